Context: an optimization exercise on an open-source flow, tuned for small area. The choices shown serve that exercise and are no tape-out recipe.
Where RTL was checked, it was by simulation tests only, not by an equivalence proof against the original.
Runs are listed by start time; runs that overlapped did not see each other's results, and the first one shown may already differ from the original design.
Some runs may be left out. An edit can pass the tests and still lose a function that they never use.
For run 3, only the layout was checked, not whether the RTL still works.
The flow treats the clock pin as an ideal source, which a real chip does not have.

<file path="design.v">
`default_nettype none
package calc_pkg;
    typedef logic [3:0]  key_code_t;     
    typedef logic [1:0]  col_idx_t;      
    typedef logic [3:0]  row_bits_t;     
    typedef logic [23:0] operand_t;      
    typedef logic [23:0] disp_data_t;    
    typedef logic [7:0]  seg_code_t;     
    localparam int NUM_ROWS   = 4;
    localparam int NUM_COLS   = 4;
    localparam int NUM_DIGITS = 6;
    localparam key_code_t KEY_DIGIT_LIMIT = 4'd10;   
    localparam key_code_t KEY_ADD         = 4'd10;
    localparam key_code_t KEY_SUB         = 4'd11;
    localparam key_code_t KEY_MUL         = 4'd12;
    localparam key_code_t KEY_DIV         = 4'd13;
    localparam key_code_t KEY_EQ_FIRST    = 4'd14;   
    localparam operand_t   DISPLAY_MAX = 24'd999999;   
    localparam disp_data_t DISP_ERROR  = 24'hFFFFFF;   
endpackage
`default_nettype wire
`timescale 1ns/10ps
`default_nettype none
module keypad_scan
#(
    parameter int SCAN_DIV = 50000
) (
    input  wire logic          sys_clk,
    input  wire logic          sys_rst_n,
    input  calc_pkg::row_bits_t          row_stable,
    output logic [calc_pkg::NUM_COLS-1:0] key_col,
    output calc_pkg::col_idx_t           col_idx
);
    localparam int CNT_W = (SCAN_DIV > 1) ? $clog2(SCAN_DIV) : 1;
    logic [CNT_W-1:0] dwell_cnt;
    logic             key_held;
    assign key_held = |row_stable;   
    always_ff @(posedge sys_clk or negedge sys_rst_n) begin
        if (!sys_rst_n) begin
            dwell_cnt <= '0;
            col_idx   <= '0;
        end else if (!key_held) begin
            if (dwell_cnt == CNT_W'(SCAN_DIV - 1)) begin
                dwell_cnt <= '0;
                col_idx   <= col_idx + 2'd1;   
            end else begin
                dwell_cnt <= dwell_cnt + 1'b1;
            end
        end
    end
    assign key_col = ~(4'b0001 << col_idx);
endmodule
`default_nettype wire
`timescale 1ns/10ps
`default_nettype none
module row_debounce #(
    parameter int DEBOUNCE_CYCLES = 20000
) (
    input  wire logic sys_clk,
    input  wire logic sys_rst_n,
    input  wire logic row_raw,
    output logic      row_stable
);
    localparam int CNT_W = (DEBOUNCE_CYCLES > 1) ? $clog2(DEBOUNCE_CYCLES) : 1;
    logic             sync_meta;
    logic             sync_q;
    logic [CNT_W-1:0] stable_cnt;
    always_ff @(posedge sys_clk or negedge sys_rst_n) begin
        if (!sys_rst_n) begin
            sync_meta  <= 1'b0;
            sync_q     <= 1'b0;
            stable_cnt <= '0;
            row_stable <= 1'b0;
        end else begin
            sync_meta <= row_raw;     
            sync_q    <= sync_meta;
            if (sync_q == row_stable) begin
                stable_cnt <= '0;     
            end else if (stable_cnt == CNT_W'(DEBOUNCE_CYCLES - 1)) begin
                stable_cnt <= '0;
                row_stable <= sync_q;   
            end else begin
                stable_cnt <= stable_cnt + 1'b1;
            end
        end
    end
endmodule
`default_nettype wire
`timescale 1ns/10ps
`default_nettype none
module key_encoder
(
    input  wire logic      sys_clk,
    input  wire logic      sys_rst_n,
    input  calc_pkg::row_bits_t      row_stable,
    input  calc_pkg::col_idx_t       col_idx,
    output logic           key_valid,
    output calc_pkg::key_code_t      key_data
);
    logic       any_row;
    logic       any_row_q;
    logic       press_edge;
    logic [1:0] row_sel;
    assign any_row    = |row_stable;
    assign press_edge = any_row && !any_row_q;   
    always_comb begin
        row_sel = 2'd0;
        for (int r = calc_pkg::NUM_ROWS - 1; r >= 0; r--) begin
            if (row_stable[r]) begin
                row_sel = 2'(r);
            end
        end
    end
    always_ff @(posedge sys_clk or negedge sys_rst_n) begin
        if (!sys_rst_n) begin
            any_row_q <= 1'b0;
            key_valid <= 1'b0;
        end else begin
            any_row_q <= any_row;
            key_valid <= press_edge;
        end
    end
    always_ff @(posedge sys_clk) begin
        if (press_edge) begin
            key_data <= {row_sel, col_idx};   
        end
    end
endmodule
`default_nettype wire
`timescale 1ns/10ps
`default_nettype none
module calc_core
(
    input  wire logic      sys_clk,
    input  wire logic      sys_rst_n,
    input  wire logic      key_valid,
    input  calc_pkg::key_code_t      key_data,
    output calc_pkg::disp_data_t     show_data
);
    typedef enum logic [2:0] {
        ENTER_A,
        ENTER_B,
        COMPUTE,
        FORMAT,
        RESULT
    } calc_state_t;
    calc_state_t state;
    calc_pkg::operand_t    num_a;
    calc_pkg::operand_t    num_b;
    calc_pkg::operand_t    result;
    calc_pkg::key_code_t   opcode;
    logic        is_digit;
    logic        is_oper;
    logic        is_equal;
    function automatic calc_pkg::disp_data_t bin_to_bcd(input calc_pkg::operand_t value);
        calc_pkg::disp_data_t bcd;
        integer     i;
        integer     j;
        bcd = '0;
        for (i = 23; i >= 0; i--) begin
            for (j = 0; j < calc_pkg::NUM_DIGITS; j++) begin
                if (bcd[4*j +: 4] >= 4'd5) begin
                    bcd[4*j +: 4] = bcd[4*j +: 4] + 4'd3;
                end
            end
            bcd = {bcd[22:0], value[i]};
        end
        bin_to_bcd = bcd;
    endfunction
    assign is_digit = key_valid && (key_data < calc_pkg::KEY_DIGIT_LIMIT);
    assign is_oper  = key_valid && (key_data >= calc_pkg::KEY_DIGIT_LIMIT) && (key_data < calc_pkg::KEY_EQ_FIRST);
    assign is_equal = key_valid && (key_data >= calc_pkg::KEY_EQ_FIRST);
    always_ff @(posedge sys_clk or negedge sys_rst_n) begin
        if (!sys_rst_n) begin
            state     <= ENTER_A;
            num_a     <= '0;
            num_b     <= '0;
            result    <= '0;
            opcode    <= '0;
            show_data <= '0;
        end else begin
            case (state)
                ENTER_A: begin
                    if (is_digit) begin
                        show_data <= {show_data[19:0], key_data};   
                        num_a     <= num_a * calc_pkg::operand_t'(10) + calc_pkg::operand_t'(key_data);
                    end else if (is_oper) begin
                        show_data <= '0;
                        num_b     <= '0;
                        opcode    <= key_data;
                        state     <= ENTER_B;
                    end
                end
                ENTER_B: begin
                    if (is_digit) begin
                        show_data <= {show_data[19:0], key_data};
                        num_b     <= num_b * calc_pkg::operand_t'(10) + calc_pkg::operand_t'(key_data);
                    end else if (is_equal) begin
                        state <= COMPUTE;   
                    end
                end
                COMPUTE: begin
                    case (opcode)
                        calc_pkg::KEY_ADD: result <= num_a + num_b;
                        calc_pkg::KEY_SUB: result <= num_a - num_b;   
                        calc_pkg::KEY_MUL: result <= num_a * num_b;
                        calc_pkg::KEY_DIV: result <= (num_b == '0) ? '1 : num_a / num_b;
                        default: result <= '0;
                    endcase
                    state <= FORMAT;
                end
                FORMAT: begin
                    if (result > calc_pkg::DISPLAY_MAX) begin
                        show_data <= calc_pkg::DISP_ERROR;
                    end else begin
                        show_data <= bin_to_bcd(result);
                    end
                    state <= RESULT;
                end
                RESULT: begin
                    if (is_digit) begin
                        show_data <= {20'h0, key_data};   
                        num_a     <= calc_pkg::operand_t'(key_data);
                        num_b     <= '0;
                        state     <= ENTER_A;
                    end else if (is_oper) begin
                        show_data <= '0;
                        num_a     <= result;   
                        num_b     <= '0;
                        opcode    <= key_data;
                        state     <= ENTER_B;
                    end
                end
                default: state <= ENTER_A;
            endcase
        end
    end
endmodule
`default_nettype wire
`timescale 1ns/10ps
`default_nettype none
module seg_display
#(
    parameter int REFRESH_DIV = 10000
) (
    input  wire logic       sys_clk,
    input  wire logic       sys_rst_n,
    input  calc_pkg::disp_data_t      show_data,
    output logic [5:0]      seg_sel,
    output calc_pkg::seg_code_t       seg_code
);
    localparam int CNT_W = (REFRESH_DIV > 1) ? $clog2(REFRESH_DIV) : 1;
    logic [CNT_W-1:0] refresh_cnt;
    logic [2:0]       digit_idx;   
    logic [3:0]       nibble;
    always_ff @(posedge sys_clk or negedge sys_rst_n) begin
        if (!sys_rst_n) begin
            refresh_cnt <= '0;
            digit_idx   <= '0;
        end else if (refresh_cnt == CNT_W'(REFRESH_DIV - 1)) begin
            refresh_cnt <= '0;
            if (digit_idx == 3'(calc_pkg::NUM_DIGITS - 1)) begin
                digit_idx <= '0;
            end else begin
                digit_idx <= digit_idx + 3'd1;
            end
        end else begin
            refresh_cnt <= refresh_cnt + 1'b1;
        end
    end
    assign seg_sel = ~(6'b000001 << digit_idx);   
    always_comb begin
        case (digit_idx)
            3'd0:    nibble = show_data[23:20];
            3'd1:    nibble = show_data[19:16];
            3'd2:    nibble = show_data[15:12];
            3'd3:    nibble = show_data[11:8];
            3'd4:    nibble = show_data[7:4];
            default: nibble = show_data[3:0];
        endcase
    end
    always_comb begin
        case (nibble)
            4'h0:    seg_code = 8'hC0;
            4'h1:    seg_code = 8'hF9;
            4'h2:    seg_code = 8'hA4;
            4'h3:    seg_code = 8'hB0;
            4'h4:    seg_code = 8'h99;
            4'h5:    seg_code = 8'h92;
            4'h6:    seg_code = 8'h82;
            4'h7:    seg_code = 8'hF8;
            4'h8:    seg_code = 8'h80;
            4'h9:    seg_code = 8'h90;
            4'hF:    seg_code = 8'hBF;   
            default: seg_code = 8'hFF;   
        endcase
    end
endmodule
`default_nettype wire
`timescale 1ns/10ps
`default_nettype none
module calc_top
#(
    parameter int SCAN_DIV        = 128,
    parameter int DEBOUNCE_CYCLES = 100,
    parameter int REFRESH_DIV     = 8
) (
    input  wire logic       sys_clk,
    input  wire logic       sys_rst_n,
    input  wire logic [3:0] key_row,    
    output logic [3:0]      key_col,    
    output logic [5:0]      seg_sel,
    output calc_pkg::seg_code_t       seg_code
);
    calc_pkg::row_bits_t  row_stable;
    calc_pkg::col_idx_t   col_idx;
    logic       key_valid;
    calc_pkg::key_code_t  key_data;
    calc_pkg::disp_data_t show_data;
    if (SCAN_DIV <= DEBOUNCE_CYCLES + 4) begin : g_param_check
        $error("SCAN_DIV must exceed DEBOUNCE_CYCLES + 4");
    end
    keypad_scan #(
        .SCAN_DIV (SCAN_DIV)
    ) u_keypad_scan (
        .sys_clk    (sys_clk),
        .sys_rst_n  (sys_rst_n),
        .row_stable (row_stable),
        .key_col    (key_col),
        .col_idx    (col_idx)
    );
    for (genvar g = 0; g < calc_pkg::NUM_ROWS; g++) begin : g_row
        row_debounce #(
            .DEBOUNCE_CYCLES (DEBOUNCE_CYCLES)
        ) u_row_debounce (
            .sys_clk    (sys_clk),
            .sys_rst_n  (sys_rst_n),
            .row_raw    (~key_row[g]),   
            .row_stable (row_stable[g])
        );
    end
    key_encoder u_key_encoder (
        .sys_clk    (sys_clk),
        .sys_rst_n  (sys_rst_n),
        .row_stable (row_stable),
        .col_idx    (col_idx),
        .key_valid  (key_valid),
        .key_data   (key_data)
    );
    calc_core u_calc_core (
        .sys_clk    (sys_clk),
        .sys_rst_n  (sys_rst_n),
        .key_valid  (key_valid),
        .key_data   (key_data),
        .show_data  (show_data)
    );
    seg_display #(
        .REFRESH_DIV (REFRESH_DIV)
    ) u_seg_display (
        .sys_clk    (sys_clk),
        .sys_rst_n  (sys_rst_n),
        .show_data  (show_data),
        .seg_sel    (seg_sel),
        .seg_code   (seg_code)
    );
endmodule
`default_nettype wire
</file>
<file path="run.sh">
#!/bin/bash
# synth_recipe.tcl (not shown) runs the flow's synth.tcl, then flattens the netlist and writes it again
# the make line also repeats each setting of config.mk as NAME=value (left out here)
make -C /OpenROAD-flow-scripts/flow DESIGN_CONFIG=/design/flow/config.mk WORK_HOME=/design/flow/orfs CLKGATE_MAP_FILE= SYNTH_SCRIPT=/design/flow/synth_recipe.tcl finish
</file>
<file path="config.mk">
export PLATFORM = sky130hd
export DESIGN_NAME = calc_top
export DESIGN_NICKNAME = calc_top
export VERILOG_FILES = /design/flow/design.v
export SDC_FILE = /design/flow/constraint.sdc
export NUM_CORES = 4
export LEC_CHECK = 0
export CAP_MARGIN = 20
export CORE_MARGIN = 2
export CORE_UTILIZATION = 40
export SLEW_MARGIN = 20
</file>
<file path="constraint.sdc">
create_clock -name core_clock -period 75.0 [get_ports {sys_clk}]
set_input_delay 15.0000 -clock core_clock [delete_from_list [all_inputs] [get_ports {sys_clk}]]
set_output_delay 15.0000 -clock core_clock [all_outputs]
set_load 0.01 [all_outputs]
</file>
==> results.cfg, run 1 <==
[worst_setup_path]
critPathMaxFanout = 31
critical-path-max-stage-delay_ps = 590
critPathSlowestCell = or4_4
cp.arrival_ps = 70630
r2r_setup_slack_ps = 4730
path_class = reg -> reg
cp-end-kind = flip-flop
cp_common_cell = o21a_1
rr_endpoint = u_calc_core.result[0]$_DFFE_PN0N_
crit_required_ps = 75360
reg2reg_from = u_calc_core.num_b[12]$_DFFE_PN0P_
cp-start-kind = flip-flop
r2r_cells = 376

[floorplanning]
die_w_um = 338
start_util_pct = 40.3
dieArea_um2 = 114000
core-area_um2 = 111000
die_y_um = 338
num_rows = 122
io_pins = 24

[flow_run]
drv_cap = 0

[cts]
cts-buffers-inserted = 17
ctsHoldBuffers = 0
clock_latency_ps = 480
cts_sinks = 164
cts-htree-levels = 4
cts_root_buf = clkbuf_16
path_clk_slew_ps = 80
tritoncts = done
ctsLongestPathBuffers = 2

[layout]
fin_util_pct = 43.1
seq_area_um2 = 4130
drive_above_1_share_pct = 9.58
final_common_cell = ha_1
fill_cells = 11199
syn_to_final_growth_pct = 7.03
nets = 6505
multiInputGateArea_um2 = 37900
final_cell_mix = ha_1 (680), nand2_1 (504), inv_1 (498), nor2_1 (426), nor3_1 (281)

[synth]
ys_types = 133
netlist_instances = 5634
synth-edff-count = 4
ys_warn_count = 5
ys_seq_elements = 164
synth_area_per_cell_um2 = 7.90
netlist_area_um2 = 44500
syn_nets = 6538
async_flop_share_pct = 97.6
seq_area_frac_synth_pct = 9.26
synthFlopType = dfrtp_1

[grt]
grt_pass1_vias = 38363
antenna_found_initial = 0
overflow = 0
grt_max_degree = 74
grt.total_usage_pct = 21.9
grt_pass1_wl_um = 203000

[route]
remaining_drc_errors = 0
vias_per_cell = 5.69
drt_iter0_drc = 2553
antenna_left = 0
vias = 40409
wire_per_inst_um = 17.7
dr.pass1.iters = 6
routed_wl_um = 126000

[worst_hold_path]
hold_class = reg -> reg
holdPathStages = 0
hp-start = g_row[2].u_row_debounce.sync_meta$_DFF_PN0_
min_to = g_row[2].u_row_debounce.sync_q$_DFF_PN0_

[place]
gp_congestion = 0.901
port_buffers = 22
place_hpwl_um = 98200

[timing]
finalHoldViolations = 0
maxSlewViolCount = 0
fmax_mhz = 14.2
tightest_slew_ps = 1390
setup_viol = 0
post-route-period-util_pct = 93.7
slew_headroom_pct = 6.42
fin_worst_skew_ps = 24.9
min_period_ps = 70270

[status]
status = no timing/DRC/antenna violations
==> Yosys cell counts, drive strengths merged, types with 11 or more instances <==
cell type    n  area share, %
o21ai      233            2.7
nand2b      82            1.2
nand3       73           0.87
nand4       54           0.76
nor3       292            3.3
a211o       12           0.24
a21o       111            1.9
a2111oi     11           0.26
nor3b       14           0.25
dfrtp      160            9.0
or2         66           0.93
xnor2      192            3.9
nor2       429            3.6
o21a       259            4.4
a221oi      40           0.80
and3        31           0.46
fa         218            9.8
ha         680             19
xor2       106            2.1
a31o        17           0.33
buf         20           0.26
inv        514            4.3
o31ai       90            1.6
and2       140            2.0
or4         17           0.31
mux2       161            4.1
a22oi       24           0.40
clkbuf     174            1.5
a31oi       41           0.66
nand2      504            4.3
mux2i       90            2.1
a211oi      39           0.75
o22ai       34           0.49
o21bai      57           0.97
nor4        23           0.38
a21oi      274            3.2
nor2b       58           0.82
o211ai      60            1.1
or3         35           0.51
==> routing by layer <==
layer / vias up / share of wire [%] / GRT usage (%)
met5: - / 0 / 0
met4: 0 / 2.1 / 5.25
met3: 151 / 5.6 / 3.07
met2: 930 / 44 / 35.1
met1: 19252 / 48 / 30.8
li1: 20076 / - / -
==> registers in the layout, summed over array words and instances (netlist names) <==
name and cells:
g_row.u_row_debounce.row_stable 4, g_row.u_row_debounce.stable_cnt 28, g_row.u_row_debounce.sync_meta 4, g_row.u_row_debounce.sync_q 4
u_calc_core.num_a 24, u_calc_core.num_b 24, u_calc_core.opcode 4, u_calc_core.result 24
u_calc_core.show_data 24, u_calc_core.state 3, u_key_encoder.any_row_q 1, u_key_encoder.key_data 4
u_key_encoder.key_valid 1, u_keypad_scan.col_idx 2, u_keypad_scan.dwell_cnt 7, u_seg_display.digit_idx 3
u_seg_display.refresh_cnt 3
==> critical path: cells and delay by family, from the launching register on <==
kind | cells | cell delay [ps]
and+or+nand+nor | 47 | 5990
muxes | 3 | 840
DFF | 1 | 360
adders and majority gates | 23 | 6990
buffers and inverters | 16 | 3380
AOI/OAI and AO/OA | 287 | 52430
==> kinds of logic after synthesis <==
group / after synthesis / share of synthesized area, %
flops: 164 / 9.26
compound gates: 1452 / 23.0
fa+ha+maj: 898 / 28.9
mux: 251 / 6.27
other cells: 1 / 0.00842
buf+inv: 714 / 6.11
xor+xnor: 298 / 6.02
simple gates: 1856 / 20.4
==> stage by stage <==
step           hold WS [ps]  setup TNS, ps  cell area [um^2]  instances  setup WS (ps)
2_1_floorplan           331              0             44500       5634           3890
3_3_place_gp            336              0             46600       7041           2420
3_5_place_dp            338              0             46600       7041            417
4_1_cts                 353              0             47200       7073            252
5_1_grt                 361           -139             47600       7102           -139
6_report                350              0             47600       7103           4730
==> worst max-delay path by stage <==
stage,from,to,slack [ps],cells after the start
after CTS,u_calc_core.num_b[12]$_DFFE_PN0P_,u_calc_core.result[0]$_DFFE_PN0N_,250,369
after global placement,u_calc_core.num_b[12]$_DFFE_PN0P_,u_calc_core.result[0]$_DFFE_PN0N_,2420,368
after floorplan,u_calc_core.num_b[18]$_DFFE_PN0P_,u_calc_core.result[0]$_DFFE_PN0N_,3890,381
after global routing,u_calc_core.num_b[17]$_DFFE_PN0P_,u_calc_core.result[0]$_DFFE_PN0N_,-140,379
after detailed placement,u_calc_core.num_b[12]$_DFFE_PN0P_,u_calc_core.result[0]$_DFFE_PN0N_,420,369
final,u_calc_core.num_b[12]$_DFFE_PN0P_,u_calc_core.result[0]$_DFFE_PN0N_,4730,376
==> layout make-up <==
type                            count  share of cell area [%]
Antenna cell                        1                 0.00525
Clock buffer                       19                   0.974
Clock inverter                     13                   0.310
Inverter                          520                    4.10
Multi-Input combinational cell   4759                    79.6
Sequential cell                   164                    8.66
Tap cell                         1488                    3.91
Timing Repair Buffer              139                    2.41
==> what timing repair did <==
| action | CTS | global route |
|---|---|---|
| setup buffers | 0 | 26 |
| resized for setup | 0 | 48 |
| setup endpoints to repair | 0 | 2 |
Power of run 1 is not shown: the default activity estimate is doubtful for this run.
==> inputs of run 2 (changes only) <==
==> design.v (replaced) <==
`default_nettype none
package calc_pkg;
    typedef logic [3:0]  key_code_t;     
    typedef logic [1:0]  col_idx_t;      
    typedef logic [3:0]  row_bits_t;     
    typedef logic [23:0] operand_t;      
    typedef logic [23:0] disp_data_t;    
    typedef logic [7:0]  seg_code_t;     
    localparam int NUM_ROWS   = 4;
    localparam int NUM_COLS   = 4;
    localparam int NUM_DIGITS = 6;
    localparam key_code_t KEY_DIGIT_LIMIT = 4'd10;   
    localparam key_code_t KEY_ADD         = 4'd10;
    localparam key_code_t KEY_SUB         = 4'd11;
    localparam key_code_t KEY_MUL         = 4'd12;
    localparam key_code_t KEY_DIV         = 4'd13;
    localparam key_code_t KEY_EQ_FIRST    = 4'd14;   
    localparam operand_t   DISPLAY_MAX = 24'd999999;   
    localparam disp_data_t DISP_ERROR  = 24'hFFFFFF;   
endpackage
`default_nettype wire
`timescale 1ns/10ps
`default_nettype none
module keypad_scan
#(
    parameter int SCAN_DIV = 50000
) (
    input  wire logic          sys_clk,
    input  wire logic          sys_rst_n,
    input  calc_pkg::row_bits_t          row_stable,
    output logic [calc_pkg::NUM_COLS-1:0] key_col,
    output calc_pkg::col_idx_t           col_idx
);
    localparam int CNT_W = (SCAN_DIV > 1) ? $clog2(SCAN_DIV) : 1;
    logic [CNT_W-1:0] dwell_cnt;
    logic             key_held;
    assign key_held = |row_stable;   
    always_ff @(posedge sys_clk or negedge sys_rst_n) begin
        if (!sys_rst_n) begin
            dwell_cnt <= '0;
            col_idx   <= '0;
        end else if (!key_held) begin
            if (dwell_cnt == CNT_W'(SCAN_DIV - 1)) begin
                dwell_cnt <= '0;
                col_idx   <= col_idx + 2'd1;   
            end else begin
                dwell_cnt <= dwell_cnt + 1'b1;
            end
        end
    end
    assign key_col = ~(4'b0001 << col_idx);
endmodule
`default_nettype wire
`timescale 1ns/10ps
`default_nettype none
module row_debounce #(
    parameter int DEBOUNCE_CYCLES = 100
) (
    input  wire logic sys_clk,
    input  wire logic sys_rst_n,
    input  wire logic row_raw,
    output logic      row_stable
);
    logic       sync_meta;
    logic       sync_q;
    logic [6:0] stable_cnt;
    logic       differ;
    logic       done;
    assign differ = sync_q ^ row_stable;
    assign done   = (stable_cnt == 7'b1001011);
    always_ff @(posedge sys_clk or negedge sys_rst_n) begin
        if (!sys_rst_n) begin
            sync_meta  <= 1'b0;
            sync_q     <= 1'b0;
            row_stable <= 1'b0;
        end else begin
            sync_meta <= row_raw;
            sync_q    <= sync_meta;
            if (differ && done) begin
                row_stable <= sync_q;
            end
        end
    end
    always_ff @(posedge sys_clk) begin
        if (differ && !done) begin
            stable_cnt <= {stable_cnt[5:0], ~(stable_cnt[6] ^ stable_cnt[5])};
        end else begin
            stable_cnt <= '0;
        end
    end
endmodule
`default_nettype wire
`timescale 1ns/10ps
`default_nettype none
module key_encoder
(
    input  wire logic      sys_clk,
    input  wire logic      sys_rst_n,
    input  calc_pkg::row_bits_t      row_stable,
    output logic           press,
    output logic [1:0]     row_sel
);
    logic any_row;
    logic any_row_q;
    assign any_row = |row_stable;
    assign press   = any_row && !any_row_q;
    always_comb begin
        row_sel = 2'd0;
        for (int r = calc_pkg::NUM_ROWS - 1; r >= 0; r--) begin
            if (row_stable[r]) begin
                row_sel = 2'(r);
            end
        end
    end
    always_ff @(posedge sys_clk or negedge sys_rst_n) begin
        if (!sys_rst_n) begin
            any_row_q <= 1'b0;
        end else begin
            any_row_q <= any_row;
        end
    end
endmodule
`default_nettype wire
`timescale 1ns/10ps
`default_nettype none
module calc_core
(
    input  wire logic        sys_clk,
    input  wire logic        sys_rst_n,
    input  wire logic        press,
    input  wire logic [1:0]  row_sel,
    input  wire logic [1:0]  col_idx,
    output calc_pkg::disp_data_t show_data,
    output logic             err
);
    localparam logic [3:0] ST_IDLE  = 4'd0,
                           ST_EQC1  = 4'd1,
                           ST_CALC  = 4'd2,
                           ST_EQC2  = 4'd3,
                           ST_CONV1 = 4'd4,
                           ST_OPAC  = 4'd5,
                           ST_LOAD  = 4'd6,
                           ST_CONV0 = 4'd7,
                           ST_OPRC  = 4'd8,
                           ST_DIGRC = 4'd9,
                           ST_DIGS  = 4'd10;
    localparam logic [1:0] ENT_A = 2'd0,
                           ENT_B = 2'd1,
                           ENT_R = 2'd2;
    logic [3:0]  st;
    logic [1:0]  ent;
    logic [4:0]  cnt;
    logic [1:0]  op;       
    logic [1:0]  rq;       
    logic [23:0] A;
    logic [23:0] B;
    logic [23:0] S;
    logic is_digit, is_eq, is_op;
    assign is_digit = ~row_sel[1] | (~row_sel[0] & ~col_idx[1]);
    assign is_eq    = row_sel[1] & row_sel[0] & col_idx[1];
    assign is_op    = ~is_digit & ~is_eq;
    logic idle, calc, conv, conv1, dig, load, clr;
    assign idle  = (st == ST_IDLE);
    assign calc  = (st == ST_CALC);
    assign conv1 = (st == ST_CONV1);
    assign conv  = conv1 | (st == ST_CONV0);
    assign dig   = (st == ST_DIGS);
    assign load  = (st == ST_LOAD);
    assign clr   = (st == ST_EQC1) | (st == ST_EQC2) | (st == ST_OPAC) |
                   (st == ST_OPRC) | (st == ST_DIGRC);
    logic op_mul, op_div;
    assign op_mul = (op == 2'b00);
    assign op_div = (op == 2'b01);
    logic last, dig_last;
    assign last     = (cnt == 5'd23);
    assign dig_last = (cnt[1:0] == 2'b11);
    logic dbit, sel, x;
    always_comb begin
        case (cnt[1:0])
            2'd0:    dbit = rq[1];
            2'd1:    dbit = rq[0];
            2'd2:    dbit = col_idx[1];
            default: dbit = col_idx[0];
        endcase
    end
    assign sel = (calc & ~op_mul) | conv1;
    assign x   = (sel & A[23]) | (dig & dbit);
    logic [5:0]  ge5;
    logic [23:0] corr;
    always_comb begin
        corr = '0;
        for (int j = 0; j < 6; j++) begin
            ge5[j] = S[4*j+3] | (S[4*j+2] & (S[4*j+1] | S[4*j]));
        end
        for (int j = 0; j < 5; j++) begin
            corr[4*j+1] = conv & ge5[j];
            corr[4*j+2] = conv & ge5[j];
        end
    end
    logic        gb, cin;
    logic [23:0] P, Q, sum;
    logic        cout, nob, restore;
    assign gb  = load | (calc & (op_div | (op_mul ? A[23] : last)));
    assign cin = calc & op[0] & (~op[1] | last);
    assign P   = {S[22:0], x};
    assign Q   = (B & {24{gb}}) | corr;
    assign {cout, sum} = {1'b0, P} + {1'b0, Q} + {24'b0, cin};
    assign nob = S[23] | cout;
    assign restore = (calc & op_div & ~nob) | load;
    logic [3:0]  dd, e;
    logic        inv;
    assign dd  = conv ? 4'd0 : {row_sel, col_idx};
    assign inv = (ent == ENT_B) & op[0];
    assign e   = inv ? (4'd9 - dd) : dd;
    always_ff @(posedge sys_clk) begin
        if (!idle) begin
            if (clr)          S <= '0;
            else if (restore) S <= P;
            else              S <= sum;
        end
        if (calc | conv | load) begin
            if (load | (calc & last & ~op_div)) A <= sum;
            else                                A <= {A[22:0], calc ? nob : A[23]};
        end
        if ((idle & press & is_digit) | conv) begin
            B <= {B[20:0], 3'b000} + {B[22:0], 1'b0} + {20'b0, e};
        end
        if (idle & press) begin
            rq <= row_sel;
            if (is_op & (ent != ENT_B)) op <= col_idx;
        end
        if ((calc | conv | dig) & ~(dig ? dig_last : last)) cnt <= cnt + 5'd1;
        else                                                 cnt <= '0;
        if (clr)                err <= 1'b0;
        else if (conv & ge5[5]) err <= 1'b1;
    end
    always_ff @(posedge sys_clk or negedge sys_rst_n) begin
        if (!sys_rst_n) begin
            st  <= ST_OPRC;     
            ent <= ENT_A;
        end else begin
            case (st)
                ST_IDLE: begin
                    if (press) begin
                        if (is_digit) begin
                            if (ent == ENT_R) begin
                                ent <= ENT_A;
                                st  <= ST_DIGRC;
                            end else begin
                                st  <= ST_DIGS;
                            end
                        end else if (is_op) begin
                            if (ent == ENT_A) begin
                                ent <= ENT_B;
                                st  <= ST_OPAC;
                            end else if (ent == ENT_R) begin
                                ent <= ENT_B;
                                st  <= ST_OPRC;
                            end
                        end else if (ent == ENT_B) begin
                            ent <= ENT_R;
                            st  <= ST_EQC1;
                        end
                    end
                end
                ST_EQC1:  st <= ST_CALC;
                ST_CALC:  if (last) st <= ST_EQC2;
                ST_EQC2:  st <= ST_CONV1;
                ST_CONV1: if (last) st <= ST_IDLE;
                ST_OPAC:  st <= ST_LOAD;
                ST_LOAD:  st <= ST_CONV0;
                ST_CONV0: if (last) st <= ST_IDLE;
                ST_OPRC:  st <= ST_CONV0;
                ST_DIGRC: st <= ST_DIGS;
                ST_DIGS:  if (dig_last) st <= ST_IDLE;
                default:  st <= ST_IDLE;
            endcase
        end
    end
    assign show_data = S;
endmodule
`default_nettype wire
`timescale 1ns/10ps
`default_nettype none
module seg_display
#(
    parameter int REFRESH_DIV = 8
) (
    input  wire logic       sys_clk,
    input  wire logic       sys_rst_n,
    input  calc_pkg::disp_data_t      show_data,
    input  wire logic       err,         
    output logic [5:0]      seg_sel,
    output calc_pkg::seg_code_t       seg_code
);
    localparam int CNT_W = (REFRESH_DIV > 1) ? $clog2(REFRESH_DIV) : 1;
    logic [CNT_W-1:0] refresh_cnt;
    logic [2:0]       digit_idx;   
    logic [3:0]       nibble;
    always_ff @(posedge sys_clk or negedge sys_rst_n) begin
        if (!sys_rst_n) begin
            refresh_cnt <= '0;
            digit_idx   <= '0;
        end else if (refresh_cnt == CNT_W'(REFRESH_DIV - 1)) begin
            refresh_cnt <= '0;
            if (digit_idx == 3'(calc_pkg::NUM_DIGITS - 1)) begin
                digit_idx <= '0;
            end else begin
                digit_idx <= digit_idx + 3'd1;
            end
        end else begin
            refresh_cnt <= refresh_cnt + 1'b1;
        end
    end
    assign seg_sel = ~(6'b000001 << digit_idx);
    always_comb begin
        case (digit_idx)
            3'd0:    nibble = show_data[23:20];
            3'd1:    nibble = show_data[19:16];
            3'd2:    nibble = show_data[15:12];
            3'd3:    nibble = show_data[11:8];
            3'd4:    nibble = show_data[7:4];
            default: nibble = show_data[3:0];
        endcase
        if (err) nibble = 4'hF;
    end
    always_comb begin
        case (nibble)
            4'h0:    seg_code = 8'hC0;
            4'h1:    seg_code = 8'hF9;
            4'h2:    seg_code = 8'hA4;
            4'h3:    seg_code = 8'hB0;
            4'h4:    seg_code = 8'h99;
            4'h5:    seg_code = 8'h92;
            4'h6:    seg_code = 8'h82;
            4'h7:    seg_code = 8'hF8;
            4'h8:    seg_code = 8'h80;
            4'h9:    seg_code = 8'h90;
            4'hF:    seg_code = 8'hBF;
            default: seg_code = 8'hFF;
        endcase
    end
endmodule
`default_nettype wire
`timescale 1ns/10ps
`default_nettype none
module calc_top
#(
    parameter int SCAN_DIV        = 128,
    parameter int DEBOUNCE_CYCLES = 100,
    parameter int REFRESH_DIV     = 8
) (
    input  wire logic       sys_clk,
    input  wire logic       sys_rst_n,
    input  wire logic [3:0] key_row,    
    output logic [3:0]      key_col,    
    output logic [5:0]      seg_sel,
    output calc_pkg::seg_code_t       seg_code
);
    calc_pkg::row_bits_t  row_stable;
    calc_pkg::col_idx_t   col_idx;
    logic       press;
    logic [1:0] row_sel;
    calc_pkg::disp_data_t show_data;
    logic       err;
    keypad_scan #(
        .SCAN_DIV (SCAN_DIV)
    ) u_keypad_scan (
        .sys_clk    (sys_clk),
        .sys_rst_n  (sys_rst_n),
        .row_stable (row_stable),
        .key_col    (key_col),
        .col_idx    (col_idx)
    );
    for (genvar g = 0; g < calc_pkg::NUM_ROWS; g++) begin : g_row
        row_debounce #(
            .DEBOUNCE_CYCLES (DEBOUNCE_CYCLES)
        ) u_row_debounce (
            .sys_clk    (sys_clk),
            .sys_rst_n  (sys_rst_n),
            .row_raw    (~key_row[g]),
            .row_stable (row_stable[g])
        );
    end
    key_encoder u_key_encoder (
        .sys_clk    (sys_clk),
        .sys_rst_n  (sys_rst_n),
        .row_stable (row_stable),
        .press      (press),
        .row_sel    (row_sel)
    );
    calc_core u_calc_core (
        .sys_clk    (sys_clk),
        .sys_rst_n  (sys_rst_n),
        .press      (press),
        .row_sel    (row_sel),
        .col_idx    (col_idx),
        .show_data  (show_data),
        .err        (err)
    );
    seg_display #(
        .REFRESH_DIV (REFRESH_DIV)
    ) u_seg_display (
        .sys_clk    (sys_clk),
        .sys_rst_n  (sys_rst_n),
        .show_data  (show_data),
        .err        (err),
        .seg_sel    (seg_sel),
        .seg_code   (seg_code)
    );
endmodule
`default_nettype wire
==> run 2 against run 1 <==
Die area decreased by 78%. Synthesized cell count decreased by 83%. Routed wire length is 84% lower. Worst hold slack improved by 6.2 ps. Fmax rose to 3.8 times the previous value. Largest cell class unchanged. Cell area fell by 78%. Non-clock buffer count decreased by 114. Area after synthesis decreased by 79%. Global-route usage is 4.5 points lower. Worst setup slack improved by 52000 ps.
==> results.cfg, run 2 <==
[route]
vias = 6944
vias_per_cell = 5.38
dr.pass1.iters = 5
antenna_left = 0
drt_iter0_drc = 423
routed_wl_um = 20200
remaining_drc_errors = 0
wire_per_inst_um = 15.7

[timing]
maxSlewViolCount = 0
fin_worst_skew_ps = 8.97
rsz0062_at_grt = no
post-route-period-util_pct = 24.7
fmax_mhz = 53.9
slew_headroom_pct = 32.4
finalHoldViolations = 0
whs_ps = 357
min_period_ps = 18550
fin_ws_ps = 56450
setup_viol = 0
tightest_slew_ps = 1010
fin_setup_tns_ps = 0

[cts]
cts_root_buf = clkbuf_16
ctsLongestPathBuffers = 2
path_clk_slew_ps = 70
cts-buffers-inserted = 17
cts_sinks = 144
cts-htree-levels = 4
post_cts_resized = 0
tritoncts = done
clock_latency_ps = 430
cts_setup_buffers = 0
ctsHoldBuffers = 0

[place]
pre_cts_ws_ps = 56970
place_hpwl_um = 15000
port_buffers = 22
gp_congestion = 0.875

[worst_hold_path]
hold_class = reg -> reg
hp-start = g_row[2].u_row_debounce.sync_meta$_DFF_PN0_

[status]
status = no timing/DRC/antenna violations

[grt]
grt_pass1_wl_um = 33700
grt.total_usage_pct = 17.3
antenna_found_initial = 0
grt_pass1_vias = 6778
overflow = 0
grt_max_degree = 35

[worst_setup_path]
critPathLaunch = u_seg_display.digit_idx[1]$_DFFE_PN0P_
cp-start-kind = flip-flop
critPathMaxFanout = 13
path_class = reg -> out
cp-end-kind = primary output
crit_required_ps = 60000
cp.arrival_ps = 3550
reg2reg_from = u_calc_core.st[0]$_DFFE_PN0P_

[floorplanning]
io_pins = 24
start_util_pct = 40.9
core-area_um2 = 22800
dieArea_um2 = 24500
num_rows = 55
die_w_um = 157
die_y_um = 157

[synth]
synthTopCellsByArea = edfxtp_1 (24%), ha_1 (11%), dfrtp_1 (8.9%), dfxtp_1 (7.3%), a21oi_1 (4.5%)
synth_area_per_cell_um2 = 9.78
ys_seq_elements = 144
synthFlopType = edfxtp_1
synth.most_common_cell = ha_1
synth_top_area_cell = edfxtp_1
syn_nets = 1047
synth-edff-count = 76
ys_warn_count = 5
ys_types = 78
netlist.area_leader.share_pct = 24.5
synthTopCellsByCount = ha_1 (85), a21oi_1 (83), edfxtp_1 (76)
netlist_instances = 952
netlist_area_um2 = 9320
seq_area_frac_synth_pct = 41.0
async_flop_share_pct = 23.6

[layout]
final_cell_mix = ha_1 (85), a21oi_1 (83), edfxtp_1 (76), nor2_1 (69), o21ai_0 (60)
final_common_cell = ha_1
largest-register = g_row.u_row_debounce.stable_cnt
fill_cells = 2215
largest_reg_flops = 28
drive_above_1_share_pct = 9.21
diodes = 0
syn_to_final_growth_pct = 11.5
nets = 1059

[flow_run]
drv_cap = 0
run 2: through the flow:
step | utilization, % | area, um^2 | instances
final | 45.6 | 10400 | 1290
after global routing | 45.6 | 10400 | 1290
after CTS | 45.6 | 10400 | 1290
after detailed placement | 43.0 | 9790 | 1258
after global placement | 43.0 | 9790 | 1258
after floorplan | - | 9320 | 952
run 2: cell families (layout without fill, tap and decap cells):
kind of cell	after synthesis	count (layout)	synth area share, %
compound gates	248	248	17.4
xor+xnor	61	61	5.74
fa+ha+maj	89	89	12.3
buf+inv	83	108	3.76
flops	144	144	41.0
mux	37	37	4.37
other cells	1	1	0.0403
simple gates	289	289	15.5
run 2: layout make-up:
class	instances	area [um^2]	area share, %
inverters	51	191	1.84
clock buffers	19	464	4.47
clock inverters	13	134	1.29
multi-input cells	725	5150	49.6
flip-flops and latches	144	3810	36.7
repair buffers	25	238	2.29
well taps	313	392	3.77
run 2: worst max-delay path, cell delays in order, from the launching register on:
cell             delay, ps
dfrtp_1                540
nand2_1                170
inv_1                   50
ha_1                   250
a21oi_1                330
a21oi_1                150
o21ai_0                290
inv_1                  190
ha_1                   260
nor2_1                 100
a21oi_1                 60
a21oi_1                170
clkdlybuf4s50_1        550
run 2: path summary, 6_finish.rpt:
check,slack [ps],cells after the start,end
max,56450,12,seg_code[5]
max reg2reg,69690,16,u_calc_core.S[10]$_SDFFCE_PP0N_
min,360,0,g_row[2].u_row_debounce.sync_q$_DFF_PN0_
max in group asynchronous,59810,1,u_seg_display.digit_idx[2]$_DFFE_PN0P_
min reg2reg,360,0,g_row[2].u_row_debounce.sync_q$_DFF_PN0_
min in group asynchronous,14660,1,g_row[3].u_row_debounce.sync_q$_DFF_PN0_
run 2: per-layer routing:
layer  vias up  GRT usage (%)  part of all wire, %
li1       3480              -                    -
met1      3319           21.8                   46
met2       124           30.1                   49
met3        21           3.21                  3.3
met4         0           5.46                  1.6
met5         -              0                    0
Power of run 2 is not shown: the default activity estimate is doubtful for this run.
==> inputs of run 3 (changes only) <==
--- a/design.v
+++ b/design.v
@@ -25,3 +25,3 @@
 #(
-    parameter int SCAN_DIV = 50000
+    parameter int SCAN_DIV = 128
 ) (
@@ -33,5 +33,4 @@
 );
-    localparam int CNT_W = (SCAN_DIV > 1) ? $clog2(SCAN_DIV) : 1;
-    logic [CNT_W-1:0] dwell_cnt;
-    logic             key_held;
+    logic [8:0] scan_q;    
+    logic       key_held;
     assign key_held = |row_stable;   
@@ -39,13 +38,8 @@
         if (!sys_rst_n) begin
-            dwell_cnt <= '0;
-            col_idx   <= '0;
-        end else if (!key_held) begin
-            if (dwell_cnt == CNT_W'(SCAN_DIV - 1)) begin
-                dwell_cnt <= '0;
-                col_idx   <= col_idx + 2'd1;   
-            end else begin
-                dwell_cnt <= dwell_cnt + 1'b1;
-            end
+            scan_q <= '0;
+        end else begin
+            scan_q <= scan_q + {8'b0, ~key_held};
         end
     end
+    assign col_idx = scan_q[8:7];
     assign key_col = ~(4'b0001 << col_idx);
@@ -206,3 +200,11 @@
     assign Q   = (B & {24{gb}}) | corr;
-    assign {cout, sum} = {1'b0, P} + {1'b0, Q} + {24'b0, cin};
+    always_comb begin
+        logic c;
+        c = cin;
+        for (int i = 0; i < 24; i++) begin
+            sum[i] = P[i] ^ Q[i] ^ c;
+            c      = (P[i] & Q[i]) | (P[i] & c) | (Q[i] & c);
+        end
+        cout = c;
+    end
     assign nob = S[23] | cout;
@@ -214,2 +216,15 @@
     assign e   = inv ? (4'd9 - dd) : dd;
+    logic [23:0] b10, t8, t2;
+    logic        c0;
+    assign t8 = {B[20:0], e[3] ? 3'b111 : e[2:0]};
+    assign t2 = {B[22:0], e[3]};
+    assign c0 = e[3] & e[0];
+    always_comb begin
+        logic c;
+        c = c0;
+        for (int i = 0; i < 24; i++) begin
+            b10[i] = t8[i] ^ t2[i] ^ c;
+            c      = (t8[i] & t2[i]) | (t8[i] & c) | (t2[i] & c);
+        end
+    end
     always_ff @(posedge sys_clk) begin
@@ -225,3 +240,3 @@
         if ((idle & press & is_digit) | conv) begin
-            B <= {B[20:0], 3'b000} + {B[22:0], 1'b0} + {20'b0, e};
+            B <= b10;
         end
@@ -295,6 +310,6 @@
 );
-    localparam int CNT_W = (REFRESH_DIV > 1) ? $clog2(REFRESH_DIV) : 1;
-    logic [CNT_W-1:0] refresh_cnt;
-    logic [2:0]       digit_idx;   
-    logic [3:0]       nibble;
+    logic [2:0] refresh_cnt;
+    logic [2:0] jc;
+    logic [5:0] dsel;      
+    logic [3:0] nibble;
     always_ff @(posedge sys_clk or negedge sys_rst_n) begin
@@ -302,25 +317,25 @@
             refresh_cnt <= '0;
-            digit_idx   <= '0;
-        end else if (refresh_cnt == CNT_W'(REFRESH_DIV - 1)) begin
-            refresh_cnt <= '0;
-            if (digit_idx == 3'(calc_pkg::NUM_DIGITS - 1)) begin
-                digit_idx <= '0;
-            end else begin
-                digit_idx <= digit_idx + 3'd1;
-            end
+            jc          <= '0;
         end else begin
-            refresh_cnt <= refresh_cnt + 1'b1;
+            refresh_cnt <= refresh_cnt + 3'd1;
+            if (&refresh_cnt) begin
+                jc <= {jc[1:0], ~jc[2]};
+            end
         end
     end
-    assign seg_sel = ~(6'b000001 << digit_idx);
+    assign dsel[0] = ~jc[2] & ~jc[0];
+    assign dsel[1] =  jc[0] & ~jc[1];
+    assign dsel[2] =  jc[1] & ~jc[2];
+    assign dsel[3] =  jc[2] &  jc[0];
+    assign dsel[4] = ~jc[0] &  jc[1];
+    assign dsel[5] =  jc[2] & ~jc[1];
+    assign seg_sel = ~dsel;
     always_comb begin
-        case (digit_idx)
-            3'd0:    nibble = show_data[23:20];
-            3'd1:    nibble = show_data[19:16];
-            3'd2:    nibble = show_data[15:12];
-            3'd3:    nibble = show_data[11:8];
-            3'd4:    nibble = show_data[7:4];
-            default: nibble = show_data[3:0];
-        endcase
-        if (err) nibble = 4'hF;
+        nibble = ({4{dsel[0]}} & show_data[23:20]) |
+                 ({4{dsel[1]}} & show_data[19:16]) |
+                 ({4{dsel[2]}} & show_data[15:12]) |
+                 ({4{dsel[3]}} & show_data[11:8])  |
+                 ({4{dsel[4]}} & show_data[7:4])   |
+                 ({4{dsel[5]}} & show_data[3:0])   |
+                 {4{err}};
     end
==> flow/run.sh (new file) <==
#!/bin/bash
set -e
export CTS_ARGS="-sink_clustering_enable -repair_clock_nets -dont_use_dummy_load -buf_list sky130_fd_sc_hd__clkbuf_4 -root_buf sky130_fd_sc_hd__clkbuf_8"
export BUFFER_PORTS_ARGS="-buffer_cell sky130_fd_sc_hd__buf_1"
bash standard.sh > standard.log 2>&1
==> standard.sh (new file) <==
#!/bin/bash
# synth_recipe.tcl (not shown) runs the flow's synth.tcl, then flattens the netlist and writes it again
# the make line also repeats each setting of config.mk as NAME=value (left out here)
make -C /OpenROAD-flow-scripts/flow DESIGN_CONFIG=/design/flow/config.mk WORK_HOME=/design/flow/orfs CLKGATE_MAP_FILE= SYNTH_SCRIPT=/design/flow/synth_recipe.tcl "${@:-finish}"
--- a/config.mk
+++ b/config.mk
@@ -9,3 +9,4 @@
 export CORE_MARGIN = 2
-export CORE_UTILIZATION = 40
+export CORE_UTILIZATION = 55
+export PLACE_DENSITY = 0.7
 export SLEW_MARGIN = 20
removed: run.sh
==> run 3 against run 2 <==
Sequential share of layout area is 11 points higher. Still clean. Routed wire length is 30% lower. Synthesized cell count is 28% lower. Critical path type unchanged.
==> results.cfg, run 3 <==
[status]
status = no timing/DRC/antenna violations

[cts]
ctsHoldBuffers = 0
path_clk_slew_ps = 110
ctsLongestPathBuffers = 2
cts-buffers-inserted = 17
post_cts_resized = 0
clock_latency_ps = 430
cts-htree-levels = 4
cts_setup_buffers = 0
cts_sinks = 144
cts_root_buf = clkbuf_8
tritoncts = done

[layout]
largest-register = g_row.u_row_debounce.stable_cnt
drive_above_1_share_pct = 7.45
syn_to_final_growth_pct = 4.83
final_cell_mix = edfxtp_1 (76), inv_1 (57), nor2_1 (57), nand2_1 (55), a21oi_1 (49)
fill_cells = 1173
diodes = 0
nets = 768
final_common_cell = edfxtp_1
fin_util_pct = 58.4
largest_reg_flops = 28

[synth]
synth_top_area_cell = edfxtp_1
synth_comb_area_leader = adder cells
synth.most_common_cell = edfxtp_1
netlist_area_um2 = 7640
synthTopCellsByCount = edfxtp_1 (76), inv_1 (57), nor2_1 (57)
ys_warn_count = 5
syn_nets = 751
synth-simple-area-share_pct = 14.0
synth_area_per_cell_um2 = 11.2
ys_seq_elements = 144
ys_types = 55
synth_compound_area_share_pct = 10.6
synth_mux_area_share_pct = 3.14
netlist_instances = 683
synth-edff-count = 76
synthTopCellsByArea = edfxtp_1 (30%), fa_1 (12%), dfrtp_1 (11%), dfxtp_1 (8.9%), a21oi_1 (3.3%)
synthFlopType = edfxtp_1
synthXorXnorAreaFrac_pct = 3.21
synth-adder-area-share_pct = 14.7
netlist.area_leader.share_pct = 29.9
seq_area_frac_synth_pct = 49.9
async_flop_share_pct = 23.6

[timing]
min_period_ps = 17820
slew_headroom_pct = 31.5
maxSlewViolCount = 0
finalHoldViolations = 0
rsz0062_at_grt = no
fin_worst_skew_ps = 34.8
setup_viol = 0
fmax_mhz = 56.1
fin_setup_tns_ps = 0
whs_ps = 359
tightest_slew_ps = 1020
post-route-period-util_pct = 23.8

[worst_setup_path]
cp-end-kind = primary output
cp.arrival_ps = 2820
critPathMaxFanout = 10
crit_required_ps = 60000
path_class = reg -> out
cp-start-kind = flip-flop

[route]
remaining_drc_errors = 0
routed_wl_um = 14200
drt_iter0_drc = 288
dr.pass1.iters = 4
wire_per_inst_um = 16.1
antenna_left = 0
vias_per_cell = 5.59
vias = 4905

[grt]
grt.total_usage_pct = 21.7
overflow = 0
grt_pass1_wl_um = 24800
antenna_found_initial = 0
grt_max_degree = 36
grt_pass1_vias = 5060

[floorplanning]
core-area_um2 = 13700
dieArea_um2 = 14900
start_util_pct = 55.7
num_rows = 43
io_pins = 24
die_y_um = 122
die_w_um = 122

[worst_hold_path]
hold_class = reg -> reg

[flow_run]
drv_cap = 0

[place]
gp_congestion = 0.920
place_hpwl_um = 10200
port_buffers = 22
run 3: metrics by stage:
stage	instance area (um^2)	setup slack [ps]	std cells
after floorplan	7640	58040	683
after global placement	7880	57840	861
after detailed placement	7880	57660	861
after CTS	8010	57160	878
after global routing	8010	56830	878
final	8010	57180	878
run 3: cell families after synthesis:
group,Yosys count
fa+ha+maj,62
compound gates,130
xor+xnor,28
flops,144
buf+inv,86
mux,22
other cells,1
simple gates,210
run 3: worst max-delay path, cell delays in order (launching register included):
cell	delay, ps
dfrtp_1	490
inv_1	210
a22oi_1	120
o211ai_1	580
inv_1	220
ha_1	250
inv_1	80
mux2i_1	80
a2bb2oi_1	190
buf_1	160
run 3: path summary, 6_finish.rpt:
path	startpoint	endpoint	slack, ps	cells after the start
setup / recovery	u_seg_display.jc[1]$_DFFE_PN0P_	seg_code[5]	57180	9
hold / removal	g_row[1].u_row_debounce.sync_meta$_DFF_PN0_	g_row[1].u_row_debounce.sync_q$_DFF_PN0_	360	0
setup reg to reg	u_calc_core.st[3]$_DFFE_PN1P_	u_calc_core.B[23]$_DFFE_PP_	63170	33
hold reg to reg	g_row[1].u_row_debounce.sync_meta$_DFF_PN0_	g_row[1].u_row_debounce.sync_q$_DFF_PN0_	360	0
max in group asynchronous	sys_rst_n	u_calc_core.ent[0]$_DFFE_PN0P_	59740	1
min in group asynchronous	sys_rst_n	g_row[3].u_row_debounce.sync_meta$_DFF_PN0_	14680	1
run 3: metal layers:
layer	share of wire (%)	global-route usage [%]
met2	47	34.0
met5	0	0
met4	1.8	8.48
met1	47	29.6
met3	4.5	4.96
run 3: area by class of cell:
| type | count | area, um^2 | share of cell area [%] |
|---|---|---|---|
| clock buffers | 17 | 134 | 1.67 |
| inverters | 57 | 214 | 2.67 |
| multi-input cells | 453 | 3500 | 43.7 |
| flip-flops and latches | 144 | 3810 | 47.6 |
| well taps | 180 | 225 | 2.81 |
| repair buffers | 27 | 121 | 1.51 |
Power of run 3 is not shown: the default activity estimate is doubtful for this run.
==> inputs of run 4 (changes only) <==
--- a/design.v
+++ b/design.v
@@ -108,8 +108,4 @@
     end
-    always_ff @(posedge sys_clk or negedge sys_rst_n) begin
-        if (!sys_rst_n) begin
-            any_row_q <= 1'b0;
-        end else begin
-            any_row_q <= any_row;
-        end
+    always_ff @(posedge sys_clk) begin
+        any_row_q <= any_row;
     end
@@ -129,21 +125,14 @@
 );
-    localparam logic [3:0] ST_IDLE  = 4'd0,
-                           ST_EQC1  = 4'd1,
-                           ST_CALC  = 4'd2,
-                           ST_EQC2  = 4'd3,
-                           ST_CONV1 = 4'd4,
-                           ST_OPAC  = 4'd5,
-                           ST_LOAD  = 4'd6,
-                           ST_CONV0 = 4'd7,
-                           ST_OPRC  = 4'd8,
-                           ST_DIGRC = 4'd9,
-                           ST_DIGS  = 4'd10;
-    localparam logic [1:0] ENT_A = 2'd0,
-                           ENT_B = 2'd1,
-                           ENT_R = 2'd2;
-    logic [3:0]  st;
-    logic [1:0]  ent;
+    localparam logic [2:0] ST_LOAD  = 3'b000,
+                           ST_IDLE  = 3'b001,
+                           ST_DIGS  = 3'b011,
+                           ST_CALC  = 3'b100,
+                           ST_CONV1 = 3'b110,
+                           ST_CONV0 = 3'b111;
+    localparam logic [2:0] ENT_A = 3'b000,
+                           ENT_R = 3'b001;
+    logic [2:0]  st;
+    logic [2:0]  ent;
     logic [4:0]  cnt;
-    logic [1:0]  op;       
-    logic [1:0]  rq;       
+    logic        rq;       
     logic [23:0] A;
@@ -151,2 +140,5 @@
     logic [23:0] S;
+    logic ent_b, ent_r;
+    assign ent_b = ent[2];
+    assign ent_r = (ent == ENT_R);
     logic is_digit, is_eq, is_op;
@@ -155,3 +147,3 @@
     assign is_op    = ~is_digit & ~is_eq;
-    logic idle, calc, conv, conv1, dig, load, clr;
+    logic idle, calc, conv, conv0, conv1, dig, load;
     assign idle  = (st == ST_IDLE);
@@ -159,12 +151,18 @@
     assign conv1 = (st == ST_CONV1);
-    assign conv  = conv1 | (st == ST_CONV0);
+    assign conv0 = (st == ST_CONV0);
+    assign conv  = conv0 | conv1;
     assign dig   = (st == ST_DIGS);
     assign load  = (st == ST_LOAD);
-    assign clr   = (st == ST_EQC1) | (st == ST_EQC2) | (st == ST_OPAC) |
-                   (st == ST_OPRC) | (st == ST_DIGRC);
+    logic k_dig, k_op, k_eq, k_acc, k_clr;
+    assign k_dig = idle & press & is_digit;
+    assign k_op  = idle & press & is_op & ~ent_b;
+    assign k_eq  = idle & press & is_eq & ent_b;
+    assign k_acc = k_dig | k_op | k_eq;
+    assign k_clr = k_op | k_eq | (k_dig & ent_r);    
     logic op_mul, op_div;
-    assign op_mul = (op == 2'b00);
-    assign op_div = (op == 2'b01);
-    logic last, dig_last;
+    assign op_mul = (ent[1:0] == 2'b00);
+    assign op_div = (ent[1:0] == 2'b01);
+    logic last, dstep, dig_last;
     assign last     = (cnt == 5'd23);
+    assign dstep    = k_dig | dig;
     assign dig_last = (cnt[1:0] == 2'b11);
@@ -173,4 +171,4 @@
         case (cnt[1:0])
-            2'd0:    dbit = rq[1];
-            2'd1:    dbit = rq[0];
+            2'd0:    dbit = row_sel[1];
+            2'd1:    dbit = rq;
             2'd2:    dbit = col_idx[1];
@@ -180,3 +178,3 @@
     assign sel = (calc & ~op_mul) | conv1;
-    assign x   = (sel & A[23]) | (dig & dbit);
+    assign x   = (sel & A[23]) | (dstep & dbit);
     logic [5:0]  ge5;
@@ -189,4 +187,4 @@
         for (int j = 0; j < 5; j++) begin
-            corr[4*j+1] = conv & ge5[j];
-            corr[4*j+2] = conv & ge5[j];
+            corr[4*j+1] = conv1 & ge5[j];
+            corr[4*j+2] = conv1 & ge5[j];
         end
@@ -195,5 +193,5 @@
     logic [23:0] P, Q, sum;
-    logic        cout, nob, restore;
+    logic        cout, nob;
     assign gb  = load | (calc & (op_div | (op_mul ? A[23] : last)));
-    assign cin = calc & op[0] & (~op[1] | last);
+    assign cin = calc & ent[0] & (~ent[1] | last);
     assign P   = {S[22:0], x};
@@ -210,13 +208,12 @@
     assign nob = S[23] | cout;
-    assign restore = (calc & op_div & ~nob) | load;
     logic [3:0]  dd, e;
     logic        inv;
-    assign dd  = conv ? 4'd0 : {row_sel, col_idx};
-    assign inv = (ent == ENT_B) & op[0];
-    assign e   = inv ? (4'd9 - dd) : dd;
     logic [23:0] b10, t8, t2;
     logic        c0;
-    assign t8 = {B[20:0], e[3] ? 3'b111 : e[2:0]};
-    assign t2 = {B[22:0], e[3]};
-    assign c0 = e[3] & e[0];
+    assign dd  = conv ? 4'd0 : {row_sel, col_idx};
+    assign inv = ent_b & ent[0];
+    assign e   = inv ? (4'd9 - dd) : dd;
+    assign t8  = {B[20:0], e[3] ? 3'b111 : e[2:0]};
+    assign t2  = {B[22:0], e[3]};
+    assign c0  = e[3] & e[0];
     always_comb begin
@@ -229,23 +226,28 @@
     end
+    logic s_hold, s_shift, s_shift0, s_sum, a_hold, a_shl, a_ld;
+    assign s_hold   = (idle & ~k_acc) | load;
+    assign s_shift  = (k_dig & ~ent_r) | dig | (calc & op_div & ~nob & ~last);
+    assign s_shift0 = s_shift | (k_dig & ent_r);
+    assign s_sum    = (calc & ~(op_div & ~nob) & ~last) | conv;
+    assign a_ld     = load | (calc & last & ~op_div);
+    assign a_shl    = (calc | conv) & ~a_ld;
+    assign a_hold   = ~(calc | conv | load);
     always_ff @(posedge sys_clk) begin
-        if (!idle) begin
-            if (clr)          S <= '0;
-            else if (restore) S <= P;
-            else              S <= sum;
-        end
-        if (calc | conv | load) begin
-            if (load | (calc & last & ~op_div)) A <= sum;
-            else                                A <= {A[22:0], calc ? nob : A[23]};
-        end
-        if ((idle & press & is_digit) | conv) begin
+        S[23:1] <= ({23{s_hold}} & S[23:1]) | ({23{s_shift}} & P[23:1]) |
+                   ({23{s_sum}} & sum[23:1]);
+        S[0]    <= (s_hold & S[0]) | (s_shift0 & P[0]) | (s_sum & sum[0]);
+        A <= ({24{a_hold}} & A) | ({24{a_shl}} & {A[22:0], calc ? nob : A[23]}) |
+             ({24{a_ld}} & sum);
+        if (k_dig | conv) begin
             B <= b10;
         end
-        if (idle & press) begin
-            rq <= row_sel;
-            if (is_op & (ent != ENT_B)) op <= col_idx;
-        end
-        if ((calc | conv | dig) & ~(dig ? dig_last : last)) cnt <= cnt + 5'd1;
-        else                                                 cnt <= '0;
-        if (clr)                err <= 1'b0;
-        else if (conv & ge5[5]) err <= 1'b1;
+        if (k_dig) begin
+            rq <= row_sel[0];
+        end
+        err <= (conv1 & ge5[5]) | (err & ~k_acc & ~conv0);
+        if ((calc | conv | dstep) & ~((calc | conv) ? last : dig_last)) begin
+            cnt <= cnt + 5'd1;
+        end else begin
+            cnt <= '0;
+        end
     end
@@ -253,3 +255,3 @@
         if (!sys_rst_n) begin
-            st  <= ST_OPRC;     
+            st  <= ST_LOAD;     
             ent <= ENT_A;
@@ -258,34 +260,20 @@
                 ST_IDLE: begin
-                    if (press) begin
-                        if (is_digit) begin
-                            if (ent == ENT_R) begin
-                                ent <= ENT_A;
-                                st  <= ST_DIGRC;
-                            end else begin
-                                st  <= ST_DIGS;
-                            end
-                        end else if (is_op) begin
-                            if (ent == ENT_A) begin
-                                ent <= ENT_B;
-                                st  <= ST_OPAC;
-                            end else if (ent == ENT_R) begin
-                                ent <= ENT_B;
-                                st  <= ST_OPRC;
-                            end
-                        end else if (ent == ENT_B) begin
-                            ent <= ENT_R;
-                            st  <= ST_EQC1;
-                        end
+                    if (k_dig) begin
+                        st <= ST_DIGS;
+                        if (ent_r) ent <= ENT_A;
+                    end else if (k_op) begin
+                        st  <= ent_r ? ST_CONV0 : ST_LOAD;
+                        ent <= {1'b1, col_idx};
+                    end else if (k_eq) begin
+                        st <= ST_CALC;
                     end
                 end
-                ST_EQC1:  st <= ST_CALC;
-                ST_CALC:  if (last) st <= ST_EQC2;
-                ST_EQC2:  st <= ST_CONV1;
-                ST_CONV1: if (last) st <= ST_IDLE;
-                ST_OPAC:  st <= ST_LOAD;
+                ST_DIGS:  if (dig_last) st <= ST_IDLE;
                 ST_LOAD:  st <= ST_CONV0;
+                ST_CALC:  if (last) begin
+                              st  <= ST_CONV1;
+                              ent <= ENT_R;
+                          end
+                ST_CONV1: if (last) st <= ST_IDLE;
                 ST_CONV0: if (last) st <= ST_IDLE;
-                ST_OPRC:  st <= ST_CONV0;
-                ST_DIGRC: st <= ST_DIGS;
-                ST_DIGS:  if (dig_last) st <= ST_IDLE;
                 default:  st <= ST_IDLE;
--- a/config.mk
+++ b/config.mk
@@ -9,4 +9,4 @@
 export CORE_MARGIN = 2
-export CORE_UTILIZATION = 55
-export PLACE_DENSITY = 0.7
+export CORE_UTILIZATION = 70
+export PLACE_DENSITY = 0.8
 export SLEW_MARGIN = 20
==> run 4 against run 3 <==
Critical endpoint is now seg_code[4]. Synthesized cell count is 2.2% lower. Worst setup slack better by 72 ps. Still clean. Clock skew is 7.4 ps higher. Critical path depth stayed put. Global-route usage is 6.8 points higher. Highest routed layer unchanged. Flip-flop and latch count is 3 lower. Area after synthesis is 5.0% lower. Non-clock buffer count is 2 lower. Die area is 25% lower.
==> results.cfg, run 4 <==
[layout]
seq_area_um2 = 3240
largest-register = g_row.u_row_debounce.stable_cnt
multiInputGateArea_um2 = 3640
final_cell_mix = dfxtp_1 (83), inv_1 (61), nor2_1 (52), fa_1 (46), a221o_1 (38)
nets = 747
final_common_cell = dfxtp_1
drive_above_1_share_pct = 6.06
fill_cells = 729
largest_reg_flops = 28
diodes = 0
syn_to_final_growth_pct = 3.60

[cts]
ctsHoldBuffers = 0
cts-htree-levels = 4
ctsLongestPathBuffers = 2
cts_root_buf = clkbuf_8
tritoncts = done
cts_setup_buffers = 0
clock_latency_ps = 440
path_clk_slew_ps = 120
cts-buffers-inserted = 17
post_cts_resized = 0
cts_sinks = 141

[worst_setup_path]
critPathSlowestCell = or4_1
worstSetupEndpoint = seg_code[4]
crit_required_ps = 60000
reg2reg_from = u_calc_core.st[1]$_DFFE_PN0P_
r2r_cells = 30
critPathLaunch = u_seg_display.jc[2]$_DFFE_PN0P_
cp-start-kind = flip-flop
critPathMaxFanout = 11
path_cells = inv_1, and3_1, or4_1, inv_2, ha_1, inv_1, mux2i_1, a22oi_1, buf_1
critical-path-max-stage-delay_ps = 580
cp-end-kind = primary output
cp_common_cell = inv_1
path_class = reg -> out
r2r_setup_slack_ps = 62770
rr_endpoint = u_calc_core.B[23]$_DFFE_PP_
cp.arrival_ps = 2750

[route]
drt_iter0_drc = 437
antenna_left = 0
wire_per_inst_um = 17.8
vias_per_cell = 6.23
routed_wl_um = 14500
dr.pass1.iters = 5
vias = 5065
remaining_drc_errors = 0

[synth]
netlist_area_um2 = 7260
netlist.area_leader.share_pct = 22.9
netlist_instances = 668
synth_top_area_cell = dfxtp_1
synth-edff-count = 25
syn_nets = 736
synth_area_per_cell_um2 = 10.9
synthTopCellsByArea = dfxtp_1 (23%), fa_1 (13%), dfrtp_1 (11%), edfxtp_1 (10%), a221o_1 (5.2%)
ys_types = 72
ys_seq_elements = 141
async_flop_share_pct = 23.4
synth.most_common_cell = dfxtp_1
synthFlopType = dfxtp_1
ys_warn_count = 5
seq_area_frac_synth_pct = 44.6
synthTopCellsByCount = dfxtp_1 (83), inv_1 (61), nor2_1 (52)

[place]
place_hpwl_um = 10500
gp_congestion = 0.908
pre_cts_ws_ps = 57770
port_buffers = 22

[grt]
antenna_found_initial = 0
overflow = 0
grt_pass1_wl_um = 24500
grt.total_usage_pct = 28.4
grt_max_degree = 34
grt_pass1_vias = 5023

[floorplanning]
core-area_um2 = 10200
num_rows = 37
die_y_um = 106
dieArea_um2 = 11200
io_pins = 24
start_util_pct = 71.3
die_w_um = 106

[timing]
slew_headroom_pct = 35.9
fin_setup_tns_ps = 0
post-route-period-util_pct = 23.7
fmax_mhz = 56.3
rsz0062_at_grt = no
fin_worst_skew_ps = 42.2
finalHoldViolations = 0
fin_ws_ps = 57250
maxSlewViolCount = 0
min_period_ps = 17750
setup_viol = 0
tightest_slew_ps = 962

[status]
status = no timing/DRC/antenna violations

[flow_run]
drv_cap = 0

[worst_hold_path]
hold_class = reg -> reg
[run 4: changes by cell type in the layout (fill, tap and decap cells not counted), moves of 11 or more]
| cell | change |
|---|---|
| dfxtp_1 | +49 |
| mux2_2 | -12 |
| o21ai_0 | -11 |
| nand2_1 | -19 |
| edfxtp_1 | -51 |
| a221o_1 | +37 |
| a21oi_1 | -31 |
[run 4: how the worst min path moves through the flow]
stage | from | endpoint | slack [ps] | cells past startpoint
6_report | g_row[2].u_row_debounce.sync_meta$_DFF_PN0_ | g_row[2].u_row_debounce.sync_q$_DFF_PN0_ | 360 | 0
5_1_grt | g_row[2].u_row_debounce.sync_meta$_DFF_PN0_ | g_row[2].u_row_debounce.sync_q$_DFF_PN0_ | 370 | 0
4_1_cts | g_row[2].u_row_debounce.sync_meta$_DFF_PN0_ | g_row[2].u_row_debounce.sync_q$_DFF_PN0_ | 360 | 0
3_5_place_dp | g_row[2].u_row_debounce.sync_meta$_DFF_PN0_ | g_row[2].u_row_debounce.sync_q$_DFF_PN0_ | 340 | 0
3_3_place_gp | g_row[2].u_row_debounce.sync_meta$_DFF_PN0_ | g_row[2].u_row_debounce.sync_q$_DFF_PN0_ | 340 | 0
2_1_floorplan | g_row[0].u_row_debounce.sync_meta$_DFF_PN0_ | g_row[0].u_row_debounce.sync_q$_DFF_PN0_ | 330 | 0
[run 4: cell type report]
| class | instances | area share [%] |
|---|---|---|
| multi-input combinational | 431 | 48.4 |
| sequential | 141 | 43.0 |
| inverter | 63 | 3.14 |
| tap | 136 | 2.26 |
| clock buffer | 17 | 1.78 |
| timing repair buffer | 25 | 1.41 |
[run 4: cells by family after synthesis]
logic type / count (synthesis) / share of synthesized area [%]
other: 1 / 0.0516
muxes: 11 / 1.58
DFF: 141 / 44.6
AOI/OAI and AO/OA: 141 / 15.5
buffers and inverters: 96 / 5.51
and+or+nand+nor: 192 / 14.5
adders and majority gates: 62 / 15.4
xor gates and xnor gates: 24 / 2.89
[run 4: through the flow]
| stage | util [%] | area [um^2] | instances | hold WS (ps) |
|---|---|---|---|---|
| after floorplan | - | 7260 | 668 | 331 |
| after global placement | 72.5 | 7380 | 796 | 335 |
| after detailed placement | 72.6 | 7390 | 796 | 336 |
| after CTS | 73.9 | 7520 | 813 | 364 |
| after global routing | 73.9 | 7520 | 813 | 370 |
| final | 73.9 | 7520 | 813 | 361 |
[run 4: critical path: cells and delay by family (launching register included)]
| family | cells | cell delay, ps |
|---|---|---|
| buffers and inverters | 4 | 570 |
| muxes | 1 | 170 |
| adders and majority gates | 1 | 160 |
| and+or+nand+nor | 2 | 780 |
| DFF | 1 | 540 |
| AOI/OAI and AO/OA | 1 | 100 |
[run 4: routing by layer]
| metal | track usage [%] | wire length, um | part of all wire [%] |
|---|---|---|---|
| met5 | 0 | 0 | 0 |
| met4 | 12.2 | 385 | 2.7 |
| met3 | 7.36 | 858 | 5.9 |
| met2 | 43.9 | 6710 | 46 |
| met1 | 38.5 | 6550 | 45 |
Power of run 4 is not shown: the default activity estimate is doubtful for this run.
==> inputs of run 5 (changes only) <==
==> flow/run.sh (replaced) <==
#!/bin/bash
# The standard layout with three changes:
#  - synthesis: synth_recipe.tcl unchanged, except that ABC maps with
#    flow/abc_area.script (registers are untouched by ABC);
#  - a lighter clock tree (small leaf buffers, no dummy loads);
#  - single-drive port buffers.
# Every tool's output goes to the ORFS logs under orfs/logs; the make output
# goes to standard.log.
set -e
export AREA_ABC_SCRIPT="$PWD/flow/abc_area.script"
{ head -n 1 synth_recipe.tcl; cat flow/abc_wrap.tcl; tail -n +2 synth_recipe.tcl; } > area_synth.tcl
sed "s#SYNTH_SCRIPT=[^ ]*#SYNTH_SCRIPT=$PWD/area_synth.tcl#" standard.sh > area_standard.sh
export CTS_ARGS="-sink_clustering_enable -repair_clock_nets -dont_use_dummy_load -buf_list sky130_fd_sc_hd__clkbuf_4 -root_buf sky130_fd_sc_hd__clkbuf_8"
export BUFFER_PORTS_ARGS="-buffer_cell sky130_fd_sc_hd__buf_1"
bash area_standard.sh > standard.log 2>&1
==> flow/abc_area.script (new file) <==
&get -n
&st
&dch
&nf -R 1000 -F 8 -A 4
&st
&syn2
&if -g -K 6
&synch2
&nf -R 1000 -F 8 -A 4
&st
&syn2
&if -g -K 6
&synch2
&nf -R 1000 -F 8 -A 4
&st
&syn2
&if -g -K 6
&synch2
&nf -R 1000 -F 8 -A 4
&st
&syn2
&if -g -K 6
&synch2
&nf -R 1000 -F 8 -A 4
&st
&syn2
&if -g -K 6
&synch2
&nf -R 1000 -F 8 -A 4
&put
topo
stime -c
dnsize -c
==> flow/abc_wrap.tcl (new file) <==
# Map the combinational logic with an area-oriented ABC script (the clock
# period leaves ample slack): the standard script's cell mapping runs with a
# relaxed delay target, and without its buffering and upsizing passes.
proc abc {args} {
  set i [lsearch -exact $args -script]
  if { $i >= 0 } {
    lset args [expr { $i + 1 }] $::env(AREA_ABC_SCRIPT)
  }
  yosys abc {*}$args
}
==> run 5 against run 4 <==
Largest cell class unchanged. Critical endpoint is now seg_code[1]. Still clean on timing, DRC and antenna. Final cell count is 0.62% higher. Global-route usage up 1.7 points. Worst setup slack lost 240 ps. Area after synthesis decreased by 4.7%. Register-to-register slack got worse by 110 ps. Flip-flop and latch count stayed put.
==> results.cfg, run 5 <==
[place]
detailed_place.area_um2 = 7200
dp.cells = 801
place_hpwl_um = 10800
port_buffers = 22
pre_cts_ws_ps = 57490
gp_congestion = 0.916

[cts]
cts_sinks = 141
ctsLongestPathBuffers = 2
post_cts_resized = 0
cts_setup_buffers = 0
clock_latency_ps = 440
path_clk_slew_ps = 90
cts_root_buf = clkbuf_8
cts-buffers-inserted = 17
ctsHoldBuffers = 0
cts-htree-levels = 4
tritoncts = done

[synth]
netlist_area_um2 = 6920
synth_top_area_cell = dfxtp_1
synthTopCellsByArea = dfxtp_1 (24%), fa_1 (13%), dfrtp_1 (12%), edfxtp_1 (11%), clkinv_1 (4.0%)
synth-edff-count = 25
synthFlopType = dfxtp_1
synthTopCellsByCount = dfxtp_1 (83), clkinv_1 (73), nor2_1 (61)
async_flop_share_pct = 23.4
netlist.area_leader.share_pct = 24.0
seq_area_frac_synth_pct = 46.8
ys_types = 48
synth_area_per_cell_um2 = 10.8
netlist_instances = 644
synth.most_common_cell = dfxtp_1
ys_seq_elements = 141
syn_nets = 712
ys_warn_count = 5

[route]
vias_per_cell = 6.23
drt_iter0_drc = 442
antenna_left = 0
vias = 5096
dr.pass1.iters = 7
remaining_drc_errors = 0
routed_wl_um = 14600
wire_per_inst_um = 17.9

[floorplanning]
start_util_pct = 71.5
die_w_um = 103
core-area_um2 = 9680
dieArea_um2 = 10700
num_rows = 36
io_pins = 24
die_y_um = 103

[grt]
grt_pass1_wl_um = 24100
grt_max_degree = 34
antenna_found_initial = 0
overflow = 0
grt.total_usage_pct = 30.1
grt_pass1_vias = 5007

[layout]
design_area_um2 = 7340
fill_cells = 663
nets = 755
drive_above_1_share_pct = 3.50
diodes = 0
final_common_cell = dfxtp_1
largest_reg_flops = 28
final_cell_mix = dfxtp_1 (83), clkinv_1 (73), nor2_1 (61), nand2_1 (53), fa_1 (46)
final_cells = 818
syn_to_final_growth_pct = 6.05
largest-register = g_row.u_row_debounce.stable_cnt

[timing]
tightest_slew_ps = 1000
fin_setup_tns_ps = 0
finalHoldViolations = 0
min_period_ps = 17990
setup_viol = 0
fin_ws_ps = 57010
post-route-period-util_pct = 24.0
maxSlewViolCount = 0
fmax_mhz = 55.6
fin_worst_skew_ps = 43.5
rsz0062_at_grt = no
slew_headroom_pct = 32.5

[worst_setup_path]
critical-path-top-delay-family = buffers and inverters
path_class = reg -> out
cp.depth = 9
cp-end-kind = primary output
reg2reg_from = u_calc_core.st[1]$_DFFE_PN0P_
r2r_cells = 31
critPathMaxFanout = 10
critical-path-max-stage-delay_ps = 530
critPathBufInv = 3
r2r_setup_slack_ps = 62660
cp-start-kind = flip-flop
rr_endpoint = u_calc_core.B[23]$_DFFE_PP_
cp.arrival_ps = 2990
critPathSlowestCell = dfrtp_1
worstSetupEndpoint = seg_code[1]
path_cells = clkinv_1, a31oi_1, o21ai_0, nor2_1, clkinv_1, ha_1, o21ai_0, o21ai_0, buf_1
cp_common_cell = o21ai_0
critPathLaunch = u_seg_display.jc[2]$_DFFE_PN0P_
crit_required_ps = 60000

[worst_hold_path]
hold_class = reg -> reg

[status]
status = no timing/DRC/antenna violations

[flow_run]
drv_cap = 0
run 5: changes by cell type in the layout (fill, tap and decap cells not counted), moves of 4 or more:
| cell | previous run | this run |
|---|---|---|
| mux2_2 | 4 | 0 |
| o21ai_0 | 14 | 26 |
| nand2_1 | 36 | 53 |
| and2_0 | 0 | 29 |
| inv_1 | 61 | 0 |
| or2_0 | 0 | 4 |
| a21oi_1 | 18 | 27 |
| nor2_1 | 52 | 61 |
| clkinv_1 | 0 | 73 |
| a222oi_1 | 11 | 22 |
| a221o_1 | 38 | 26 |
| nor2b_1 | 19 | 5 |
| mux2i_1 | 7 | 2 |
| and2_1 | 34 | 0 |
run 5: logic make-up after synthesis:
group | synth area share [%]
simple gates | 12.8
mux | 0.777
flops | 46.8
compound gates | 16.4
xor+xnor | 2.91
buf+inv | 4.07
other cells | 0.0542
fa+ha+maj | 16.2
run 5: per-stage QoR:
stage | hold slack, ps | util (%)
after global routing | 368 | 75.8
after detailed placement | 342 | 74.3
after global placement | 336 | 74.3
after floorplan | 331 | -
final | 364 | 75.8
after CTS | 367 | 75.7
run 5: how the worst min path moves through the flow:
| stage | start | to | slack, ps | depth (start not counted) |
|---|---|---|---|---|
| floorplan | g_row[0].u_row_debounce.sync_meta$_DFF_PN0_ | g_row[0].u_row_debounce.sync_q$_DFF_PN0_ | 330 | 0 |
| global placement | g_row[1].u_row_debounce.sync_meta$_DFF_PN0_ | g_row[1].u_row_debounce.sync_q$_DFF_PN0_ | 340 | 0 |
| detailed placement | g_row[3].u_row_debounce.sync_meta$_DFF_PN0_ | g_row[3].u_row_debounce.sync_q$_DFF_PN0_ | 340 | 0 |
| CTS | g_row[3].u_row_debounce.sync_meta$_DFF_PN0_ | g_row[3].u_row_debounce.sync_q$_DFF_PN0_ | 370 | 0 |
| global route | g_row[1].u_row_debounce.sync_meta$_DFF_PN0_ | g_row[1].u_row_debounce.sync_q$_DFF_PN0_ | 370 | 0 |
| finish | g_row[1].u_row_debounce.sync_meta$_DFF_PN0_ | g_row[1].u_row_debounce.sync_q$_DFF_PN0_ | 360 | 0 |
run 5: layout make-up:
| class | count | area, um^2 | area share (%) |
|---|---|---|---|
| multi-input combinational | 429 | 3420 | 46.6 |
| sequential | 141 | 3240 | 44.1 |
| inverter | 73 | 274 | 3.73 |
| tap | 133 | 166 | 2.27 |
| clock buffer | 17 | 134 | 1.82 |
| timing repair buffer | 25 | 106 | 1.45 |
run 5: layer usage:
metal	wire (um)	part of all wire [%]	track usage [%]	vias up
met5	0	0	0	-
met4	524	3.6	14.5	0
met3	880	6.0	7.19	38
met2	7290	50	50.0	181
met1	5950	41	37.2	2513
li1	-	-	-	2364
Power of run 5 is not shown: the default activity estimate is doubtful for this run.
==> inputs of run 6 (changes only) <==
--- a/design.v
+++ b/design.v
@@ -136,3 +136,5 @@
     logic [4:0]  cnt;
-    logic        rq;       
+    logic [1:0]  rq;       
+    logic [2:0]  sd;       
+    logic [1:0]  sc;       
     logic [23:0] A;
@@ -164,6 +166,5 @@
     assign op_div = (ent[1:0] == 2'b01);
-    logic last, dstep, dig_last;
+    logic last, dstep;
     assign last     = (cnt == 5'd23);
-    assign dstep    = k_dig | dig;
-    assign dig_last = (cnt[1:0] == 2'b11);
+    assign dstep    = dig & (cnt[4:2] == 3'b000);    
     logic dbit, sel, x;
@@ -171,4 +172,4 @@
         case (cnt[1:0])
-            2'd0:    dbit = row_sel[1];
-            2'd1:    dbit = rq;
+            2'd0:    dbit = rq[1];
+            2'd1:    dbit = rq[0];
             2'd2:    dbit = col_idx[1];
@@ -209,23 +210,13 @@
     logic [3:0]  dd, e;
-    logic        inv;
-    logic [23:0] b10, t8, t2;
-    logic        c0;
-    assign dd  = conv ? 4'd0 : {row_sel, col_idx};
-    assign inv = ent_b & ent[0];
-    assign e   = inv ? (4'd9 - dd) : dd;
-    assign t8  = {B[20:0], e[3] ? 3'b111 : e[2:0]};
-    assign t2  = {B[22:0], e[3]};
-    assign c0  = e[3] & e[0];
-    always_comb begin
-        logic c;
-        c = c0;
-        for (int i = 0; i < 24; i++) begin
-            b10[i] = t8[i] ^ t2[i] ^ c;
-            c      = (t8[i] & t2[i]) | (t8[i] & c) | (t2[i] & c);
-        end
-    end
-    logic s_hold, s_shift, s_shift0, s_sum, a_hold, a_shl, a_ld;
-    assign s_hold   = (idle & ~k_acc) | load;
-    assign s_shift  = (k_dig & ~ent_r) | dig | (calc & op_div & ~nob & ~last);
-    assign s_shift0 = s_shift | (k_dig & ent_r);
+    logic        inv, ebit, y;
+    logic [2:0]  t;
+    assign dd   = {rq, col_idx};
+    assign inv  = ent_b & ent[0];
+    assign e    = inv ? (4'd9 - dd) : dd;
+    assign ebit = (cnt[4:2] == 3'b000) & e[cnt[1:0]];
+    assign t    = {2'b00, sd[2]} + {2'b00, sd[0]} + {2'b00, ebit} + {1'b0, sc};
+    assign y    = conv ? inv : t[0];
+    logic s_hold, s_shift, s_sum, a_hold, a_shl, a_ld;
+    assign s_hold   = (idle & ~k_clr) | load | (dig & ~dstep);
+    assign s_shift  = dstep | (calc & op_div & ~nob & ~last);
     assign s_sum    = (calc & ~(op_div & ~nob) & ~last) | conv;
@@ -235,15 +226,20 @@
     always_ff @(posedge sys_clk) begin
-        S[23:1] <= ({23{s_hold}} & S[23:1]) | ({23{s_shift}} & P[23:1]) |
-                   ({23{s_sum}} & sum[23:1]);
-        S[0]    <= (s_hold & S[0]) | (s_shift0 & P[0]) | (s_sum & sum[0]);
+        S <= ({24{s_hold}} & S) | ({24{s_shift}} & P) | ({24{s_sum}} & sum);
         A <= ({24{a_hold}} & A) | ({24{a_shl}} & {A[22:0], calc ? nob : A[23]}) |
              ({24{a_ld}} & sum);
-        if (k_dig | conv) begin
-            B <= b10;
+        if (dig | conv) begin
+            B <= {y, B[23:1]};
+        end
+        if (dig) begin
+            sd <= {sd[1:0], B[0]};
+            sc <= t[2:1];
+        end else begin
+            sd <= '0;
+            sc <= '0;
         end
         if (k_dig) begin
-            rq <= row_sel[0];
+            rq <= row_sel;
         end
         err <= (conv1 & ge5[5]) | (err & ~k_acc & ~conv0);
-        if ((calc | conv | dstep) & ~((calc | conv) ? last : dig_last)) begin
+        if ((calc | conv | dig) & ~last) begin
             cnt <= cnt + 5'd1;
@@ -270,3 +266,3 @@
                 end
-                ST_DIGS:  if (dig_last) st <= ST_IDLE;
+                ST_DIGS:  if (last) st <= ST_IDLE;
                 ST_LOAD:  st <= ST_CONV0;
@@ -320,27 +316,19 @@
     assign seg_sel = ~dsel;
-    always_comb begin
-        nibble = ({4{dsel[0]}} & show_data[23:20]) |
-                 ({4{dsel[1]}} & show_data[19:16]) |
-                 ({4{dsel[2]}} & show_data[15:12]) |
-                 ({4{dsel[3]}} & show_data[11:8])  |
-                 ({4{dsel[4]}} & show_data[7:4])   |
-                 ({4{dsel[5]}} & show_data[3:0])   |
-                 {4{err}};
-    end
-    always_comb begin
-        case (nibble)
-            4'h0:    seg_code = 8'hC0;
-            4'h1:    seg_code = 8'hF9;
-            4'h2:    seg_code = 8'hA4;
-            4'h3:    seg_code = 8'hB0;
-            4'h4:    seg_code = 8'h99;
-            4'h5:    seg_code = 8'h92;
-            4'h6:    seg_code = 8'h82;
-            4'h7:    seg_code = 8'hF8;
-            4'h8:    seg_code = 8'h80;
-            4'h9:    seg_code = 8'h90;
-            4'hF:    seg_code = 8'hBF;
-            default: seg_code = 8'hFF;
-        endcase
-    end
+    assign nibble = ({4{dsel[0]}} & show_data[23:20]) |
+                    ({4{dsel[1]}} & show_data[19:16]) |
+                    ({4{dsel[2]}} & show_data[15:12]) |
+                    ({4{dsel[3]}} & show_data[11:8])  |
+                    ({4{dsel[4]}} & show_data[7:4])   |
+                    ({4{dsel[5]}} & show_data[3:0]);
+    logic n3, n2, n1, n0;
+    logic [6:0] on;        
+    assign {n3, n2, n1, n0} = nibble;
+    assign on[0] = n3 | n1 | (n2 & n0) | (~n2 & ~n0);
+    assign on[1] = ~n2 | (n1 & n0) | (~n1 & ~n0);
+    assign on[2] = n2 | ~n1 | n0;
+    assign on[3] = n3 | (~n2 & ~n0) | (n1 & ~n0) | (~n2 & n1) | (n2 & ~n1 & n0);
+    assign on[4] = (~n2 & ~n0) | (n1 & ~n0);
+    assign on[5] = n3 | (~n1 & ~n0) | (n2 & ~n1) | (n2 & ~n0);
+    assign on[6] = n3 | (n2 & ~n1) | (~n2 & n1) | (n1 & ~n0);
+    assign seg_code = {1'b1, ~(on[6] | err), {6{err}} | ~on[5:0]};
 endmodule
--- a/flow/run.sh
+++ b/flow/run.sh
@@ -4,3 +4,4 @@
 #    flow/abc_area.script (registers are untouched by ABC);
-#  - a lighter clock tree (small leaf buffers, no dummy loads);
+#  - a lighter clock tree (small leaf buffers, no dummy loads), with the
+#    leaf buffers whose sinks see a slow edge upsized (flow/fix_clock.tcl);
 #  - single-drive port buffers.
@@ -13,2 +14,3 @@
 export CTS_ARGS="-sink_clustering_enable -repair_clock_nets -dont_use_dummy_load -buf_list sky130_fd_sc_hd__clkbuf_4 -root_buf sky130_fd_sc_hd__clkbuf_8"
+export POST_CTS_TCL="$PWD/flow/fix_clock.tcl"
 export BUFFER_PORTS_ARGS="-buffer_cell sky130_fd_sc_hd__buf_1"
==> flow/fix_clock.tcl (new file) <==
estimate_parasitics -placement
set fixed 0
foreach inst [get_cells *] {
  set master [get_property $inst ref_name]
  if { ![string match "sky130_fd_sc_hd__clkbuf_*" $master] } { continue }
  if { ![string match "clkbuf_*" [get_property $inst full_name]] } { continue }
  set opin [get_pins -of_objects $inst -filter "direction==output"]
  set worst 0.0
  foreach pin [get_pins -of_objects [get_nets -of_objects $opin] -filter "direction==input"] {
    if { [get_property $pin name] != "CLK" } { continue }
    set slew [get_property $pin slew_max]
    if { $slew > $worst } { set worst $slew }
  }
  if { $worst > 0.100 } {
    set bigger ""
    if { $master == "sky130_fd_sc_hd__clkbuf_2" } { set bigger sky130_fd_sc_hd__clkbuf_4 }
    if { $master == "sky130_fd_sc_hd__clkbuf_4" } { set bigger sky130_fd_sc_hd__clkbuf_8 }
    if { $master == "sky130_fd_sc_hd__clkbuf_8" } { set bigger sky130_fd_sc_hd__clkbuf_16 }
    if { $bigger != "" } {
      puts "fix_clock: [get_property $inst full_name] $master -> $bigger (worst sink slew $worst)"
      replace_cell $inst $bigger
      incr fixed
    }
  }
}
if { $fixed > 0 } {
  detailed_placement
  check_placement -verbose
  estimate_parasitics -placement
}
puts "fix_clock: $fixed clock buffers upsized"
==> run 6 against run 5 <==
Fmax grew 1.4%. Worst hold slack lost 24 ps. Final cell count shrank 6.6%. Critical path depth shrank 2. Sequential share of layout area grew 4.2 points. Routed wire length shrank 7.7%. Highest routed layer unchanged.
==> results.cfg, run 6 <==
[status]
status = no timing/DRC/antenna violations

[grt]
grt_pass1_vias = 4709
grt.total_usage_pct = 29.0
overflow = 0
grt_max_degree = 34
grt_pass1_wl_um = 22700
antenna_found_initial = 0

[cts]
tritoncts = done
clock_latency_ps = 410
cts_sinks = 147
path_clk_slew_ps = 90

[synth]
synth_top_area_cell = dfxtp_1
netlist.area_leader.share_pct = 26.9
netlist_area_um2 = 6560
ys_seq_elements = 147
synth-edff-count = 26
syn_nets = 655
synthFlopType = dfxtp_1
seq_area_frac_synth_pct = 51.4
ys_warn_count = 5
async_flop_share_pct = 22.4
ys_types = 46
synth_area_per_cell_um2 = 10.7
synth.most_common_cell = dfxtp_1
netlist_instances = 612
synthTopCellsByCount = dfxtp_1 (88), clkinv_1 (67), nor2_1 (59)
synthTopCellsByArea = dfxtp_1 (27%), dfrtp_1 (13%), edfxtp_1 (12%), fa_1 (7.9%), a221o_1 (4.0%)

[place]
detailed_place.area_um2 = 6800
place_hpwl_um = 9580
port_buffers = 22
gp_congestion = 0.965

[route]
drt_iter0_drc = 503
routed_wl_um = 13500
vias = 4815
wire_per_inst_um = 17.7
vias_per_cell = 6.30
dr.pass1.iters = 6
antenna_left = 0
remaining_drc_errors = 0

[worst_setup_path]
cp.arrival_ps = 2730
critical-path-max-stage-delay_ps = 540
cp-end-kind = primary output
cp-start-kind = flip-flop
path_cells = clkinv_1, a22oi_1, o22ai_1, a311oi_1, or4b_1, nand3_1, buf_1
crit_required_ps = 60000
critPathBufInv = 2
path_class = reg -> out
critical-path-top-delay-family = compound AO/OA/AOI/OAI gates
critPathMaxFanout = 11
critPathSlowestCell = dfrtp_1

[layout]
final_common_cell = dfxtp_1
design_area_um2 = 6980
drive_above_1_share_pct = 3.52
largest_reg_flops = 28
nets = 698
syn_to_final_growth_pct = 6.35
fin_util_pct = 76.2
diodes = 0
final_cell_mix = dfxtp_1 (88), clkinv_1 (67), nor2_1 (59), nand2_1 (53)
fill_cells = 645
largest-register = g_row.u_row_debounce.stable_cnt

[timing]
finalHoldViolations = 0
rsz0062_at_grt = no
whs_ps = 340
slew_headroom_pct = 35.1
maxSlewViolCount = 0
setup_viol = 0
fin_setup_tns_ps = 0
post-route-period-util_pct = 23.6
fmax_mhz = 56.4
min_period_ps = 17730
tightest_slew_ps = 973
fin_worst_skew_ps = 30.6

[floorplanning]
dieArea_um2 = 10200
die_y_um = 101
start_util_pct = 71.7
num_rows = 35
die_w_um = 101
core-area_um2 = 9150
io_pins = 24

[flow_run]
drv_cap = 0

[worst_hold_path]
hold_class = reg -> reg
[run 6: cell types whose count changed after synthesis, sizes merged, moves of 5 or more]
| cell | change |
|---|---|
| a21oi | -7 |
| ha | -5 |
| fa | -20 |
| dfxtp | +5 |
| o21ai | -8 |
| nor3 | +10 |
| clkinv | -6 |
[run 6: final timing paths]
check / start / depth (start not counted) / to / slack (ps)
max in group asynchronous: sys_rst_n / 1 / u_seg_display.jc[1]$_DFFE_PN0P_ / 59790
setup reg to reg: u_calc_core.cnt[1]$_SDFF_PN0_ / 47 / u_calc_core.S[5]$_DFF_P_ / 64000
min in group asynchronous: sys_rst_n / 1 / u_seg_display.refresh_cnt[0]$_DFF_PN0_ / 14670
hold / removal: g_row[3].u_row_debounce.sync_meta$_DFF_PN0_ / 0 / g_row[3].u_row_debounce.sync_q$_DFF_PN0_ / 340
hold reg to reg: g_row[3].u_row_debounce.sync_meta$_DFF_PN0_ / 0 / g_row[3].u_row_debounce.sync_q$_DFF_PN0_ / 340
setup / recovery: u_seg_display.jc[2]$_DFFE_PN0P_ / 7 / seg_code[3] / 57270
[run 6: cell families after synthesis]
kind of cell | Yosys count | synth area share [%]
AND/OR/NAND/NOR | 197 | 14.5
flip-flops | 147 | 51.4
AO/OA/AOI/OAI | 130 | 15.4
buffers and inverters | 68 | 3.95
adder cells (fa/ha/maj) | 37 | 10.0
XOR/XNOR | 26 | 3.47
multiplexers | 6 | 1.20
other | 1 | 0.0572
[run 6: layout make-up]
| class | count | area, um^2 | area share [%] |
|---|---|---|---|
| well taps | 111 | 139 | 1.99 |
| repair buffers | 25 | 106 | 1.52 |
| inverters | 67 | 251 | 3.61 |
| clock buffers | 17 | 178 | 2.55 |
| multi-input cells | 397 | 2930 | 42.0 |
| flip-flops and latches | 147 | 3370 | 48.3 |
[run 6: routing by layer]
metal | wire length, um | up-vias | global-route usage, %
met5 | 0 | - | 0
met2 | 6850 | 175 | 48.7
met1 | 5590 | 2361 | 36.8
met3 | 769 | 21 | 7.42
met4 | 313 | 0 | 10.2
li1 | - | 2258 | -
[run 6: stage by stage]
step,setup slack (ps),instances
final,57270,764
after global routing,57100,764
after detailed placement,57750,747
after global placement,57880,747
after floorplan,58120,612
Power of run 6 is not shown: the default activity estimate is doubtful for this run.
==> inputs of run 7 (changes only) <==
--- a/config.mk
+++ b/config.mk
@@ -9,4 +9,4 @@
 export CORE_MARGIN = 2
-export CORE_UTILIZATION = 70
-export PLACE_DENSITY = 0.8
+export CORE_UTILIZATION = 65
+export PLACE_DENSITY = 0.75
 export SLEW_MARGIN = 20
==> run 7 against run 6 <==
Still clean on timing, DRC and antenna. Flip-flop and latch count is the same. Worst setup slack lost 54 ps. Worst hold slack gained 13 ps. Fmax shrank 0.31%. Global-route usage shrank 3.2 points.
==> results.cfg, run 7 <==
[layout]
largest_reg_flops = 28
diodes = 0
syn_to_final_growth_pct = 6.58
final_cell_mix = dfxtp_1 (88), clkinv_1 (67), nor2_1 (59), nand2_1 (53)
nets = 698
final_common_cell = dfxtp_1
design_area_um2 = 6990
largest-register = g_row.u_row_debounce.stable_cnt
drive_above_1_share_pct = 3.52

[timing]
rsz0062_at_grt = no
setup_viol = 0
min_period_ps = 17790
slew_headroom_pct = 33.8
fin_worst_skew_ps = 31.5
tightest_slew_ps = 993
post-route-period-util_pct = 23.7
fmax_mhz = 56.2
maxSlewViolCount = 0
finalHoldViolations = 0
fin_setup_tns_ps = 0

[synth]
syn_nets = 655
synth_area_per_cell_um2 = 10.7
synth_top_area_cell = dfxtp_1
netlist.area_leader.share_pct = 26.9
synthTopCellsByCount = dfxtp_1 (88), clkinv_1 (67), nor2_1 (59)
synth-edff-count = 26
seq_area_frac_synth_pct = 51.4
async_flop_share_pct = 22.4
synthFlopType = dfxtp_1
ys_warn_count = 5
netlist_instances = 612
ys_seq_elements = 147
ys_types = 46
synthTopCellsByArea = dfxtp_1 (27%), dfrtp_1 (13%), edfxtp_1 (12%), fa_1 (7.9%), a221o_1 (4.0%)
synth.most_common_cell = dfxtp_1
netlist_area_um2 = 6560

[route]
remaining_drc_errors = 0
routed_wl_um = 13000
wire_per_inst_um = 16.5
vias_per_cell = 5.99
vias = 4707
antenna_left = 0
dr.pass1.iters = 6
drt_iter0_drc = 443

[status]
status = no timing/DRC/antenna violations

[place]
place_hpwl_um = 9280
detailed_place.area_um2 = 6820
port_buffers = 22
gp_congestion = 0.895

[worst_setup_path]
cp-start-kind = flip-flop
path_class = reg -> out
critical-path-max-stage-delay_ps = 540
critPathSlowestCell = dfrtp_1
critPathMaxFanout = 11
path_cells = clkinv_1, a22oi_1, o22ai_1, a311oi_1, or4b_1, nand3_1, buf_1
cp-end-kind = primary output
crit_required_ps = 60000
cp.arrival_ps = 2790

[cts]
path_clk_slew_ps = 90
tritoncts = done
cts_sinks = 147
clock_latency_ps = 430

[floorplanning]
dieArea_um2 = 10900
start_util_pct = 67.1
die_w_um = 104
core-area_um2 = 9770
num_rows = 36
die_y_um = 104
io_pins = 24

[grt]
grt.total_usage_pct = 25.8
overflow = 0
grt_pass1_wl_um = 22100
antenna_found_initial = 0
grt_pass1_vias = 4610
grt_max_degree = 34

[flow_run]
drv_cap = 0

[worst_hold_path]
hold_class = reg -> reg
==> run 7: cell counts after synthesis <==
No cell type changed its count.
==> run 7: per-stage QoR <==
| stage | util, % | setup slack, ps | hold slack [ps] | cells |
|---|---|---|---|---|
| final | 71.5 | 57210 | 353 | 786 |
| after global routing | 71.5 | 57000 | 360 | 786 |
| after detailed placement | 69.8 | 57710 | 339 | 769 |
| after global placement | 69.8 | 57870 | 334 | 769 |
| after floorplan | - | 58120 | 331 | 612 |
==> run 7: final cells by class <==
class	instances	area [um^2]
clock buffers	17	165
fillers	763	2780
inverters	67	251
multi-input cells	397	2930
flip-flops and latches	147	3370
well taps	133	166
repair buffers	25	106
==> run 7: worst paths after layout <==
check,from,end,slack (ps),depth (start not counted)
worst min-delay path,g_row[2].u_row_debounce.sync_meta$_DFF_PN0_,g_row[2].u_row_debounce.sync_q$_DFF_PN0_,350,0
worst max register to register,u_calc_core.cnt[0]$_SDFF_PN0_,u_calc_core.S[18]$_DFF_P_,64170,47
min in group asynchronous,sys_rst_n,g_row[0].u_row_debounce.row_stable$_DFFE_PN0P_,14660,1
worst max-delay path,u_seg_display.jc[2]$_DFFE_PN0P_,seg_code[3],57210,7
max in group asynchronous,sys_rst_n,u_keypad_scan.scan_q[7]$_DFF_PN0_,59780,1
worst min register to register,g_row[2].u_row_debounce.sync_meta$_DFF_PN0_,g_row[2].u_row_debounce.sync_q$_DFF_PN0_,350,0
==> run 7: logic make-up (layout without fill, tap and decap cells) <==
group	after synthesis	count (layout)	synth area share, %
AND/OR/NAND/NOR	197	197	14.5
adder cells (fa/ha/maj)	37	37	10.0
other	1	1	0.0572
flip-flops	147	147	51.4
multiplexers	6	6	1.20
buffers and inverters	68	109	3.95
AO/OA/AOI/OAI	130	130	15.4
XOR/XNOR	26	26	3.47
==> run 7: worst max-delay path: cells and delay by family (launching register included) <==
| family | cells | cell delay, ps |
|---|---|---|
| buffers and inverters | 2 | 410 |
| DFF | 1 | 540 |
| AOI/OAI and AO/OA | 3 | 830 |
| and+or+nand+nor | 2 | 590 |
==> run 7: layer usage <==
metal	GRT usage, %	wire [um]
met4	10.8	306
met3	5.58	625
met1	33.2	5700
met5	0	0
met2	42.6	6380
Power of run 7 is not shown: the default activity estimate is doubtful for this run.
==> inputs of run 8 (changes only) <==
==> flow/abc_area.script (replaced) <==
strash
dch -f
amap
&get -n
&st
&dch -f
&nf -R 1000 -F 8 -A 4
&put
topo
stime -c
dnsize -c
==> flow/abc_wrap.tcl (replaced) <==
# Map the combinational logic with an area-oriented ABC script
# (flow/abc_area.script): the clock period leaves ample slack, so the
# standard script's delay-driven mapping, buffering and upsizing are dropped.
proc abc {args} {
  set i [lsearch -exact $args -script]
  if { $i >= 0 } {
    lset args [expr { $i + 1 }] $::env(AREA_ABC_SCRIPT)
  }
  yosys abc {*}$args
}
==> run 8 against run 7 <==
Clock skew hardly changed. Final cell count is 2.4% lower. Register-to-register slack better by 310 ps. Area after synthesis is 3.2% lower. Cell area is 2.6% lower. Worst hold slack better by 11 ps. Via count is 1.6% lower. Die area is 3.1% lower. Highest routed layer unchanged. Flip-flop and latch count stayed put. Still clean on timing, DRC and antenna. Critical endpoint unchanged. Synthesized cell count is 3.4% lower.
==> results.cfg, run 8 <==
[timing]
finalHoldViolations = 0
fmax_mhz = 57.6
fin_worst_skew_ps = 32.0
slew_headroom_pct = 44.0
tightest_slew_ps = 829
fin_setup_tns_ps = 0
setup_viol = 0
min_period_ps = 17350
maxSlewViolCount = 0
post-route-period-util_pct = 23.1
rsz0062_at_grt = no

[grt]
grt_pass1_wl_um = 21000
overflow = 0
antenna_found_initial = 0
grt_pass1_vias = 4505
grt.total_usage_pct = 26.1
grt_max_degree = 34

[worst_setup_path]
path_class = reg -> out
cp-start-kind = flip-flop
r2r_setup_slack_ps = 64480
cp.arrival_ps = 2350
crit_required_ps = 60000
critical-path-max-stage-delay_ps = 460
path_cells = nor2b_1, a222oi_1, and3_1, nand2b_1, a41o_1, a21o_1, buf_1
critPathSlowestCell = dfrtp_1
cp-end-kind = primary output
critPathMaxFanout = 8

[floorplanning]
core-area_um2 = 9640
die_y_um = 103
die_w_um = 103
num_rows = 36
start_util_pct = 65.9
io_pins = 24
dieArea_um2 = 10600

[layout]
syn_to_final_growth_pct = 7.23
diodes = 0
largest-register = g_row.u_row_debounce.stable_cnt
nets = 679
largest_reg_flops = 28
drive_above_1_share_pct = 4.10
final_cell_mix = dfxtp_1 (88), clkinv_1 (72), nand2_1 (61), o21ai_0 (38), dfrtp_1 (33)
final_common_cell = dfxtp_1

[route]
vias_per_cell = 6.04
remaining_drc_errors = 0
antenna_left = 0
vias = 4632
dr.pass1.iters = 5
wire_per_inst_um = 16.5
drt_iter0_drc = 311
routed_wl_um = 12700

[cts]
cts_sinks = 147
clock_latency_ps = 430
tritoncts = done
path_clk_slew_ps = 100

[synth]
seq_area_frac_synth_pct = 53.1
synth-edff-count = 26
synth_area_per_cell_um2 = 10.7
synth.most_common_cell = dfxtp_1
synth_top_area_cell = dfxtp_1
ys_seq_elements = 147
synthFlopType = dfxtp_1
synthTopCellsByArea = dfxtp_1 (28%), dfrtp_1 (13%), edfxtp_1 (12%), fa_1 (8.2%), a222oi_1 (4.3%)
netlist_instances = 591
ys_warn_count = 5
synthTopCellsByCount = dfxtp_1 (88), clkinv_1 (72), nand2_1 (62)
netlist.area_leader.share_pct = 27.7
syn_nets = 634
ys_types = 45
async_flop_share_pct = 22.4
netlist_area_um2 = 6350

[place]
place_hpwl_um = 9130
gp_congestion = 0.905
port_buffers = 22

[flow_run]
drv_cap = 0

[worst_hold_path]
hold_class = reg -> reg

[status]
status = no timing/DRC/antenna violations
run 8: cell types whose count changed after synthesis, sizes merged, moves of 5 or more:
cell    change
a22oi      +10
a221o      -26
nor2       -32
nand2       +9
xnor2       -7
clkinv      +5
o21ai      +20
and2        -8
o221ai     +11
xor2        -8
run 8: cells by family (layout without fill, tap and decap cells):
| group | after synthesis | after routing | share of synthesized area [%] |
|---|---|---|---|
| AOI/OAI and AO/OA | 148 | 148 | 16.6 |
| buffers and inverters | 73 | 116 | 4.38 |
| muxes | 6 | 6 | 1.06 |
| adders and majority gates | 37 | 37 | 10.4 |
| xor gates and xnor gates | 11 | 11 | 1.52 |
| other | 1 | 1 | 0.0591 |
| DFF | 147 | 147 | 53.1 |
| and+or+nand+nor | 168 | 168 | 13.0 |
run 8: cell type report:
class / count / area, um^2
well taps: 133 / 166
clock buffers: 17 / 165
fillers: 750 / 2830
repair buffers: 27 / 121
inverters: 72 / 270
flip-flops and latches: 147 / 3370
multi-input cells: 371 / 2720
run 8: through the flow:
stage	util, %	setup slack (ps)	hold slack [ps]	std cells	instance area (um^2)
finish	70.6	57650	363	767	6810
global route	70.6	57530	374	767	6810
detailed placement	68.8	58110	342	750	6640
global placement	68.8	58230	333	750	6640
floorplan	-	58350	331	591	6350
run 8: worst paths after layout:
check	start	endpoint	cells past startpoint
worst max-delay path	u_seg_display.jc[2]$_DFFE_PN0P_	seg_code[3]	7
worst min-delay path	g_row[1].u_row_debounce.sync_meta$_DFF_PN0_	g_row[1].u_row_debounce.sync_q$_DFF_PN0_	0
worst max register to register	u_calc_core.cnt[0]$_SDFF_PN0_	u_calc_core.S[4]$_DFF_P_	45
worst min register to register	g_row[1].u_row_debounce.sync_meta$_DFF_PN0_	g_row[1].u_row_debounce.sync_q$_DFF_PN0_	0
max in group asynchronous	sys_rst_n	u_calc_core.st[0]$_DFFE_PN0P_	1
min in group asynchronous	sys_rst_n	g_row[0].u_row_debounce.sync_meta$_DFF_PN0_	1
run 8: worst max-delay path, delay by kind of cell, from the launching register on:
family / cells / cell delay, ps
buffers and inverters: 1 / 120
AOI/OAI and AO/OA: 3 / 570
DFF: 1 / 460
and+or+nand+nor: 3 / 800
run 8: metal layers:
layer / up-vias / routed length (um) / track usage [%]
met1: 2291 / 5500 / 33.3
li1: 2207 / - / -
met2: 113 / 6390 / 43.9
met4: 0 / 195 / 9.82
met3: 21 / 598 / 5.97
met5: - / 0 / 0
Power of run 8 is not shown: the default activity estimate is doubtful for this run.
==> inputs of run 9 (changes only) <==
--- a/design.v
+++ b/design.v
@@ -63,3 +63,4 @@
     assign differ = sync_q ^ row_stable;
-    assign done   = (stable_cnt == 7'b1001011);
+    assign done   = stable_cnt[6] & ~stable_cnt[5] & stable_cnt[4] &
+                    stable_cnt[2] & stable_cnt[0];
     always_ff @(posedge sys_clk or negedge sys_rst_n) begin
@@ -79,5 +80,5 @@
         if (differ && !done) begin
-            stable_cnt <= {stable_cnt[5:0], ~(stable_cnt[6] ^ stable_cnt[5])};
+            stable_cnt <= {stable_cnt[5:0], stable_cnt[6] ^ stable_cnt[5]};
         end else begin
-            stable_cnt <= '0;
+            stable_cnt <= 7'b0000001;
         end
==> run 9 against run 8 <==
Count of clock-buffer cells in the layout unchanged. Worst setup slack worse by 170 ps. Die area about the same. Worst hold slack got worse by 6.8 ps. Via count fell by 1.9%. First-iteration DRC count increased by 14%. Global-route usage up 0.31 points. Register-to-register slack got worse by 240 ps. Final cell count is 1.4% lower. Clock skew decreased by 1.3 ps. Largest cell class unchanged.
==> results.cfg, run 9 <==
[synth]
ys_warn_count = 5
synth_area_per_cell_um2 = 10.9
netlist.area_leader.share_pct = 27.8
synth-edff-count = 26
syn_nets = 628
netlist_instances = 581
synth.most_common_cell = dfxtp_1
ys_types = 47
synthFlopType = dfxtp_1
async_flop_share_pct = 22.4
synth_top_area_cell = dfxtp_1
seq_area_frac_synth_pct = 53.1
ys_seq_elements = 147
netlist_area_um2 = 6350
synthTopCellsByArea = dfxtp_1 (28%), dfrtp_1 (13%), edfxtp_1 (12%), fa_1 (8.2%), clkinv_1 (4.4%)
synthTopCellsByCount = dfxtp_1 (88), clkinv_1 (74), nand2_1 (58)

[timing]
min_period_ps = 17520
rsz0062_at_grt = no
whs_ps = 357
fin_setup_tns_ps = 0
finalHoldViolations = 0
post-route-period-util_pct = 23.4
setup_viol = 0
slew_headroom_pct = 33.1
tightest_slew_ps = 1000
maxSlewViolCount = 0
fin_worst_skew_ps = 30.7
fmax_mhz = 57.1

[flow_run]
drv_cap = 0

[grt]
grt_pass1_wl_um = 21100
overflow = 0
grt_max_degree = 34
grt_pass1_vias = 4414
grt.total_usage_pct = 26.4
antenna_found_initial = 0

[layout]
syn_to_final_growth_pct = 7.10
final_cells = 756
nets = 672
fill_cells = 758
final_common_cell = dfxtp_1
largest-register = g_row.u_row_debounce.stable_cnt
drive_above_1_share_pct = 4.01
diodes = 0
largest_reg_flops = 28
final_cell_mix = dfxtp_1 (88), clkinv_1 (74), nand2_1 (57), dfrtp_1 (33), o21ai_0 (31)

[worst_setup_path]
path_cells = nor2_1, a222oi_1, nand3_1, and2_0, nor2_1, a21oi_1, nand2_1, nand2_1, buf_1
cp-end-kind = primary output
critPathMaxFanout = 10
path_class = reg -> out
cp-start-kind = flip-flop
critPathLaunch = u_seg_display.jc[0]$_DFFE_PN0P_
critical-path-max-stage-delay_ps = 500
crit_required_ps = 60000
critPathSlowestCell = dfrtp_1
reg2reg_from = u_calc_core.cnt[0]$_SDFF_PN0_
cp.arrival_ps = 2520

[status]
status = no timing/DRC/antenna violations

[floorplanning]
start_util_pct = 65.8
die_y_um = 103
core-area_um2 = 9640
num_rows = 36
io_pins = 24
die_w_um = 103
dieArea_um2 = 10600

[cts]
path_clk_slew_ps = 90
cts_sinks = 147
tritoncts = done
clock_latency_ps = 420

[place]
gp_congestion = 0.911
port_buffers = 22
place_hpwl_um = 9130
dp.cells = 739

[worst_hold_path]
hp-start = g_row[2].u_row_debounce.sync_meta$_DFF_PN0_
hold_class = reg -> reg

[route]
remaining_drc_errors = 0
vias_per_cell = 6.01
wire_per_inst_um = 16.9
dr.pass1.iters = 7
drt_iter0_drc = 356
vias = 4544
routed_wl_um = 12800
antenna_left = 0
==> run 9: path summary, 6_finish.rpt <==
check / cells past startpoint / endpoint / slack [ps]
worst max-delay path: 9 / seg_code[3] / 57480
worst min-delay path: 0 / g_row[2].u_row_debounce.sync_q$_DFF_PN0_ / 360
worst max register to register: 44 / u_calc_core.S[7]$_DFF_P_ / 64240
worst min register to register: 0 / g_row[2].u_row_debounce.sync_q$_DFF_PN0_ / 360
max in group asynchronous: 1 / u_keypad_scan.scan_q[7]$_DFF_PN0_ / 59760
min in group asynchronous: 1 / u_seg_display.jc[1]$_DFFE_PN0P_ / 14680
==> run 9: final cells by class <==
cell class	instances	area [um^2]	share of cell area, %
sequential	147	3370	49.6
multi-input combinational	359	2700	39.7
inverter	74	278	4.09
clock buffer	17	171	2.52
tap	133	166	2.45
timing repair buffer	26	114	1.68
==> run 9: routing by layer <==
metal | up-vias | track usage, % | share of wire [%]
met5 | - | 0 | 0
met4 | 0 | 8.40 | 1.9
met3 | 23 | 6.92 | 5.0
met2 | 141 | 44.0 | 48
met1 | 2186 | 34.2 | 45
li1 | 2194 | - | -
==> run 9: logic make-up after synthesis <==
group,share of synthesized area [%]
XOR/XNOR,1.38
AND/OR/NAND/NOR,12.4
multiplexers,1.40
adder cells (fa/ha/maj),11.2
AO/OA/AOI/OAI,16.1
flip-flops,53.1
other,0.0591
buffers and inverters,4.50
==> run 9: critical path: cells and delay by family (launching register included) <==
family,cells,cell delay (ps)
buf+inv,1,120
simple gates,6,1000
flops,1,500
compound gates,2,470
==> run 9: metrics by stage <==
stage          setup slack, ps  utilization, %  cell area (um^2)
2_1_floorplan            58280               -              6350
3_3_place_gp             58200            68.7              6620
3_5_place_dp             57970            68.7              6620
5_1_grt                  57250            70.5              6800
6_report                 57480            70.5              6800
Power of run 9 is not shown: the default activity estimate is doubtful for this run.
==> inputs of run 10 (changes only) <==
--- a/flow/fix_clock.tcl
+++ b/flow/fix_clock.tcl
@@ -13,3 +13,3 @@
   }
-  if { $worst > 0.100 } {
+  if { $worst > 0.118 } {
     set bigger ""
==> run 10 against run 9 <==
Utilization fell by 0.26 points. Die area is the same. First-iteration DRC count shrank 8.7%. Via count shrank 0.13%. Flip-flop and latch count did not move. Register-to-register slack hardly changed. Sequential share of layout area rose by 0.18 points. Worst setup slack lost 13 ps. Fmax is essentially flat. Critical endpoint unchanged. Highest routed layer unchanged.
==> results.cfg, run 10 <==
[synth]
synth.most_common_cell = dfxtp_1
synth_top_area_cell = dfxtp_1
synthTopCellsByCount = dfxtp_1 (88), clkinv_1 (74), nand2_1 (58)
ys_seq_elements = 147
synth_area_per_cell_um2 = 10.9
netlist_area_um2 = 6350
syn_nets = 628
ys_types = 47
synthFlopType = dfxtp_1
async_flop_share_pct = 22.4
synth-edff-count = 26
netlist.area_leader.share_pct = 27.8
ys_warn_count = 5
synthTopCellsByArea = dfxtp_1 (28%), dfrtp_1 (13%), edfxtp_1 (12%), fa_1 (8.2%), clkinv_1 (4.4%)
seq_area_frac_synth_pct = 53.1
netlist_instances = 581

[grt]
grt_pass1_vias = 4394
grt_util_met3_pct = 6.92
grt.total_usage_pct = 26.3
use_met2_pct = 43.6
grt_max_degree = 34
overflow = 0
grtUsageMet1_pct = 34.3
antenna_found_initial = 0
busiest_layer = met2
grt_pass1_wl_um = 21000

[layout]
final_common_cell = dfxtp_1
design_area_um2 = 6770
final_cell_mix = dfxtp_1 (88), clkinv_1 (74), nand2_1 (57), dfrtp_1 (33), o21ai_0 (31)
drive_above_1_share_pct = 4.01
largest_reg_flops = 28
final_cells = 756
nets = 672
fin_util_pct = 70.2
syn_to_final_growth_pct = 6.70
diodes = 0
largest-register = g_row.u_row_debounce.stable_cnt

[floorplanning]
num_rows = 36
core-area_um2 = 9640
die_y_um = 103
dieArea_um2 = 10600
io_pins = 24
start_util_pct = 65.8
die_w_um = 103

[worst_setup_path]
cp-end-kind = primary output
cp-start-kind = flip-flop
critPathMaxFanout = 10
cp.arrival_ps = 2530
crit_required_ps = 60000
path_class = reg -> out

[timing]
finalHoldViolations = 0
setup_viol = 0
rsz0062_at_grt = no
min_period_ps = 17530
fin_worst_skew_ps = 35.5
fmax_mhz = 57.0
fin_setup_tns_ps = 0
maxSlewViolCount = 0
tightest_slew_ps = 1040
post-route-period-util_pct = 23.4
slew_headroom_pct = 30.9

[cts]
tritoncts = done
path_clk_slew_ps = 110
cts_sinks = 147
clock_latency_ps = 420

[route]
vias_per_cell = 6.00
wire_per_inst_um = 16.9
antenna_left = 0
routed_wl_um = 12800
remaining_drc_errors = 0
drt_iter0_drc = 325
dr.pass1.iters = 5
vias = 4538

[flow_run]
drv_cap = 0

[place]
place_hpwl_um = 9130
port_buffers = 22
gp_congestion = 0.911
detailed_place.area_um2 = 6620
dp.cells = 739

[worst_hold_path]
hold_class = reg -> reg

[status]
status = no timing/DRC/antenna violations
==> run 10: cell type report <==
cell class	count	area, um^2
tap	133	166
clock buffer	17	146
inverter	74	278
timing repair buffer	26	114
sequential	147	3370
fill	764	2870
multi-input combinational	359	2700
==> run 10: per-layer routing <==
metal | vias up | routed length, um | part of all wire (%)
met1 | 2198 | 5690 | 45
met4 | 0 | 174 | 1.4
met2 | 130 | 6250 | 49
met3 | 17 | 673 | 5.3
li1 | 2193 | - | -
met5 | - | 0 | 0
==> run 10: logic make-up (layout without fill, tap and decap cells) <==
family	after synthesis	in the layout	share of synthesized area, %
other	1	1	0.0591
AOI/OAI and AO/OA	141	141	16.1
adders and majority gates	41	41	11.2
and+or+nand+nor	159	159	12.4
DFF	147	147	53.1
muxes	7	7	1.40
xor gates and xnor gates	10	10	1.38
buffers and inverters	75	117	4.50
==> run 10: critical path, stage by stage, from the launching register on <==
cell      delay (ps)
dfrtp_1          500
nor2_1           160
a222oi_1         420
nand3_1          300
and2_0           270
nor2_1           150
a21oi_1           60
nand2_1           90
nand2_1           50
buf_1            120
==> run 10: worst paths after layout <==
check | from | end | slack (ps) | cells after the start
max | u_seg_display.jc[2]$_DFFE_PN0P_ | seg_code[3] | 57470 | 9
min | g_row[2].u_row_debounce.sync_meta$_DFF_PN0_ | g_row[2].u_row_debounce.sync_q$_DFF_PN0_ | 370 | 0
max reg2reg | u_calc_core.cnt[0]$_SDFF_PN0_ | u_calc_core.S[7]$_DFF_P_ | 64230 | 44
min reg2reg | g_row[2].u_row_debounce.sync_meta$_DFF_PN0_ | g_row[2].u_row_debounce.sync_q$_DFF_PN0_ | 370 | 0
max in group asynchronous | sys_rst_n | u_calc_core.st[0]$_DFFE_PN0P_ | 59760 | 1
min in group asynchronous | sys_rst_n | g_row[1].u_row_debounce.sync_meta$_DFF_PN0_ | 14670 | 1
==> run 10: per-stage QoR <==
| step | setup slack (ps) | hold slack, ps |
|---|---|---|
| 2_1_floorplan | 58280 | 331 |
| 3_5_place_dp | 57970 | 336 |
| 3_3_place_gp | 58200 | 331 |
| 5_1_grt | 57260 | 373 |
| 6_report | 57470 | 365 |
Power of run 10 is not shown: the default activity estimate is doubtful for this run.
==> inputs of run 11 (changes only) <==
--- a/config.mk
+++ b/config.mk
@@ -10,2 +10,3 @@
 export CORE_UTILIZATION = 65
+export GPL_TIMING_DRIVEN = 0
 export PLACE_DENSITY = 0.75
==> run 11 against run 10 <==
Clock skew shrank 1.4 ps. Utilization rose by 0.17 points. Non-clock buffer count is the same. Cell area grew 0.24%. First-iteration DRC count rose by 14%. Fmax about the same. Synthesized cell count did not move. Count of clock-buffer cells in the layout unchanged. Area after synthesis did not move. Critical path type unchanged.
==> results.cfg, run 11 <==
[timing]
min_period_ps = 17540
maxSlewViolCount = 0
fin_worst_skew_ps = 34.1
fin_setup_tns_ps = 0
post-route-period-util_pct = 23.4
fmax_mhz = 57.0
finalHoldViolations = 0
tightest_slew_ps = 946
rsz0062_at_grt = no
slew_headroom_pct = 36.7
setup_viol = 0

[synth]
async_flop_share_pct = 22.4
netlist_instances = 581
ys_seq_elements = 147
synthTopCellsByCount = dfxtp_1 (88), clkinv_1 (74), nand2_1 (58)
synth_area_per_cell_um2 = 10.9
netlist_area_um2 = 6350
synth-edff-count = 26
netlist.area_leader.share_pct = 27.8
syn_nets = 628
synthTopCellsByArea = dfxtp_1 (28%), dfrtp_1 (13%), edfxtp_1 (12%), fa_1 (8.2%), clkinv_1 (4.4%)
synth_top_area_cell = dfxtp_1
synth.most_common_cell = dfxtp_1
ys_types = 47
synthFlopType = dfxtp_1
seq_area_frac_synth_pct = 53.1
ys_warn_count = 5

[worst_setup_path]
cp.arrival_ps = 2540
critPathMaxFanout = 10
path_cells = nor2_1, a222oi_1, o211ai_1, and2_0, a21oi_1, a21o_1, buf_1
crit_required_ps = 60000
critical-path-max-stage-delay_ps = 540
cp-start-kind = flip-flop
critPathSlowestCell = dfrtp_1
cp-end-kind = primary output
critical-path-top-delay-family = compound AO/OA/AOI/OAI gates
critPathBufInv = 1
path_class = reg -> out

[route]
dr.pass1.iters = 8
wire_per_inst_um = 16.6
drt_iter0_drc = 371
vias_per_cell = 6.09
antenna_left = 0
remaining_drc_errors = 0
vias = 4602
routed_wl_um = 12600

[grt]
antenna_found_initial = 0
grt_max_degree = 34
overflow = 0
grt_pass1_wl_um = 20800
grt_pass1_vias = 4411
grt.total_usage_pct = 26.1

[layout]
drive_above_1_share_pct = 4.33
final_cell_mix = dfxtp_1 (88), clkinv_1 (74), nand2_1 (57), dfrtp_1 (33), o21ai_0 (31)
largest_reg_flops = 28
fin_util_pct = 70.4
final_common_cell = dfxtp_1
nets = 672
fill_cells = 755
diodes = 0
largest-register = g_row.u_row_debounce.stable_cnt
syn_to_final_growth_pct = 6.96

[status]
status = no timing/DRC/antenna violations

[floorplanning]
core-area_um2 = 9640
die_w_um = 103
num_rows = 36
start_util_pct = 65.8
dieArea_um2 = 10600
die_y_um = 103
io_pins = 24

[flow_run]
drv_cap = 0

[cts]
cts_sinks = 147
clock_latency_ps = 430
path_clk_slew_ps = 110
tritoncts = done

[place]
place_hpwl_um = 8950
port_buffers = 22
gp_congestion = 0.883

[worst_hold_path]
hold_class = reg -> reg
[run 11: changes by cell type in the layout (fill, tap and decap cells not counted)]
| cell | change |
|---|---|
| a21oi_2 | +2 |
| clkbuf_2 | -1 |
| o31ai_1 | -1 |
| o31ai_2 | +1 |
| buf_6 | +2 |
| buf_4 | -2 |
| o21ai_2 | -1 |
| o21ai_1 | +1 |
| buf_2 | +1 |
| a21oi_1 | -2 |
[run 11: cell families after synthesis]
| logic type | share of synthesized area, % |
|---|---|
| adders and majority gates | 11.2 |
| muxes | 1.40 |
| other | 0.0591 |
| xor gates and xnor gates | 1.38 |
| buffers and inverters | 4.50 |
| DFF | 53.1 |
| AOI/OAI and AO/OA | 16.1 |
| and+or+nand+nor | 12.4 |
[run 11: path summary, 6_finish.rpt]
path	startpoint	to	slack, ps	depth (start not counted)
max in group asynchronous	sys_rst_n	g_row[0].u_row_debounce.sync_q$_DFF_PN0_	59890	1
min in group asynchronous	sys_rst_n	g_row[1].u_row_debounce.sync_q$_DFF_PN0_	14610	1
worst min-delay path	g_row[1].u_row_debounce.sync_meta$_DFF_PN0_	g_row[1].u_row_debounce.sync_q$_DFF_PN0_	320	0
worst max-delay path	u_seg_display.jc[2]$_DFFE_PN0P_	seg_code[5]	57460	7
worst min register to register	g_row[1].u_row_debounce.sync_meta$_DFF_PN0_	g_row[1].u_row_debounce.sync_q$_DFF_PN0_	320	0
worst max register to register	u_calc_core.cnt[1]$_SDFF_PN0_	u_calc_core.S[2]$_DFF_P_	63530	47
[run 11: routing by layer]
| metal | global-route usage (%) | part of all wire, % | vias to the layer above |
|---|---|---|---|
| met5 | 0 | 0 | - |
| met4 | 11.1 | 1.9 | 0 |
| met3 | 5.69 | 5.7 | 25 |
| met2 | 43.2 | 49 | 156 |
| met1 | 33.3 | 44 | 2228 |
| li1 | - | - | 2193 |
[run 11: metrics by stage]
| step | hold slack [ps] | std cells | setup WS [ps] | cell area (um^2) |
|---|---|---|---|---|
| floorplan | 331 | 581 | 58280 | 6350 |
| global placement | 333 | 736 | 58050 | 6600 |
| detailed placement | 340 | 739 | 57950 | 6640 |
| global route | 317 | 756 | 57290 | 6790 |
| finish | 322 | 756 | 57460 | 6790 |
[run 11: final cells by class]
class	count	area, um^2	area share (%)
clock buffers	17	146	2.16
well taps	133	166	2.45
flip-flops and latches	147	3370	49.6
repair buffers	25	114	1.68
plain buffers	1	7.51	0.111
multi-input cells	359	2710	39.9
inverters	74	278	4.09
Power of run 11 is not shown: the default activity estimate is doubtful for this run.
==> inputs of run 12 (changes only) <==
--- a/config.mk
+++ b/config.mk
@@ -7,3 +7,3 @@
 export LEC_CHECK = 0
-export CAP_MARGIN = 20
+export CAP_MARGIN = 0
 export CORE_MARGIN = 2
@@ -12,2 +12,2 @@
 export PLACE_DENSITY = 0.75
-export SLEW_MARGIN = 20
+export SLEW_MARGIN = 0
==> run 12 against run 11 <==
Still clean. Area after synthesis unchanged. Synthesized cell count is the same. Global-route usage shrank 0.23 points. Sequential share of layout area up 0.064 points. Count of clock-buffer cells in the layout unchanged. Register-to-register slack worse by 20 ps. Routed wire length is 0.87% higher. Utilization decreased by 0.091 points. Cell area shrank 0.13%. Critical endpoint unchanged.
==> results.cfg, run 12 <==
[layout]
seq_area_um2 = 3370
fill_cells = 747
diodes = 0
largest-register = g_row.u_row_debounce.stable_cnt
largest_reg_flops = 28
drive_above_1_share_pct = 4.17
nets = 672
final_common_cell = dfxtp_1
syn_to_final_growth_pct = 6.82
final_cell_mix = dfxtp_1 (88), clkinv_1 (74), nand2_1 (58), dfrtp_1 (33), o21ai_0 (31)
multiInputGateArea_um2 = 2710

[worst_setup_path]
critPathMaxFanout = 10
path_class = reg -> out
path_cells = nor2_1, a222oi_1, o211ai_1, and2_0, a21oi_1, a21o_1, buf_1
cp-start-kind = flip-flop
crit_required_ps = 60000
critical-path-max-stage-delay_ps = 550
critPathSlowestCell = dfrtp_1
cp.arrival_ps = 2550
cp-end-kind = primary output

[timing]
min_period_ps = 17550
fin_setup_tns_ps = 0
post-route-period-util_pct = 23.4
setup_viol = 0
finalHoldViolations = 0
slew_headroom_pct = 22.4
maxSlewViolCount = 0
fin_worst_skew_ps = 33.9
tightest_slew_ps = 1160
rsz0062_at_grt = no
fmax_mhz = 57.0

[synth]
syn_nets = 628
ys_seq_elements = 147
seq_area_frac_synth_pct = 53.1
netlist.area_leader.share_pct = 27.8
synth_area_per_cell_um2 = 10.9
synthTopCellsByCount = dfxtp_1 (88), clkinv_1 (74), nand2_1 (58)
synth.most_common_cell = dfxtp_1
synth_top_area_cell = dfxtp_1
synth-edff-count = 26
synthTopCellsByArea = dfxtp_1 (28%), dfrtp_1 (13%), edfxtp_1 (12%), fa_1 (8.2%), clkinv_1 (4.4%)
netlist_area_um2 = 6350
ys_warn_count = 5
async_flop_share_pct = 22.4
synthFlopType = dfxtp_1
ys_types = 47
netlist_instances = 581

[grt]
overflow = 0
grt_max_degree = 34
grt.total_usage_pct = 25.8
antenna_found_initial = 0
grt_pass1_vias = 4378
grt_pass1_wl_um = 20500

[route]
highest_layer = met4
drt_iter0_drc = 425
routed_wl_um = 12700
wire_per_inst_um = 16.8
m1WireLength_um = 5690
route.met3.wl_um = 671
vias = 4566
dr_wl_met2_um = 6190
vias_per_cell = 6.04
antenna_left = 0
dr.pass1.iters = 6
remaining_drc_errors = 0

[floorplanning]
die_y_um = 103
start_util_pct = 65.8
io_pins = 24
core-area_um2 = 9640
dieArea_um2 = 10600
die_w_um = 103
num_rows = 36

[place]
port_buffers = 22
place_hpwl_um = 8950
gp_congestion = 0.883

[flow_run]
drv_cap = 0

[status]
status = no timing/DRC/antenna violations

[cts]
clock_latency_ps = 420
path_clk_slew_ps = 110
cts_sinks = 147
tritoncts = done

[worst_hold_path]
hold_class = reg -> reg
==> run 12: cell counts after synthesis <==
No cell type changed its count.
==> run 12: cells by family (layout without fill, tap and decap cells) <==
kind of cell | count (synthesis) | after routing | share of synthesized area [%]
muxes | 7 | 7 | 1.40
DFF | 147 | 147 | 53.1
buffers and inverters | 75 | 117 | 4.50
and+or+nand+nor | 159 | 159 | 12.4
AOI/OAI and AO/OA | 141 | 141 | 16.1
xor gates and xnor gates | 10 | 10 | 1.38
other | 1 | 1 | 0.0591
adders and majority gates | 41 | 41 | 11.2
==> run 12: worst max-delay path: cells and delay by family, from the launching register on <==
family | cells | cell delay, ps
AOI/OAI and AO/OA | 4 | 980
DFF | 1 | 550
and+or+nand+nor | 2 | 440
buffers and inverters | 1 | 160
==> run 12: final cells by class <==
type                    count  area share [%]
inverters                  74            4.10
repair buffers             25            1.68
plain buffers               1           0.111
flip-flops and latches    147            49.7
well taps                 133            2.45
clock buffers              17            2.07
multi-input cells         359            39.9
==> run 12: per-stage QoR <==
stage                     setup WS [ps]  std cells  area [um^2]  hold slack (ps)  util (%)
after detailed placement          57950        739         6630              336      68.8
after floorplan                   58280        581         6350              331         -
after global routing              57260        756         6780              321      70.3
after global placement            58050        736         6600              333      68.4
final                             57450        756         6780              324      70.3
==> run 12: path summary, 6_finish.rpt <==
check                                                                 start                                  endpoint  slack [ps]  depth (start not counted)
worst min register to register  g_row[1].u_row_debounce.sync_meta$_DFF_PN0_  g_row[1].u_row_debounce.sync_q$_DFF_PN0_         320                          0
min in group asynchronous                                         sys_rst_n  g_row[1].u_row_debounce.sync_q$_DFF_PN0_       14620                          1
worst max register to register                u_calc_core.cnt[1]$_SDFF_PN0_                  u_calc_core.S[2]$_DFF_P_       63510                         47
max in group asynchronous                                         sys_rst_n  g_row[0].u_row_debounce.sync_q$_DFF_PN0_       59880                          1
worst min-delay path            g_row[1].u_row_debounce.sync_meta$_DFF_PN0_  g_row[1].u_row_debounce.sync_q$_DFF_PN0_         320                          0
worst max-delay path                        u_seg_display.jc[2]$_DFFE_PN0P_                               seg_code[5]       57450                          7
==> run 12: routing by layer <==
layer  vias to the layer above  track usage, %
li1                       2197               -
met1                      2225            32.8
met2                       132            42.1
met3                        12            7.12
met4                         0            10.8
met5                         -               0
Power of run 12 is not shown: the default activity estimate is doubtful for this run.
==> inputs of run 13 (changes only) <==
--- a/design.v
+++ b/design.v
@@ -57,10 +57,14 @@
 );
+    localparam logic [6:0] POL = 7'b0101010;    
     logic       sync_meta;
     logic       sync_q;
-    logic [6:0] stable_cnt;
+    logic [6:0] cnt_q;         
+    logic [6:0] cnt;           
     logic       differ;
     logic       done;
+    logic       run;
+    assign cnt    = cnt_q ^ POL;
     assign differ = sync_q ^ row_stable;
-    assign done   = stable_cnt[6] & ~stable_cnt[5] & stable_cnt[4] &
-                    stable_cnt[2] & stable_cnt[0];
+    assign done   = cnt[6] & ~cnt[5] & cnt[4] & cnt[2] & cnt[0];
+    assign run    = differ & ~done;
     always_ff @(posedge sys_clk or negedge sys_rst_n) begin
@@ -79,6 +83,6 @@
     always_ff @(posedge sys_clk) begin
-        if (differ && !done) begin
-            stable_cnt <= {stable_cnt[5:0], stable_cnt[6] ^ stable_cnt[5]};
+        if (run) begin
+            cnt_q <= {cnt[5:0], cnt[6] ^ cnt[5]} ^ POL;
         end else begin
-            stable_cnt <= 7'b0000001;
+            cnt_q <= 7'b0000001 ^ POL;
         end
--- a/config.mk
+++ b/config.mk
@@ -7,7 +7,6 @@
 export LEC_CHECK = 0
-export CAP_MARGIN = 0
+export CAP_MARGIN = 20
 export CORE_MARGIN = 2
 export CORE_UTILIZATION = 65
-export GPL_TIMING_DRIVEN = 0
 export PLACE_DENSITY = 0.75
-export SLEW_MARGIN = 0
+export SLEW_MARGIN = 20
==> run 13 against run 12 <==
Routed wire length shrank 0.84%. Global-route usage increased by 1.1 points. Area after synthesis decreased by 0.83%. Still clean. Worst hold slack improved by 27 ps. Utilization rose by 1.7 points. Largest cell class unchanged. Non-clock buffer count is 1 higher.
==> results.cfg, run 13 <==
[timing]
tightest_slew_ps = 1030
maxSlewViolCount = 0
rsz0062_at_grt = no
fmax_mhz = 56.9
post-route-period-util_pct = 23.4
fin_setup_tns_ps = 0
slew_headroom_pct = 30.4
min_period_ps = 17570
setup_viol = 0
finalHoldViolations = 0
fin_worst_skew_ps = 37.1

[layout]
drive_above_1_share_pct = 4.19
largest-register = g_row.u_row_debounce.cnt_q
final_common_cell = dfxtp_1
syn_to_final_growth_pct = 6.80
largest_reg_flops = 28
design_area_um2 = 6720
fin_util_pct = 72.1
diodes = 0
final_cell_mix = dfxtp_1 (88), nand2_1 (71), clkinv_1 (69), nor2_1 (34), dfrtp_1 (33)
nets = 669
fill_cells = 680

[floorplanning]
die_w_um = 102
dieArea_um2 = 10500
start_util_pct = 67.5
num_rows = 35
core-area_um2 = 9330
io_pins = 24
die_y_um = 102

[route]
vias_per_cell = 6.03
routed_wl_um = 12600
remaining_drc_errors = 0
dr.pass1.iters = 8
antenna_left = 0
wire_per_inst_um = 16.8
vias = 4516
drt_iter0_drc = 390

[place]
gp_congestion = 0.876
port_buffers = 22
place_hpwl_um = 9040
detailed_place.area_um2 = 6570

[worst_setup_path]
r2r_cells = 47
cp.arrival_ps = 2570
reg2reg_from = u_calc_core.cnt[0]$_SDFF_PN0_
rr_endpoint = u_calc_core.S[4]$_DFF_P_
path_class = reg -> out
r2r_setup_slack_ps = 64280
cp-end-kind = primary output
cp-start-kind = flip-flop
critPathMaxFanout = 8
crit_required_ps = 60000

[flow_run]
drv_cap = 0

[synth]
synthTopCellsByArea = dfxtp_1 (28%), dfrtp_1 (13%), edfxtp_1 (12%), fa_1 (8.3%), nand2_1 (4.3%)
ys_warn_count = 5
netlist_area_um2 = 6290
synth_area_per_cell_um2 = 10.9
synthFlopType = dfxtp_1
ys_seq_elements = 147
netlist_instances = 577
synth.most_common_cell = dfxtp_1
syn_nets = 624
seq_area_frac_synth_pct = 53.5
synth-edff-count = 26
ys_types = 48
synth_top_area_cell = dfxtp_1
netlist.area_leader.share_pct = 28.0
async_flop_share_pct = 22.4
synthTopCellsByCount = dfxtp_1 (88), nand2_1 (72), clkinv_1 (69)

[cts]
clock_latency_ps = 430
path_clk_slew_ps = 110
tritoncts = done
cts_sinks = 147

[worst_hold_path]
holdPathStages = 0
hold_class = reg -> reg
min_to = g_row[2].u_row_debounce.sync_q$_DFF_PN0_
hp-start = g_row[2].u_row_debounce.sync_meta$_DFF_PN0_

[grt]
overflow = 0
grt_pass1_wl_um = 21300
antenna_found_initial = 0
grt.total_usage_pct = 26.9
grt_pass1_vias = 4498
grt_max_degree = 34

[status]
status = no timing/DRC/antenna violations
run 13: cell types whose count changed after synthesis, sizes merged, moves of 3 or more:
| cell | previous run | this run |
|---|---|---|
| and2 | 7 | 10 |
| o21ai | 32 | 28 |
| nand2 | 58 | 72 |
| clkinv | 74 | 69 |
| nor2 | 23 | 34 |
| and3 | 27 | 5 |
| nand3 | 11 | 6 |
run 13: metrics by stage:
stage	hold slack, ps	std cells	setup slack, ps
after floorplan	331	577	58030
after global placement	333	732	58070
after detailed placement	337	732	57960
after global routing	364	749	57180
final	351	749	57430
run 13: cells by family (layout without fill, tap and decap cells):
kind of cell,after synthesis,after routing,synth area share [%]
fa+ha+maj,41,41,11.3
buf+inv,70,113,4.23
simple gates,158,158,11.4
xor+xnor,12,12,1.67
mux,8,8,1.59
other cells,1,1,0.0596
flops,147,147,53.5
compound gates,140,140,16.3
run 13: layer usage:
metal	vias to the layer above	global-route usage [%]	part of all wire [%]
met2	144	44.6	49
met1	2184	33.5	43
li1	2161	-	-
met3	27	7.93	6.2
met4	0	10.3	2.0
met5	-	0	0
run 13: critical path: stages, from the launching register on:
cell       delay, ps
dfrtp_1          460
nor2b_1          360
a222oi_1         170
and3_1           250
or2_0            240
a2111oi_0        470
buf_1            200
run 13: final cells by class:
class                   count  area (um^2)  share of cell area, %
inverters                  69          259                   3.85
clock buffers              17          146                   2.18
well taps                 129          161                   2.40
flip-flops and latches    147         3370                   50.1
repair buffers             27          121                   1.81
multi-input cells         360         2670                   39.7
run 13: worst max-delay path by stage:
stage	endpoint	slack, ps	from	cells after the start
2_1_floorplan	seg_code[6]	58030	u_seg_display.jc[2]$_DFFE_PN0P_	5
3_3_place_gp	seg_code[6]	58070	u_seg_display.jc[2]$_DFFE_PN0P_	6
3_5_place_dp	seg_code[6]	57960	u_seg_display.jc[2]$_DFFE_PN0P_	6
5_1_grt	seg_code[6]	57180	u_seg_display.jc[2]$_DFFE_PN0P_	6
6_report	seg_code[6]	57430	u_seg_display.jc[2]$_DFFE_PN0P_	6
Power of run 13 is not shown: the default activity estimate is doubtful for this run.

re-timing with driven ports:
How much do the figures lean on ideal ports? The routed layouts below were timed once more, with nothing changed but the port constraints.
Step 1: set_driving_cell puts a clkbuf_16 on sys_clk and a buf_2 on each other input, an assumption about the parent block.
Step 2 times the ports against the registers' clock, not the clock port: input delays grow and output delays shrink by t, the midpoint of the rising clock arrivals with the driver on.
Three values: ideal, step 1, step 2; two values: the first two.
| run | t, ns | slack for setup (ns) | worst hold slack (ns) | cell pins on the clock port's net |
|---|---|---|---|---|
| run 1 | 0.526 | 4.726 / 4.726 / 4.726 | 0.350 / 0.350 / 0.350 | 1 |
| run 2 | 0.473 | 56.448 / 56.405 / 56.878 | 0.357 / 0.357 / 0.357 | 1 |
| run 3 | 0.447 | 57.178 / 57.142 / 57.588 | 0.359 / 0.359 / 0.359 | 1 |
| run 4 | 0.455 | 57.250 / 57.212 / 57.667 | 0.361 / 0.361 / 0.361 | 1 |
| run 5 | 0.451 | 57.014 / 56.979 / 57.430 | 0.364 / 0.364 / 0.364 | 1 |
| run 6 | 0.434 | 57.266 / 57.228 / 57.662 | 0.340 / 0.340 / 0.340 | 1 |
| run 7 | 0.448 | 57.212 / 57.174 / 57.622 | 0.353 / 0.353 / 0.353 | 1 |
| run 8 | 0.447 | 57.653 / 57.619 / 58.066 | 0.363 / 0.363 / 0.363 | 1 |
| run 9 | 0.442 | 57.482 / 57.447 / 57.888 | 0.357 / 0.357 / 0.357 | 1 |
| run 10 | 0.438 | 57.470 / 57.434 / 57.872 | 0.365 / 0.365 / 0.365 | 1 |
| run 11 | 0.450 | 57.461 / 57.425 / 57.875 | 0.322 / 0.322 / 0.322 | 1 |
| run 12 | 0.440 | 57.453 / 57.414 / 57.854 | 0.324 / 0.324 / 0.324 | 1 |
| run 13 | 0.446 | 57.432 / 57.396 / 57.842 | 0.351 / 0.351 / 0.351 | 1 |
After both steps setup and hold are still met in every run listed.
